What follows belongs to an exercise in optimizing a design on an open flow for a short achievable clock period and few clock cycles per item; a production flow would make more cautious choices. In this exercise RTL edits were held to simulation tests only and were not proved equivalent to the original. Order is by start time. A run may have started before the one above it ended, and the first run may already hold edits. Not every run is shown, and edits may drop behaviour that the tests do not exercise. Power is estimated from default activity; no workload was simulated.

<file path="run.sh">
#!/bin/bash
# synth_recipe.tcl (not shown) runs the flow's synth.tcl, then flattens the netlist and writes it again
# the make line also repeats each setting of config.mk as NAME=value (left out here)
make -C /OpenROAD-flow-scripts/flow DESIGN_CONFIG=/design/flow/config.mk WORK_HOME=/design/flow/orfs CLKGATE_MAP_FILE= SYNTH_SCRIPT=/design/flow/synth_recipe.tcl finish
</file>
<file path="config.mk">
export PLATFORM = sky130hd
export DESIGN_NAME = lc4_processor_ss
export DESIGN_NICKNAME = lc4_processor_ss
export VERILOG_FILES = /design/flow/design.v
export SDC_FILE = /design/flow/constraint.sdc
export NUM_CORES = 4
export LEC_CHECK = 0
export CAP_MARGIN = 20
export CORE_MARGIN = 2
export CORE_UTILIZATION = 40
export SLEW_MARGIN = 20
</file>
<file path="constraint.sdc">
create_clock -name core_clock -period 6.5 [get_ports {gwe}]
set_input_delay 1.3000 -clock core_clock [delete_from_list [all_inputs] [get_ports {gwe}]]
set_output_delay 1.3000 -clock core_clock [all_outputs]
set_load 0.01 [all_outputs]
</file>
<file path="design.v">
module lc4_decoder (
    input  logic [15:0] i_insn,
    output logic [2:0]  o_rs,
    output logic [2:0]  o_rt,       
    output logic [2:0]  o_rd,
    output logic        o_rs_re,
    output logic        o_rt_re,
    output logic        o_rd_we,
    output logic        o_is_load,
    output logic        o_is_store
);
    always_comb begin
        o_rs = 3'd0; o_rt = 3'd0; o_rd = 3'd0;
        o_rs_re = 1'b0; o_rt_re = 1'b0; o_rd_we = 1'b0;
        o_is_load = 1'b0; o_is_store = 1'b0;
        case (i_insn[15:12])
            4'h1: begin
                if (i_insn[5] || !i_insn[3]) begin
                    o_rd    = i_insn[11:9];
                    o_rs    = i_insn[8:6];
                    o_rt    = i_insn[2:0];
                    o_rs_re = 1'b1;
                    o_rt_re = !i_insn[5];   
                    o_rd_we = 1'b1;
                end
            end
            4'h5: begin
                if (i_insn[5:3] == 3'b000) begin
                    o_rd    = i_insn[11:9];
                    o_rs    = i_insn[8:6];
                    o_rt    = i_insn[2:0];
                    o_rs_re = 1'b1;
                    o_rt_re = 1'b1;
                    o_rd_we = 1'b1;
                end
            end
            4'h6: begin
                o_rd      = i_insn[11:9];
                o_rs      = i_insn[8:6];
                o_rs_re   = 1'b1;
                o_rd_we   = 1'b1;
                o_is_load = 1'b1;
            end
            4'h7: begin
                o_rt       = i_insn[11:9];   
                o_rs       = i_insn[8:6];    
                o_rs_re    = 1'b1;
                o_rt_re    = 1'b1;
                o_is_store = 1'b1;
            end
            4'h9: begin
                o_rd    = i_insn[11:9];
                o_rd_we = 1'b1;
            end
            default: ;
        endcase
    end
endmodule
module lc4_alu (
    input  logic [15:0] i_insn,
    input  logic [15:0] i_rs,
    input  logic [15:0] i_rt,
    output logic [15:0] o_result
);
    logic [15:0] imm5, imm6, imm9;
    assign imm5 = {{11{i_insn[4]}}, i_insn[4:0]};
    assign imm6 = {{10{i_insn[5]}}, i_insn[5:0]};
    assign imm9 = {{7{i_insn[8]}}, i_insn[8:0]};
    always_comb begin
        case (i_insn[15:12])
            4'h1: begin
                if (i_insn[5])      o_result = i_rs + imm5;
                else if (i_insn[4]) o_result = i_rs - i_rt;
                else                o_result = i_rs + i_rt;
            end
            4'h5:       o_result = i_rs & i_rt;
            4'h6, 4'h7: o_result = i_rs + imm6;   
            4'h9:       o_result = imm9;
            default:    o_result = 16'd0;
        endcase
    end
endmodule
module lc4_regfile_ss (
    input  logic        gwe,
    input  logic        i_rst_n,
    input  logic [2:0]  i_rs_a,
    input  logic [2:0]  i_rt_a,
    input  logic [2:0]  i_rs_b,
    input  logic [2:0]  i_rt_b,
    input  logic        i_we_a,
    input  logic [2:0]  i_rd_a,
    input  logic [15:0] i_wdata_a,
    input  logic        i_we_b,
    input  logic [2:0]  i_rd_b,
    input  logic [15:0] i_wdata_b,
    output logic [15:0] o_rs_data_a,
    output logic [15:0] o_rt_data_a,
    output logic [15:0] o_rs_data_b,
    output logic [15:0] o_rt_data_b
);
    logic [127:0] regs;
    always_ff @(posedge gwe or negedge i_rst_n) begin
        if (!i_rst_n) begin
            regs <= 128'd0;
        end else begin
            if (i_we_a) regs[i_rd_a*16 +: 16] <= i_wdata_a;
            if (i_we_b) regs[i_rd_b*16 +: 16] <= i_wdata_b;   
        end
    end
    function automatic [15:0] read_port(input [2:0] sel);
        if (i_we_b && i_rd_b == sel)      read_port = i_wdata_b;
        else if (i_we_a && i_rd_a == sel) read_port = i_wdata_a;
        else                              read_port = regs[sel*16 +: 16];
    endfunction
    always_comb begin
        o_rs_data_a = read_port(i_rs_a);
        o_rt_data_a = read_port(i_rt_a);
        o_rs_data_b = read_port(i_rs_b);
        o_rt_data_b = read_port(i_rt_b);
    end
endmodule
module lc4_issue #(
    parameter logic [15:0] PC_RESET = 16'h8200
) (
    input  logic        gwe,
    input  logic        i_rst_n,
    input  logic [15:0] i_insn_a,
    input  logic [15:0] i_insn_b,
    input  logic        i_xa_valid,
    input  logic        i_xa_is_load,
    input  logic [2:0]  i_xa_rd,
    input  logic        i_xb_valid,
    input  logic        i_xb_is_load,
    input  logic [2:0]  i_xb_rd,
    output logic [15:0] o_pc,
    output logic [2:0]  o_rs_a,
    output logic [2:0]  o_rt_a,
    output logic [2:0]  o_rs_b,
    output logic [2:0]  o_rt_b,
    input  logic [15:0] i_rs_data_a,
    input  logic [15:0] i_rt_data_a,
    input  logic [15:0] i_rs_data_b,
    input  logic [15:0] i_rt_data_b,
    output logic        o_a_valid,
    output logic [15:0] o_a_pc,
    output logic [15:0] o_a_insn,
    output logic [2:0]  o_a_rs,
    output logic [2:0]  o_a_rt,
    output logic [2:0]  o_a_rd,
    output logic        o_a_rs_re,
    output logic        o_a_rt_re,
    output logic        o_a_rd_we,
    output logic        o_a_is_load,
    output logic        o_a_is_store,
    output logic [15:0] o_a_rs_data,
    output logic [15:0] o_a_rt_data,
    output logic        o_b_valid,
    output logic [15:0] o_b_pc,
    output logic [15:0] o_b_insn,
    output logic [2:0]  o_b_rs,
    output logic [2:0]  o_b_rt,
    output logic [2:0]  o_b_rd,
    output logic        o_b_rs_re,
    output logic        o_b_rt_re,
    output logic        o_b_rd_we,
    output logic        o_b_is_load,
    output logic        o_b_is_store,
    output logic [15:0] o_b_rs_data,
    output logic [15:0] o_b_rt_data
);
    logic [15:0] pc_q;
    logic        da_valid, db_valid;
    logic [15:0] da_pc, db_pc, da_insn, db_insn;
    logic [2:0] ca_rs, ca_rt, ca_rd, cb_rs, cb_rt, cb_rd;
    logic       ca_rs_re, ca_rt_re, ca_rd_we, ca_ld, ca_st;
    logic       cb_rs_re, cb_rt_re, cb_rd_we, cb_ld, cb_st;
    logic       ldu_a, ldu_b, b_needs_a, both_mem, split;
    lc4_decoder u_dec_a (
        .i_insn(da_insn), .o_rs(ca_rs), .o_rt(ca_rt), .o_rd(ca_rd),
        .o_rs_re(ca_rs_re), .o_rt_re(ca_rt_re), .o_rd_we(ca_rd_we),
        .o_is_load(ca_ld), .o_is_store(ca_st)
    );
    lc4_decoder u_dec_b (
        .i_insn(db_insn), .o_rs(cb_rs), .o_rt(cb_rt), .o_rd(cb_rd),
        .o_rs_re(cb_rs_re), .o_rt_re(cb_rt_re), .o_rd_we(cb_rd_we),
        .o_is_load(cb_ld), .o_is_store(cb_st)
    );
    function automatic load_use(input xv, input xld, input [2:0] xrd,
                                input rs_re, input [2:0] rs,
                                input rt_re, input is_st, input [2:0] rt);
        load_use = xv && xld && ((rs_re && rs == xrd) || (rt_re && !is_st && rt == xrd));
    endfunction
    assign ldu_a = da_valid &&
        (load_use(i_xa_valid, i_xa_is_load, i_xa_rd, ca_rs_re, ca_rs, ca_rt_re, ca_st, ca_rt) ||
         load_use(i_xb_valid, i_xb_is_load, i_xb_rd, ca_rs_re, ca_rs, ca_rt_re, ca_st, ca_rt));
    assign ldu_b = db_valid &&
        (load_use(i_xa_valid, i_xa_is_load, i_xa_rd, cb_rs_re, cb_rs, cb_rt_re, cb_st, cb_rt) ||
         load_use(i_xb_valid, i_xb_is_load, i_xb_rd, cb_rs_re, cb_rs, cb_rt_re, cb_st, cb_rt));
    assign b_needs_a = ca_rd_we &&
                       ((cb_rs_re && cb_rs == ca_rd) || (cb_rt_re && cb_rt == ca_rd));
    assign both_mem  = (ca_ld || ca_st) && (cb_ld || cb_st);
    assign split     = da_valid && db_valid && (b_needs_a || both_mem || ldu_b);
    assign o_pc   = pc_q;
    assign o_rs_a = ca_rs;
    assign o_rt_a = ca_rt;
    assign o_rs_b = cb_rs;
    assign o_rt_b = cb_rt;
    assign o_a_valid    = da_valid && !ldu_a;
    assign o_a_pc       = da_pc;
    assign o_a_insn     = da_insn;
    assign o_a_rs       = ca_rs;
    assign o_a_rt       = ca_rt;
    assign o_a_rd       = ca_rd;
    assign o_a_rs_re    = ca_rs_re;
    assign o_a_rt_re    = ca_rt_re;
    assign o_a_rd_we    = ca_rd_we;
    assign o_a_is_load  = ca_ld;
    assign o_a_is_store = ca_st;
    assign o_a_rs_data  = i_rs_data_a;
    assign o_a_rt_data  = i_rt_data_a;
    assign o_b_valid    = db_valid && !ldu_a && !split;
    assign o_b_pc       = db_pc;
    assign o_b_insn     = db_insn;
    assign o_b_rs       = cb_rs;
    assign o_b_rt       = cb_rt;
    assign o_b_rd       = cb_rd;
    assign o_b_rs_re    = cb_rs_re;
    assign o_b_rt_re    = cb_rt_re;
    assign o_b_rd_we    = cb_rd_we;
    assign o_b_is_load  = cb_ld;
    assign o_b_is_store = cb_st;
    assign o_b_rs_data  = i_rs_data_b;
    assign o_b_rt_data  = i_rt_data_b;
    always_ff @(posedge gwe or negedge i_rst_n) begin
        if (!i_rst_n) begin
            pc_q     <= PC_RESET;
            da_valid <= 1'b0;
            da_pc    <= 16'd0;
            da_insn  <= 16'd0;
            db_valid <= 1'b0;
            db_pc    <= 16'd0;
            db_insn  <= 16'd0;
        end else if (ldu_a) begin
        end else if (split) begin
            da_valid <= db_valid;
            da_pc    <= db_pc;
            da_insn  <= db_insn;
            db_valid <= 1'b1;
            db_pc    <= pc_q;
            db_insn  <= i_insn_a;
            pc_q     <= pc_q + 16'd1;
        end else begin
            da_valid <= 1'b1;
            da_pc    <= pc_q;
            da_insn  <= i_insn_a;
            db_valid <= 1'b1;
            db_pc    <= pc_q + 16'd1;
            db_insn  <= i_insn_b;
            pc_q     <= pc_q + 16'd2;
        end
    end
endmodule
module lc4_lane (
    input  logic        gwe,
    input  logic        i_rst_n,
    input  logic        i_valid,
    input  logic [15:0] i_pc,
    input  logic [15:0] i_insn,
    input  logic [2:0]  i_rs,
    input  logic [2:0]  i_rt,
    input  logic [2:0]  i_rd,
    input  logic        i_rs_re,
    input  logic        i_rt_re,
    input  logic        i_rd_we,
    input  logic        i_is_load,
    input  logic        i_is_store,
    input  logic [15:0] i_rs_data,
    input  logic [15:0] i_rt_data,
    input  logic        i_mb_en,
    input  logic [2:0]  i_mb_rd,
    input  logic [15:0] i_mb_data,
    input  logic        i_ma_en,
    input  logic [2:0]  i_ma_rd,
    input  logic [15:0] i_ma_data,
    input  logic        i_wb_en,
    input  logic [2:0]  i_wb_rd,
    input  logic [15:0] i_wb_data,
    input  logic        i_wa_en,
    input  logic [2:0]  i_wa_rd,
    input  logic [15:0] i_wa_data,
    input  logic [15:0] i_mem_rdata,
    output logic        o_x_valid,
    output logic        o_x_is_load,
    output logic [2:0]  o_x_rd,
    output logic        o_m_en,
    output logic [2:0]  o_m_rd,
    output logic [15:0] o_m_data,
    output logic        o_w_en,
    output logic [2:0]  o_w_rd,
    output logic [15:0] o_w_data,
    output logic        o_mem_ld,
    output logic        o_mem_st,
    output logic [15:0] o_mem_addr,
    output logic [15:0] o_mem_wdata,
    output logic        o_ret_valid,
    output logic [15:0] o_ret_pc,
    output logic [15:0] o_ret_insn,
    output logic        o_ret_rd_we,
    output logic [2:0]  o_ret_rd,
    output logic [15:0] o_ret_wdata,
    output logic        o_ret_dmem_we,
    output logic [15:0] o_ret_dmem_addr
);
    logic        x_valid, x_rs_re, x_rt_re, x_rd_we, x_ld, x_st;
    logic [15:0] x_pc, x_insn, x_rs_data, x_rt_data;
    logic [2:0]  x_rs, x_rt, x_rd;
    logic        m_valid, m_rd_we, m_ld, m_st;
    logic [15:0] m_pc, m_insn, m_rt_data;
    logic [2:0]  m_rt, m_rd;
    logic        w_valid, w_rd_we, w_ld, w_st;
    logic [15:0] w_pc, w_insn;
    logic [2:0]  w_rd;
    logic [15:0] x_rs_v, x_rt_v, x_alu;
    logic [15:0] m_alu, m_st_data;
    logic [15:0] w_alu, w_load, w_data;
    function automatic [15:0] mx_wx(input [2:0] sel, input [15:0] rf_data);
        if (i_mb_en && i_mb_rd == sel)      mx_wx = i_mb_data;
        else if (i_ma_en && i_ma_rd == sel) mx_wx = i_ma_data;
        else if (i_wb_en && i_wb_rd == sel) mx_wx = i_wb_data;
        else if (i_wa_en && i_wa_rd == sel) mx_wx = i_wa_data;
        else                                mx_wx = rf_data;
    endfunction
    always_comb begin
        x_rs_v = mx_wx(x_rs, x_rs_data);
        x_rt_v = mx_wx(x_rt, x_rt_data);
        if (i_wb_en && i_wb_rd == m_rt)      m_st_data = i_wb_data;
        else if (i_wa_en && i_wa_rd == m_rt) m_st_data = i_wa_data;
        else                                 m_st_data = m_rt_data;
    end
    lc4_alu u_alu (.i_insn(x_insn), .i_rs(x_rs_v), .i_rt(x_rt_v), .o_result(x_alu));
    always_ff @(posedge gwe or negedge i_rst_n) begin
        if (!i_rst_n) begin
            x_valid <= 1'b0; x_pc <= 16'd0; x_insn <= 16'd0;
            x_rs <= 3'd0; x_rt <= 3'd0; x_rd <= 3'd0;
            x_rs_re <= 1'b0; x_rt_re <= 1'b0; x_rd_we <= 1'b0; x_ld <= 1'b0; x_st <= 1'b0;
            x_rs_data <= 16'd0; x_rt_data <= 16'd0;
            m_valid <= 1'b0; m_pc <= 16'd0; m_insn <= 16'd0;
            m_rt <= 3'd0; m_rd <= 3'd0; m_rd_we <= 1'b0; m_ld <= 1'b0; m_st <= 1'b0;
            m_rt_data <= 16'd0;
            w_valid <= 1'b0; w_pc <= 16'd0; w_insn <= 16'd0;
            w_rd <= 3'd0; w_rd_we <= 1'b0; w_ld <= 1'b0; w_st <= 1'b0;
        end else begin
            x_valid <= i_valid; x_pc <= i_pc; x_insn <= i_insn;
            x_rs <= i_rs; x_rt <= i_rt; x_rd <= i_rd;
            x_rs_re <= i_rs_re; x_rt_re <= i_rt_re; x_rd_we <= i_rd_we;
            x_ld <= i_is_load; x_st <= i_is_store;
            x_rs_data <= i_rs_data; x_rt_data <= i_rt_data;
            m_valid <= x_valid; m_pc <= x_pc; m_insn <= x_insn;
            m_rt <= x_rt; m_rd <= x_rd; m_rd_we <= x_rd_we; m_ld <= x_ld; m_st <= x_st;
            m_rt_data <= x_rt_v;   
            w_valid <= m_valid; w_pc <= m_pc; w_insn <= m_insn;
            w_rd <= m_rd; w_rd_we <= m_rd_we; w_ld <= m_ld; w_st <= m_st;
        end
    end
    always_ff @(posedge gwe) begin
        m_alu  <= x_alu;
        w_alu  <= m_alu;
        w_load <= i_mem_rdata;
    end
    assign w_data = w_ld ? w_load : w_alu;
    assign o_x_valid   = x_valid;
    assign o_x_is_load = x_ld;
    assign o_x_rd      = x_rd;
    assign o_m_en   = m_valid && m_rd_we && !m_ld;   
    assign o_m_rd   = m_rd;
    assign o_m_data = m_alu;
    assign o_w_en   = w_valid && w_rd_we;
    assign o_w_rd   = w_rd;
    assign o_w_data = w_data;
    assign o_mem_ld    = m_valid && m_ld;
    assign o_mem_st    = m_valid && m_st;
    assign o_mem_addr  = m_alu;
    assign o_mem_wdata = m_st_data;
    assign o_ret_valid     = w_valid;
    assign o_ret_pc        = w_pc;
    assign o_ret_insn      = w_insn;
    assign o_ret_rd_we     = w_valid && w_rd_we;
    assign o_ret_rd        = w_rd;
    assign o_ret_wdata     = w_data;
    assign o_ret_dmem_we   = w_valid && w_st;
    assign o_ret_dmem_addr = (w_ld || w_st) ? w_alu : 16'd0;
endmodule
module lc4_dmem_arbiter (
    input  logic        i_ld_a,
    input  logic        i_st_a,
    input  logic [15:0] i_addr_a,
    input  logic [15:0] i_wdata_a,
    input  logic        i_ld_b,
    input  logic        i_st_b,
    input  logic [15:0] i_addr_b,
    input  logic [15:0] i_wdata_b,
    input  logic [15:0] i_rdata,
    output logic [15:0] o_addr,
    output logic        o_we,
    output logic [15:0] o_wdata,
    output logic [15:0] o_rdata_a,
    output logic [15:0] o_rdata_b
);
    logic act_a, act_b;
    assign act_a = i_ld_a || i_st_a;
    assign act_b = i_ld_b || i_st_b;
    always_comb begin
        o_addr    = 16'd0;   
        o_we      = 1'b0;
        o_wdata   = 16'd0;
        o_rdata_a = 16'd0;
        o_rdata_b = 16'd0;
        if (act_a) begin
            o_addr    = i_addr_a;
            o_we      = i_st_a;
            o_wdata   = i_wdata_a;
            o_rdata_a = i_rdata;
        end else if (act_b) begin
            o_addr    = i_addr_b;
            o_we      = i_st_b;
            o_wdata   = i_wdata_b;
            o_rdata_b = i_rdata;
        end
    end
endmodule
module lc4_processor_ss #(
    parameter logic [15:0] PC_RESET = 16'h8200
) (
    input  logic        gwe,
    input  logic        i_rst_n,
    output logic [15:0] o_cur_pc,
    input  logic [15:0] i_cur_insn_a,     
    input  logic [15:0] i_cur_insn_b,     
    output logic [15:0] o_dmem_addr,
    output logic        o_dmem_we,
    output logic [15:0] o_dmem_towrite,
    input  logic [15:0] i_dmem_rdata,
    output logic        o_retire_a_valid,
    output logic [15:0] o_retire_a_pc,
    output logic [15:0] o_retire_a_insn,
    output logic        o_retire_a_rd_we,
    output logic [2:0]  o_retire_a_rd,
    output logic [15:0] o_retire_a_wdata,
    output logic        o_retire_a_dmem_we,
    output logic [15:0] o_retire_a_dmem_addr,
    output logic        o_retire_b_valid,
    output logic [15:0] o_retire_b_pc,
    output logic [15:0] o_retire_b_insn,
    output logic        o_retire_b_rd_we,
    output logic [2:0]  o_retire_b_rd,
    output logic [15:0] o_retire_b_wdata,
    output logic        o_retire_b_dmem_we,
    output logic [15:0] o_retire_b_dmem_addr
);
    logic [2:0]  rs_a, rt_a, rs_b, rt_b;
    logic [15:0] rd_rs_a, rd_rt_a, rd_rs_b, rd_rt_b;
    logic        a_valid, a_rs_re, a_rt_re, a_rd_we, a_ld, a_st;
    logic [15:0] a_pc, a_insn, a_rs_data, a_rt_data;
    logic [2:0]  a_rs, a_rt, a_rd;
    logic        b_valid, b_rs_re, b_rt_re, b_rd_we, b_ld, b_st;
    logic [15:0] b_pc, b_insn, b_rs_data, b_rt_data;
    logic [2:0]  b_rs, b_rt, b_rd;
    logic        xa_valid, xa_ld, xb_valid, xb_ld;
    logic [2:0]  xa_rd, xb_rd;
    logic        ma_en, mb_en, wa_en, wb_en;
    logic [2:0]  ma_rd, mb_rd, wa_rd, wb_rd;
    logic [15:0] ma_data, mb_data, wa_data, wb_data;
    logic        req_ld_a, req_st_a, req_ld_b, req_st_b;
    logic [15:0] req_addr_a, req_wdata_a, req_addr_b, req_wdata_b;
    logic [15:0] mem_rdata_a, mem_rdata_b;
    lc4_issue #(.PC_RESET(PC_RESET)) u_issue (
        .gwe(gwe), .i_rst_n(i_rst_n),
        .i_insn_a(i_cur_insn_a), .i_insn_b(i_cur_insn_b),
        .i_xa_valid(xa_valid), .i_xa_is_load(xa_ld), .i_xa_rd(xa_rd),
        .i_xb_valid(xb_valid), .i_xb_is_load(xb_ld), .i_xb_rd(xb_rd),
        .o_pc(o_cur_pc),
        .o_rs_a(rs_a), .o_rt_a(rt_a), .o_rs_b(rs_b), .o_rt_b(rt_b),
        .i_rs_data_a(rd_rs_a), .i_rt_data_a(rd_rt_a),
        .i_rs_data_b(rd_rs_b), .i_rt_data_b(rd_rt_b),
        .o_a_valid(a_valid), .o_a_pc(a_pc), .o_a_insn(a_insn),
        .o_a_rs(a_rs), .o_a_rt(a_rt), .o_a_rd(a_rd),
        .o_a_rs_re(a_rs_re), .o_a_rt_re(a_rt_re), .o_a_rd_we(a_rd_we),
        .o_a_is_load(a_ld), .o_a_is_store(a_st),
        .o_a_rs_data(a_rs_data), .o_a_rt_data(a_rt_data),
        .o_b_valid(b_valid), .o_b_pc(b_pc), .o_b_insn(b_insn),
        .o_b_rs(b_rs), .o_b_rt(b_rt), .o_b_rd(b_rd),
        .o_b_rs_re(b_rs_re), .o_b_rt_re(b_rt_re), .o_b_rd_we(b_rd_we),
        .o_b_is_load(b_ld), .o_b_is_store(b_st),
        .o_b_rs_data(b_rs_data), .o_b_rt_data(b_rt_data)
    );
    lc4_regfile_ss u_regfile (
        .gwe(gwe), .i_rst_n(i_rst_n),
        .i_rs_a(rs_a), .i_rt_a(rt_a), .i_rs_b(rs_b), .i_rt_b(rt_b),
        .i_we_a(wa_en), .i_rd_a(wa_rd), .i_wdata_a(wa_data),
        .i_we_b(wb_en), .i_rd_b(wb_rd), .i_wdata_b(wb_data),
        .o_rs_data_a(rd_rs_a), .o_rt_data_a(rd_rt_a),
        .o_rs_data_b(rd_rs_b), .o_rt_data_b(rd_rt_b)
    );
    lc4_lane u_lane_a (
        .gwe(gwe), .i_rst_n(i_rst_n),
        .i_valid(a_valid), .i_pc(a_pc), .i_insn(a_insn),
        .i_rs(a_rs), .i_rt(a_rt), .i_rd(a_rd),
        .i_rs_re(a_rs_re), .i_rt_re(a_rt_re), .i_rd_we(a_rd_we),
        .i_is_load(a_ld), .i_is_store(a_st), .i_rs_data(a_rs_data), .i_rt_data(a_rt_data),
        .i_mb_en(mb_en), .i_mb_rd(mb_rd), .i_mb_data(mb_data),
        .i_ma_en(ma_en), .i_ma_rd(ma_rd), .i_ma_data(ma_data),
        .i_wb_en(wb_en), .i_wb_rd(wb_rd), .i_wb_data(wb_data),
        .i_wa_en(wa_en), .i_wa_rd(wa_rd), .i_wa_data(wa_data),
        .i_mem_rdata(mem_rdata_a),
        .o_x_valid(xa_valid), .o_x_is_load(xa_ld), .o_x_rd(xa_rd),
        .o_m_en(ma_en), .o_m_rd(ma_rd), .o_m_data(ma_data),
        .o_w_en(wa_en), .o_w_rd(wa_rd), .o_w_data(wa_data),
        .o_mem_ld(req_ld_a), .o_mem_st(req_st_a), .o_mem_addr(req_addr_a),
        .o_mem_wdata(req_wdata_a),
        .o_ret_valid(o_retire_a_valid), .o_ret_pc(o_retire_a_pc), .o_ret_insn(o_retire_a_insn),
        .o_ret_rd_we(o_retire_a_rd_we), .o_ret_rd(o_retire_a_rd), .o_ret_wdata(o_retire_a_wdata),
        .o_ret_dmem_we(o_retire_a_dmem_we), .o_ret_dmem_addr(o_retire_a_dmem_addr)
    );
    lc4_lane u_lane_b (
        .gwe(gwe), .i_rst_n(i_rst_n),
        .i_valid(b_valid), .i_pc(b_pc), .i_insn(b_insn),
        .i_rs(b_rs), .i_rt(b_rt), .i_rd(b_rd),
        .i_rs_re(b_rs_re), .i_rt_re(b_rt_re), .i_rd_we(b_rd_we),
        .i_is_load(b_ld), .i_is_store(b_st), .i_rs_data(b_rs_data), .i_rt_data(b_rt_data),
        .i_mb_en(mb_en), .i_mb_rd(mb_rd), .i_mb_data(mb_data),
        .i_ma_en(ma_en), .i_ma_rd(ma_rd), .i_ma_data(ma_data),
        .i_wb_en(wb_en), .i_wb_rd(wb_rd), .i_wb_data(wb_data),
        .i_wa_en(wa_en), .i_wa_rd(wa_rd), .i_wa_data(wa_data),
        .i_mem_rdata(mem_rdata_b),
        .o_x_valid(xb_valid), .o_x_is_load(xb_ld), .o_x_rd(xb_rd),
        .o_m_en(mb_en), .o_m_rd(mb_rd), .o_m_data(mb_data),
        .o_w_en(wb_en), .o_w_rd(wb_rd), .o_w_data(wb_data),
        .o_mem_ld(req_ld_b), .o_mem_st(req_st_b), .o_mem_addr(req_addr_b),
        .o_mem_wdata(req_wdata_b),
        .o_ret_valid(o_retire_b_valid), .o_ret_pc(o_retire_b_pc), .o_ret_insn(o_retire_b_insn),
        .o_ret_rd_we(o_retire_b_rd_we), .o_ret_rd(o_retire_b_rd), .o_ret_wdata(o_retire_b_wdata),
        .o_ret_dmem_we(o_retire_b_dmem_we), .o_ret_dmem_addr(o_retire_b_dmem_addr)
    );
    lc4_dmem_arbiter u_dmem_arb (
        .i_ld_a(req_ld_a), .i_st_a(req_st_a), .i_addr_a(req_addr_a), .i_wdata_a(req_wdata_a),
        .i_ld_b(req_ld_b), .i_st_b(req_st_b), .i_addr_b(req_addr_b), .i_wdata_b(req_wdata_b),
        .i_rdata(i_dmem_rdata),
        .o_addr(o_dmem_addr), .o_we(o_dmem_we), .o_wdata(o_dmem_towrite),
        .o_rdata_a(mem_rdata_a), .o_rdata_b(mem_rdata_b)
    );
endmodule
</file>
==> metrics.log, run 1 <==
INFO  metric initial_utilization = 40.5%
INFO  metric layout-drive-gt1-share = around a tenth
INFO  metric outcome = finished clean
INFO  metric timing.slew.headroom = between 10% and 20%
INFO  metric compound_gate_portion_of_the_synthesized_area = between 20% and 30%
INFO  metric sequentialPowerShare = a little over a third
INFO  metric wl_per_cell = between 20 and 30 µm
INFO  metric timing.final.crit_share = approximately 93%
INFO  metric power.internal = between 9000 and 10000 µW
INFO  metric hold_path.class = reg -> reg
INFO  metric grt_pass1_wl = around 210000 µm
INFO  metric clk_pin_slew = roughly 60 ps
INFO  metric most-common-layout-cells = sky130_fd_sc_hd__nand2_1 (684), sky130_fd_sc_hd__dfrtp_1 (552), sky130_fd_sc_hd__o21ai_0 (384), sky130_fd_sc_hd__clkdlybuf4s50_1 (237), sky130_fd_sc_hd__a21oi_1 (159)
INFO  metric htree_levels = 3
INFO  metric synth_top_area_share = about 39%
INFO  metric worstSetupPathType = reg -> reg
INFO  metric layout-area-overhead-vs-synth = 18.2%
INFO  metric timing.final.ws_setup = roughly 450 ps
INFO  metric gr-max-usage-layer = met2
INFO  metric maximum_fanout_along_the_worst_path = 7
INFO  metric dieArea = between 90000 and 100000 µm²
INFO  metric synth.ff_latch_count = 654
INFO  metric power_switching = between 5000 and 6000 µW
INFO  metric layout.cells.non_filler = about 5400
INFO  metric numPortBuffers = approximately 240
INFO  metric dpl.hpwl = 96100 µm
INFO  metric max-vdd-ir-drop = roughly 0.17 mV
INFO  metric start_kind = flop
INFO  metric drtIter0Drc = approximately 4000
INFO  metric dominant_combinational_cell_family_by_area_after_synthesis = compound AO/OA/AOI/OAI gates
INFO  metric maximum_number_of_pins_on_one_net_before_global_route_repair = between 150 and 200
INFO  metric fin_skew = between 20 and 30 ps
INFO  metric most_frequently_used_flop_master_after_synthesis = sky130_fd_sc_hd__dfrtp_1
INFO  metric cts.path.max_buffers = 3
INFO  metric io-pin-count = between 200 and 250
INFO  metric cts-root-buf = sky130_fd_sc_hd__clkbuf_16
INFO  metric synth.avg_cell_area = between 8 and 9 µm²
INFO  metric grt_pass1_vias = 30500
INFO  metric route.vias.total = ~33000
INFO  metric worst_slew_pin_tran = 1200 ps
INFO  metric power_density = roughly 350 nW/µm²
INFO  metric worstPathArrival = approximately 6600 ps
INFO  metric dp.cells = 5257
INFO  metric synth_largest_area_cell = sky130_fd_sc_hd__dfrtp_1
INFO  metric most_common_library_cell_in_the_layout_ignoring_fill_and_taps = sky130_fd_sc_hd__nand2_1
INFO  metric routabilityCongestion = around 0.94
INFO  metric die-height = ~300 µm
INFO  metric cpPeakStageDelay = 560 ps
INFO  metric slew_violations = 0
INFO  metric number_of_distinct_standard_cells_referenced_by_the_synthesized_netlist = 87
INFO  metric post_synth_and_or_nand_nor_area_fraction = 17.3%
INFO  metric registers.top_by_ff_count = u_regfile.regs
INFO  metric num_rows = 109
INFO  metric groute.layer.met2.usage = between 40% and 50%
INFO  metric synth_xor_area_share = under 10%
INFO  metric design.final.nets = 4275
INFO  metric clock_insertion_delay_worst_skew = approximately 650 ps
INFO  metric mappedNetlistNets = 4134
INFO  metric die_width = slightly above 300 µm
INFO  metric number_of_iterations_in_the_first_detailed_routing_pass = 10
INFO  metric flip_flop_count_of_the_largest_register_all_copies_and_words_added = 128
INFO  metric gr-usage-met3 = between 5 and 6%
INFO  metric syn-instance-count = just over 4000
INFO  metric post-route-drc-count = 0
INFO  metric hold_violations = 0
INFO  metric number_of_enable_type_register_cells_in_the_synthesized_netlist = 0
INFO  metric grt_setup_unrepaired = false
INFO  metric cts_buffers = 74
INFO  metric cts_tree = built
INFO  metric place_ws = around 220 ps
INFO  metric grtUsageTotal = 29.0%
INFO  metric max_cap_violations = 0
INFO  metric crit_required = around 7000 ps
INFO  metric core_area = about 89000 µm²
INFO  metric met1_usage = about 43%
INFO  metric synth_fa_ha_area_share = around 2.0%
INFO  metric yosysWarnings = 6
INFO  metric asyncSetResetFlopFracSynth = a little under nine tenths
INFO  metric design_power_total = roughly 15000 µW
INFO  metric grt_antenna_before_repair = 7
INFO  metric detailed_route_wire_length = approximately 140000 µm
INFO  metric max_clock_freq = approximately 170 MHz
INFO  metric synth.cell_area = roughly 36000 µm²
INFO  metric avgViaCountPerCell = 6.09
INFO  metric critical_path.cell_chain = xor2_1 > or4_4 > or3b_1 > o221a_2 > ha_1 > nor2_1 > a21o_1 > ha_1 > mux2_2 > ha_1 > a21o_1 > a21oi_1 > o21bai_1 > a21oi_1 > o21bai_1 > a211o_1 > a2111oi_2 > o41ai_2 > a31oi_2 > nand3b_1 > a21oi_1 > a2111oi_1 > nand2_1
INFO  metric post_synthesis_sequential_area_ratio = roughly 44%
INFO  metric ant_nets = 0
INFO  metric leakage = around 0.018 µW
INFO  metric slowest_stage = sky130_fd_sc_hd__or4_4
INFO  metric setup.reg_to_reg.worst_slack = around 450 ps
INFO  metric clock_sinks = 654
INFO  metric final_setup_violation_count = 0
INFO  metric netlist_top_cells_area = sky130_fd_sc_hd__dfrtp_1 (39%), sky130_fd_sc_hd__nand2_1 (7.1%), sky130_fd_sc_hd__dfxtp_1 (5.3%), sky130_fd_sc_hd__o21ai_0 (5.3%), sky130_fd_sc_hd__mux2i_1 (4.4%)
INFO  metric synth_mux_area_share = 6.56%
INFO  metric min_period = around 6000 ps
INFO  metric fin_tns_setup = 0 ps
INFO  metric worstSetupEndpointType = flop
INFO  metric globalRoute.totalOverflow = 0
INFO  metric power.share.switching = a little under two fifths
INFO  metric share_comb_of_total_power = 34.4%
INFO  metric clkPwrFrac = around 30%
-- logic make-up (layout without fill, tap and decap cells) --
| family | Yosys count | after routing |
|---|---|---|
| DFF | 654 | 654 |
| AOI/OAI and AO/OA | 1144 | 1144 |
| and+or+nand+nor | 1318 | 1318 |
| adders and majority gates | 55 | 55 |
| xor gates and xnor gates | 210 | 210 |
| other | 1 | 2 |
| muxes | 227 | 227 |
| buffers and inverters | 420 | 622 |
-- worst max-delay path, delay by kind of cell (launching register included) --
family                   cells  cell delay, ps
AO/OA/AOI/OAI               13            3020
multiplexers                 1             290
XOR/XNOR                     1             170
flip-flops                   1             470
AND/OR/NAND/NOR              5            1190
adder cells (fa/ha/maj)      3             770
-- cell type report --
cell class	instances	area (µm²)
multi-input cells	2955	18600
flip-flops and latches	654	15900
well taps	1165	1460
fillers	8315	46300
inverters	102	385
clock buffers	103	2170
repair buffers	383	3550
diodes	1	2.50
clock inverters	34	432
-- path summary, 6_finish.rpt --
kind	startpoint	to	depth (start not counted)
max	u_lane_a.x_rt[1]	u_lane_a.m_alu[15]	23
min	u_lane_a.x_rd_we	u_lane_a.m_rd_we	0
max reg2reg	u_lane_a.x_rt[1]	u_lane_a.m_alu[15]	23
min reg2reg	u_lane_a.x_rd_we	u_lane_a.m_rd_we	0
max in group asynchronous	i_rst_n	u_lane_a.m_rt_data[3]	3
min in group asynchronous	i_rst_n	u_lane_a.w_pc[5]	1
-- cells in the mapped netlist, drive strengths merged, types with 8 or more instances --
cell      n
nand2   684
dfrtp   556
o21ai   385
clkbuf  275
a21oi   159
mux2i   158
nand3   135
nor2    135
a22oi   134
o22ai   119
xor2    106
xnor2   104
dfxtp    96
inv      96
a31oi    90
mux2     69
and3     67
and2     63
ha       53
nor2b    52
nor4     46
o221ai   45
buf      43
o211ai   39
a22o     37
a311oi   35
nor3     30
nand4    22
nand4b   16
a221o    14
o21bai   13
a211oi   11
nor3b    11
or2      11
nand2b    9
nand3b    9
o221a     9
a21o      8
a221oi    8
or3       8
-- power groups by stage --
| stage | clock network [µW] | logic (µW) | registers (µW) |
|---|---|---|---|
| floorplan | 0 | 3170 | 5090 |
| global placement | 0 | 4890 | 5320 |
| detailed placement | 0 | 4930 | 5320 |
| CTS | 4510 | 4950 | 5250 |
| global route | 4690 | 5500 | 5320 |
| finish | 4460 | 5100 | 5270 |
-- layer usage --
| layer | up-vias | wire, µm |
|---|---|---|
| met5 | - | 17 |
| met4 | 2 | 4140 |
| met3 | 289 | 14100 |
| met2 | 1913 | 59500 |
| met1 | 16000 | 59600 |
| li1 | 14700 | - |
-- through the flow --
stage	utilization, %	hold WS [ps]	cell area [µm²]
after floorplan	-	331	35900
after global placement	44.9	331	39800
after detailed placement	44.9	335	39800
after CTS	47.8	333	42400
after global routing	47.9	346	42500
final	47.9	330	42500
-- repair_timing --
item | in CTS | in global routing
endpoints found under the setup margin | 0 | 1
setup buffers | 0 | 1
resized for setup | 0 | 5
hold buffers | 0 | 0
Testbench counts, summed over its fixed seeds: cycles 9,725, insns 16,000.
==> run 2, diff against run 1 <==
==> design.v (replaced) <==
module lc4_decoder (
    input  logic [15:0] i_insn,
    output logic        o_rd_we,     
    output logic        o_rs_re,     
    output logic        o_rt_re,     
    output logic        o_is_load,
    output logic        o_is_store,  
    output logic        o_sub,
    output logic        o_and,
    output logic        o_const,
    output logic [15:0] o_imm        
);
    logic op1, rr, addi;
    assign op1        = i_insn[15:12] == 4'h1;
    assign rr         = op1 && !i_insn[5] && !i_insn[3];            
    assign addi       = op1 && i_insn[5];
    assign o_and      = i_insn[15:12] == 4'h5 && i_insn[5:3] == 3'b000;
    assign o_is_load  = i_insn[15:12] == 4'h6;
    assign o_is_store = i_insn[15:12] == 4'h7;
    assign o_const    = i_insn[15:12] == 4'h9;
    assign o_sub      = rr && i_insn[4];
    assign o_rt_re    = rr || o_and;
    assign o_rs_re    = rr || addi || o_and || o_is_load || o_is_store;
    assign o_rd_we    = rr || addi || o_and || o_is_load || o_const;
    always_comb begin
        if (o_const)                      o_imm = {{7{i_insn[8]}}, i_insn[8:0]};
        else if (o_is_load || o_is_store) o_imm = {{10{i_insn[5]}}, i_insn[5:0]};
        else                              o_imm = {{11{i_insn[4]}}, i_insn[4:0]};
    end
endmodule
module lc4_alu (
    input  logic [15:0] i_ma,        
    input  logic [15:0] i_mb,        
    input  logic [15:0] i_a,         
    input  logic        i_a_ma,      
    input  logic        i_a_mb,
    input  logic        i_a_r,
    input  logic [15:0] i_b,         
    input  logic        i_b_ma,
    input  logic        i_b_mb,
    input  logic        i_b_r,
    input  logic        i_sub,
    input  logic        i_and,
    output logic [15:0] o_result
);
    logic [15:0] a, b, g0, p0;
    logic [15:0] g [5];
    logic [15:0] p [5];
    logic [15:0] c;
    assign a  = ({16{i_a_mb}} & i_mb) | ({16{i_a_ma}} & i_ma) | ({16{i_a_r}} & i_a);
    assign b  = (({16{i_b_mb}} & i_mb) | ({16{i_b_ma}} & i_ma) | ({16{i_b_r}} & i_b)) ^
                {16{i_sub}};
    assign g0 = a & b;
    assign p0 = a ^ b;
    always_comb begin
        g[0] = g0;
        p[0] = p0;
        g[0][0] = g0[0] | (p0[0] & i_sub);
        for (int l = 1; l < 5; l++) begin
            for (int i = 0; i < 16; i++) begin
                if (i >= (1 << (l - 1))) begin
                    g[l][i] = g[l-1][i] | (p[l-1][i] & g[l-1][i - (1 << (l - 1))]);
                    p[l][i] = p[l-1][i] & p[l-1][i - (1 << (l - 1))];
                end else begin
                    g[l][i] = g[l-1][i];
                    p[l][i] = p[l-1][i];
                end
            end
        end
        c[0] = i_sub;
        for (int i = 1; i < 16; i++) c[i] = g[4][i-1];
    end
    assign o_result = i_and ? g0 : (p0 ^ c);
endmodule
module lc4_regfile_ss (
    input  logic        gwe,
    input  logic        i_rst_n,
    input  logic        i_we_a,
    input  logic [2:0]  i_rd_a,
    input  logic [15:0] i_wdata_a,
    input  logic        i_we_b,
    input  logic [2:0]  i_rd_b,
    input  logic [15:0] i_wdata_b,
    input  logic [2:0]  i_r0,
    input  logic [2:0]  i_r1,
    input  logic [2:0]  i_r2,
    input  logic [2:0]  i_r3,
    input  logic [2:0]  i_r4,
    input  logic [2:0]  i_r5,
    output logic [15:0] o_d0,
    output logic [15:0] o_d1,
    output logic [15:0] o_d2,
    output logic [15:0] o_d3,
    output logic [15:0] o_d4,
    output logic [15:0] o_d5
);
    logic [15:0] regs [8];
    always_ff @(posedge gwe or negedge i_rst_n) begin
        if (!i_rst_n) begin
            for (int i = 0; i < 8; i++) regs[i] <= 16'd0;
        end else begin
            for (int i = 0; i < 8; i++) begin
                if (i_we_b && i_rd_b == 3'(i))      regs[i] <= i_wdata_b;   
                else if (i_we_a && i_rd_a == 3'(i)) regs[i] <= i_wdata_a;
            end
        end
    end
    function automatic [15:0] rd(input [2:0] sel);
        if (i_we_b && i_rd_b == sel)      rd = i_wdata_b;
        else if (i_we_a && i_rd_a == sel) rd = i_wdata_a;
        else                              rd = regs[sel];
    endfunction
    assign o_d0 = rd(i_r0);
    assign o_d1 = rd(i_r1);
    assign o_d2 = rd(i_r2);
    assign o_d3 = rd(i_r3);
    assign o_d4 = rd(i_r4);
    assign o_d5 = rd(i_r5);
endmodule
module lc4_processor_ss #(
    parameter logic [15:0] PC_RESET = 16'h8200
) (
    input  logic        gwe,
    input  logic        i_rst_n,
    output logic [15:0] o_cur_pc,
    input  logic [15:0] i_cur_insn_a,     
    input  logic [15:0] i_cur_insn_b,     
    output logic [15:0] o_dmem_addr,
    output logic        o_dmem_we,
    output logic [15:0] o_dmem_towrite,
    input  logic [15:0] i_dmem_rdata,
    output logic        o_retire_a_valid,
    output logic [15:0] o_retire_a_pc,
    output logic [15:0] o_retire_a_insn,
    output logic        o_retire_a_rd_we,
    output logic [2:0]  o_retire_a_rd,
    output logic [15:0] o_retire_a_wdata,
    output logic        o_retire_a_dmem_we,
    output logic [15:0] o_retire_a_dmem_addr,
    output logic        o_retire_b_valid,
    output logic [15:0] o_retire_b_pc,
    output logic [15:0] o_retire_b_insn,
    output logic        o_retire_b_rd_we,
    output logic [2:0]  o_retire_b_rd,
    output logic [15:0] o_retire_b_wdata,
    output logic        o_retire_b_dmem_we,
    output logic [15:0] o_retire_b_dmem_addr
);
    logic        fa_rd_we, fa_rs_re, fa_rt_re, fa_ld, fa_st, fa_sub, fa_and, fa_const;
    logic        fb_rd_we, fb_rs_re, fb_rt_re, fb_ld, fb_st, fb_sub, fb_and, fb_const;
    logic [15:0] fa_imm, fb_imm;
    lc4_decoder u_dec_a (
        .i_insn(i_cur_insn_a), .o_rd_we(fa_rd_we), .o_rs_re(fa_rs_re), .o_rt_re(fa_rt_re),
        .o_is_load(fa_ld), .o_is_store(fa_st), .o_sub(fa_sub), .o_and(fa_and),
        .o_const(fa_const), .o_imm(fa_imm)
    );
    lc4_decoder u_dec_b (
        .i_insn(i_cur_insn_b), .o_rd_we(fb_rd_we), .o_rs_re(fb_rs_re), .o_rt_re(fb_rt_re),
        .o_is_load(fb_ld), .o_is_store(fb_st), .o_sub(fb_sub), .o_and(fb_and),
        .o_const(fb_const), .o_imm(fb_imm)
    );
    logic [15:0] pc_q, pc_x;                     
    assign pc_q = pc_x ^ PC_RESET;
    logic        da_valid, da_rd_we, da_rs_re, da_rt_re, da_ld, da_st, da_sub, da_and, da_const;
    logic        db_valid, db_rd_we, db_rs_re, db_rt_re, db_ld, db_st, db_sub, db_and, db_const;
    logic [15:0] da_pc, da_insn, da_imm, db_pc, db_insn, db_imm;
    logic        xa_valid, xa_rd_we, xa_ld, xa_st, xa_sub, xa_and;
    logic        xb_valid, xb_rd_we, xb_ld, xb_st, xb_sub, xb_and;
    logic [15:0] xa_pc, xa_insn, xb_pc, xb_insn;
    logic [2:0]  xa_rd, xb_rd;
    logic [15:0] xa_a, xa_b, xb_a, xb_b;
    logic        xa_a_ma, xa_a_mb, xa_b_ma, xa_b_mb, xb_a_ma, xb_a_mb, xb_b_ma, xb_b_mb;
    logic        xa_a_r, xa_b_r, xb_a_r, xb_b_r, xm_base_r;
    logic        xm_valid, xm_st;                  
    logic [15:0] xm_base, xm_imm, xm_sd;
    logic        xm_base_ma, xm_base_mb, xm_sd_ma, xm_sd_mb, xm_sd_ld;
    logic        ma_valid, ma_rd_we, ma_ld, ma_st;
    logic        mb_valid, mb_rd_we, mb_ld, mb_st;
    logic [15:0] ma_pc, ma_insn, mb_pc, mb_insn, ma_alu, mb_alu;
    logic [2:0]  ma_rd, mb_rd;
    logic [15:0] m_addr, m_wdata;
    logic        m_we;
    logic        wa_valid, wa_rd_we, wa_st, wb_valid, wb_rd_we, wb_st;
    logic [15:0] wa_pc, wa_insn, wa_wdata, wa_addr, wb_pc, wb_insn, wb_wdata, wb_addr;
    logic [2:0]  wa_rd, wb_rd;
    logic [2:0]  da_rs, da_rt, da_rd, db_rs, db_rt, db_rd, dm_base_r, dm_sd_r;
    logic [15:0] ma_wd, mb_wd;
    logic [15:0] v_a_rs, v_a_rt, v_b_rs, v_b_rt, v_m_base, v_m_sd;
    logic        a_mem, b_mem;
    assign da_rs = da_insn[8:6];
    assign da_rt = da_insn[2:0];
    assign da_rd = da_insn[11:9];
    assign db_rs = db_insn[8:6];
    assign db_rt = db_insn[2:0];
    assign db_rd = db_insn[11:9];
    assign a_mem = da_ld || da_st;
    assign b_mem = db_ld || db_st;
    assign dm_base_r = a_mem ? da_rs : db_rs;
    assign dm_sd_r   = da_st ? da_rd : db_rd;
    assign ma_wd = ma_ld ? i_dmem_rdata : ma_alu;
    assign mb_wd = mb_ld ? i_dmem_rdata : mb_alu;
    lc4_regfile_ss u_regfile (
        .gwe(gwe), .i_rst_n(i_rst_n),
        .i_we_a(ma_valid && ma_rd_we), .i_rd_a(ma_rd), .i_wdata_a(ma_wd),
        .i_we_b(mb_valid && mb_rd_we), .i_rd_b(mb_rd), .i_wdata_b(mb_wd),
        .i_r0(da_rs), .i_r1(da_rt), .i_r2(db_rs), .i_r3(db_rt), .i_r4(dm_base_r), .i_r5(dm_sd_r),
        .o_d0(v_a_rs), .o_d1(v_a_rt), .o_d2(v_b_rs), .o_d3(v_b_rt), .o_d4(v_m_base), .o_d5(v_m_sd)
    );
    function automatic logic p_b(input [2:0] r);
        p_b = xb_valid && xb_rd_we && xb_rd == r;
    endfunction
    function automatic logic p_a(input [2:0] r);
        p_a = xa_valid && xa_rd_we && xa_rd == r;
    endfunction
    function automatic logic s_mb(input [2:0] r);
        s_mb = p_b(r) && !xb_ld;
    endfunction
    function automatic logic s_ma(input [2:0] r);
        s_ma = !p_b(r) && p_a(r) && !xa_ld;
    endfunction
    function automatic logic s_ld(input [2:0] r);
        s_ld = p_b(r) ? xb_ld : (p_a(r) && xa_ld);
    endfunction
    logic h_ldu_a, h_ldu_b, h_bna;
    logic ldu_a, split, issue_a, issue_b;
    assign ldu_a   = da_valid && h_ldu_a;
    assign split   = da_valid && db_valid && (h_bna || (a_mem && b_mem) || h_ldu_b);
    assign issue_a = da_valid && !ldu_a;
    assign issue_b = db_valid && !ldu_a && !split;
    function automatic logic op_reads(input [15:0] insn, input rs_re, input rt_re, input [2:0] r);
        op_reads = (rs_re && insn[8:6] == r) || (rt_re && insn[2:0] == r);
    endfunction
    function automatic logic any_reads(input [15:0] insn, input rs_re, input rt_re, input st,
                                       input [2:0] r);
        any_reads = op_reads(insn, rs_re, rt_re, r) || (st && insn[11:9] == r);
    endfunction
    function automatic logic ldu_pair(input [15:0] insn, input rs_re, input rt_re);
        logic wb_s, wa_s, wb_t, wa_t;
        wb_s = db_valid && db_rd_we && db_rd == insn[8:6];
        wa_s = da_valid && da_rd_we && da_rd == insn[8:6];
        wb_t = db_valid && db_rd_we && db_rd == insn[2:0];
        wa_t = da_valid && da_rd_we && da_rd == insn[2:0];
        ldu_pair = (rs_re && (wb_s ? db_ld : (wa_s && da_ld))) ||
                   (rt_re && (wb_t ? db_ld : (wa_t && da_ld)));
    endfunction
    always_ff @(posedge gwe or negedge i_rst_n) begin
        if (!i_rst_n) begin
            pc_x     <= 16'd0;
            da_valid <= 1'b0;
            db_valid <= 1'b0;
            h_ldu_a  <= 1'b0;
            h_ldu_b  <= 1'b0;
            h_bna    <= 1'b0;
        end else if (ldu_a) begin
            h_ldu_a  <= 1'b0;
            h_ldu_b  <= 1'b0;
        end else if (split) begin
            da_valid <= db_valid;
            db_valid <= 1'b1;
            pc_x     <= (pc_q + 16'd1) ^ PC_RESET;
            h_ldu_a  <= da_ld && op_reads(db_insn, db_rs_re, db_rt_re, da_rd);
            h_ldu_b  <= da_ld && op_reads(i_cur_insn_a, fa_rs_re, fa_rt_re, da_rd);
            h_bna    <= db_rd_we && any_reads(i_cur_insn_a, fa_rs_re, fa_rt_re, fa_st, db_rd);
        end else begin
            da_valid <= 1'b1;
            db_valid <= 1'b1;
            pc_x     <= (pc_q + 16'd2) ^ PC_RESET;
            h_ldu_a  <= ldu_pair(i_cur_insn_a, fa_rs_re, fa_rt_re);
            h_ldu_b  <= ldu_pair(i_cur_insn_b, fb_rs_re, fb_rt_re);
            h_bna    <= fa_rd_we && any_reads(i_cur_insn_b, fb_rs_re, fb_rt_re, fb_st,
                                              i_cur_insn_a[11:9]);
        end
    end
    always_ff @(posedge gwe) begin
        if (ldu_a) begin
        end else if (split) begin
            {da_pc, da_insn, da_imm} <= {db_pc, db_insn, db_imm};
            {da_rd_we, da_rs_re, da_rt_re, da_ld, da_st, da_sub, da_and, da_const} <=
                {db_rd_we, db_rs_re, db_rt_re, db_ld, db_st, db_sub, db_and, db_const};
            {db_pc, db_insn, db_imm} <= {pc_q, i_cur_insn_a, fa_imm};
            {db_rd_we, db_rs_re, db_rt_re, db_ld, db_st, db_sub, db_and, db_const} <=
                {fa_rd_we, fa_rs_re, fa_rt_re, fa_ld, fa_st, fa_sub, fa_and, fa_const};
        end else begin
            {da_pc, da_insn, da_imm} <= {pc_q, i_cur_insn_a, fa_imm};
            {da_rd_we, da_rs_re, da_rt_re, da_ld, da_st, da_sub, da_and, da_const} <=
                {fa_rd_we, fa_rs_re, fa_rt_re, fa_ld, fa_st, fa_sub, fa_and, fa_const};
            {db_pc, db_insn, db_imm} <= {pc_q + 16'd1, i_cur_insn_b, fb_imm};
            {db_rd_we, db_rs_re, db_rt_re, db_ld, db_st, db_sub, db_and, db_const} <=
                {fb_rd_we, fb_rs_re, fb_rt_re, fb_ld, fb_st, fb_sub, fb_and, fb_const};
        end
    end
    always_ff @(posedge gwe or negedge i_rst_n) begin
        if (!i_rst_n) begin
            xa_valid <= 1'b0;
            xb_valid <= 1'b0;
            xm_valid <= 1'b0;
        end else begin
            xa_valid <= issue_a;
            xb_valid <= issue_b;
            xm_valid <= (issue_a && a_mem) || (issue_b && b_mem);
        end
    end
    always_ff @(posedge gwe) begin
        xa_pc <= da_pc; xa_insn <= da_insn; xa_rd <= da_rd;
        xa_rd_we <= da_rd_we; xa_ld <= da_ld; xa_st <= da_st; xa_sub <= da_sub; xa_and <= da_and;
        xa_a    <= da_const ? 16'd0 : v_a_rs;
        xa_a_ma <= da_rs_re && s_ma(da_rs);
        xa_a_mb <= da_rs_re && s_mb(da_rs);
        xa_a_r  <= !(da_rs_re && (s_ma(da_rs) || s_mb(da_rs)));
        xa_b    <= da_rt_re ? v_a_rt : da_imm;
        xa_b_ma <= da_rt_re && s_ma(da_rt);
        xa_b_mb <= da_rt_re && s_mb(da_rt);
        xa_b_r  <= !(da_rt_re && (s_ma(da_rt) || s_mb(da_rt)));
        xb_pc <= db_pc; xb_insn <= db_insn; xb_rd <= db_rd;
        xb_rd_we <= db_rd_we; xb_ld <= db_ld; xb_st <= db_st; xb_sub <= db_sub; xb_and <= db_and;
        xb_a    <= db_const ? 16'd0 : v_b_rs;
        xb_a_ma <= db_rs_re && s_ma(db_rs);
        xb_a_mb <= db_rs_re && s_mb(db_rs);
        xb_a_r  <= !(db_rs_re && (s_ma(db_rs) || s_mb(db_rs)));
        xb_b    <= db_rt_re ? v_b_rt : db_imm;
        xb_b_ma <= db_rt_re && s_ma(db_rt);
        xb_b_mb <= db_rt_re && s_mb(db_rt);
        xb_b_r  <= !(db_rt_re && (s_ma(db_rt) || s_mb(db_rt)));
        xm_st      <= a_mem ? da_st : db_st;
        xm_base    <= v_m_base;
        xm_base_ma <= s_ma(dm_base_r);
        xm_base_mb <= s_mb(dm_base_r);
        xm_base_r  <= !(s_ma(dm_base_r) || s_mb(dm_base_r));
        xm_imm     <= a_mem ? da_imm : db_imm;
        xm_sd      <= v_m_sd;
        xm_sd_ma   <= s_ma(dm_sd_r);
        xm_sd_mb   <= s_mb(dm_sd_r);
        xm_sd_ld   <= s_ld(dm_sd_r);
    end
    logic [15:0] xa_res, xb_res, xm_addr, xm_data;
    lc4_alu u_alu_a (
        .i_ma(ma_alu), .i_mb(mb_alu),
        .i_a(xa_a), .i_a_ma(xa_a_ma), .i_a_mb(xa_a_mb), .i_a_r(xa_a_r),
        .i_b(xa_b), .i_b_ma(xa_b_ma), .i_b_mb(xa_b_mb), .i_b_r(xa_b_r),
        .i_sub(xa_sub), .i_and(xa_and), .o_result(xa_res)
    );
    lc4_alu u_alu_b (
        .i_ma(ma_alu), .i_mb(mb_alu),
        .i_a(xb_a), .i_a_ma(xb_a_ma), .i_a_mb(xb_a_mb), .i_a_r(xb_a_r),
        .i_b(xb_b), .i_b_ma(xb_b_ma), .i_b_mb(xb_b_mb), .i_b_r(xb_b_r),
        .i_sub(xb_sub), .i_and(xb_and), .o_result(xb_res)
    );
    lc4_alu u_agu (
        .i_ma(ma_alu), .i_mb(mb_alu),
        .i_a(xm_base), .i_a_ma(xm_base_ma), .i_a_mb(xm_base_mb), .i_a_r(xm_base_r),
        .i_b(xm_imm), .i_b_ma(1'b0), .i_b_mb(1'b0), .i_b_r(1'b1),
        .i_sub(1'b0), .i_and(1'b0), .o_result(xm_addr)
    );
    assign xm_data = xm_sd_mb ? mb_alu : xm_sd_ma ? ma_alu : xm_sd_ld ? i_dmem_rdata : xm_sd;
    always_ff @(posedge gwe or negedge i_rst_n) begin
        if (!i_rst_n) begin
            ma_valid <= 1'b0;
            mb_valid <= 1'b0;
            m_we     <= 1'b0;
        end else begin
            ma_valid <= xa_valid;
            mb_valid <= xb_valid;
            m_we     <= xm_valid && xm_st;
        end
    end
    always_ff @(posedge gwe) begin
        ma_pc <= xa_pc; ma_insn <= xa_insn; ma_rd <= xa_rd;
        ma_rd_we <= xa_rd_we; ma_ld <= xa_ld; ma_st <= xa_st; ma_alu <= xa_res;
        mb_pc <= xb_pc; mb_insn <= xb_insn; mb_rd <= xb_rd;
        mb_rd_we <= xb_rd_we; mb_ld <= xb_ld; mb_st <= xb_st; mb_alu <= xb_res;
        m_addr  <= xm_addr;
        m_wdata <= xm_data;
    end
    assign o_cur_pc       = pc_q;
    assign o_dmem_addr    = m_addr;
    assign o_dmem_we      = m_we;
    assign o_dmem_towrite = m_wdata;
    always_ff @(posedge gwe or negedge i_rst_n) begin
        if (!i_rst_n) begin
            wa_valid <= 1'b0;
            wb_valid <= 1'b0;
        end else begin
            wa_valid <= ma_valid;
            wb_valid <= mb_valid;
        end
    end
    always_ff @(posedge gwe) begin
        wa_pc <= ma_pc; wa_insn <= ma_insn; wa_rd <= ma_rd;
        wa_rd_we <= ma_valid && ma_rd_we;
        wa_st    <= ma_valid && ma_st;
        wa_wdata <= ma_wd;
        wa_addr  <= (ma_ld || ma_st) ? m_addr : 16'd0;
        wb_pc <= mb_pc; wb_insn <= mb_insn; wb_rd <= mb_rd;
        wb_rd_we <= mb_valid && mb_rd_we;
        wb_st    <= mb_valid && mb_st;
        wb_wdata <= mb_wd;
        wb_addr  <= (mb_ld || mb_st) ? m_addr : 16'd0;
    end
    assign o_retire_a_valid     = wa_valid;
    assign o_retire_a_pc        = wa_pc;
    assign o_retire_a_insn      = wa_insn;
    assign o_retire_a_rd_we     = wa_rd_we;
    assign o_retire_a_rd        = wa_rd;
    assign o_retire_a_wdata     = wa_wdata;
    assign o_retire_a_dmem_we   = wa_st;
    assign o_retire_a_dmem_addr = wa_addr;
    assign o_retire_b_valid     = wb_valid;
    assign o_retire_b_pc        = wb_pc;
    assign o_retire_b_insn      = wb_insn;
    assign o_retire_b_rd_we     = wb_rd_we;
    assign o_retire_b_rd        = wb_rd;
    assign o_retire_b_wdata     = wb_wdata;
    assign o_retire_b_dmem_we   = wb_st;
    assign o_retire_b_dmem_addr = wb_addr;
endmodule
--- a/config.mk
+++ b/config.mk
@@ -6,6 +6,9 @@
 export NUM_CORES = 4
 export LEC_CHECK = 0
 export CAP_MARGIN = 20
+export CELL_PAD_IN_SITES_DETAIL_PLACEMENT = 1
 export CORE_MARGIN = 2
-export CORE_UTILIZATION = 40
+export CORE_UTILIZATION = 50
+export PLACE_DENSITY = 0.7
+export SETUP_SLACK_MARGIN = 4.3
 export SLEW_MARGIN = 20
==> run 2 against run 1 <==
Synthesized cell count shrank 0.94%. Synthesized area rose by 0.14%. The run now fails in global routing (5_1_grt).
==> metrics.log, run 2 <==
INFO  metric yosysWarnings = 7 (was 6)
INFO  metric synth_top_area_share = 25.8% (was 38.7%)
INFO  metric die-height = 272 µm (was 304 µm)
INFO  metric netlist_top_cells_area = sky130_fd_sc_hd__dfxtp_1 (26%), sky130_fd_sc_hd__dfrtp_1 (11%), sky130_fd_sc_hd__edfxtp_1 (7.3%), sky130_fd_sc_hd__o21ai_0 (5.5%), sky130_fd_sc_hd__nand2_1 (5.3%) (was sky130_fd_sc_hd__dfrtp_1 (39%), sky130_fd_sc_hd__nand2_1 (7.1%), sky130_fd_sc_hd__dfxtp_1 (5.3%), sky130_fd_sc_hd__o21ai_0 (5.3%), sky130_fd_sc_hd__mux2i_1 (4.4%))
INFO  metric grt_pass1_vias = between 50000 and 60000
INFO  metric synth_largest_area_cell = sky130_fd_sc_hd__dfxtp_1 (was sky130_fd_sc_hd__dfrtp_1)
INFO  metric maximum_number_of_pins_on_one_net_before_global_route_repair = 70
INFO  metric synth.cell_area = 36000 µm² (was 35900 µm²)
INFO  metric htree_levels = 3 (unchanged)
INFO  metric num_rows = 98 (was 109)
INFO  metric post_synthesis_sequential_area_ratio = 44.1% (was 44.2%)
INFO  metric io-pin-count = 239 (unchanged)
INFO  metric initial_utilization = 50.4% (was 40.5%)
INFO  metric numPortBuffers = 238 (unchanged)
INFO  metric dpl.hpwl = 116000 µm (was 96100 µm)
INFO  metric clock_sinks = 709 (was 654)
INFO  metric most_frequently_used_flop_master_after_synthesis = sky130_fd_sc_hd__dfxtp_1 (was sky130_fd_sc_hd__dfrtp_1)
INFO  metric number_of_distinct_standard_cells_referenced_by_the_synthesized_netlist = 93 (was 87)
INFO  metric place_ws = 2770 ps (was 222 ps)
INFO  metric cts-root-buf = sky130_fd_sc_hd__clkbuf_16 (unchanged)
INFO  metric yosysMostFrequentCell = sky130_fd_sc_hd__nand2_1 (unchanged)
INFO  metric syn-instance-count = 3991 (was 4029)
INFO  metric die_width = 272 µm (was 304 µm)
INFO  metric flow.stopped_at = global routing (5_1_grt)
INFO  metric outcome = stopped before the end (was finished clean)
INFO  metric flow.first_error = [ERROR GRT-0116] Global routing finished with congestion. Check the congestion regions in the DRC Viewer.
INFO  metric asyncSetResetFlopFracSynth = 22.1% (was 85.3%)
INFO  metric grt_pass1_wl = ~450000 µm
INFO  metric cts.path.max_buffers = 3 (unchanged)
INFO  metric globalRoute.totalOverflow = about 910
INFO  metric synth.cells.most_frequent = sky130_fd_sc_hd__nand2_1 (508), sky130_fd_sc_hd__dfxtp_1 (464), sky130_fd_sc_hd__o21ai_0 (398), sky130_fd_sc_hd__clkbuf_1 (242), sky130_fd_sc_hd__nor2_1 (223) (was sky130_fd_sc_hd__nand2_1 (684), sky130_fd_sc_hd__dfrtp_1 (556), sky130_fd_sc_hd__o21ai_0 (384), sky130_fd_sc_hd__clkbuf_1 (275), sky130_fd_sc_hd__a21oi_1 (159))
INFO  metric dp.cells = 4919 (was 5257)
INFO  metric grtUsageTotal = between 80% and 90%
INFO  metric mappedNetlistNets = 4094 (was 4134)
INFO  metric cts_buffers = 78 (was 74)
INFO  metric number_of_enable_type_register_cells_in_the_synthesized_netlist = 88 (was 0)
INFO  metric synth.ff_latch_count = 709 (was 654)
INFO  metric hold_buffers = 0 (unchanged)
INFO  metric routabilityCongestion = 1.06 (was 0.939)
INFO  metric synth.avg_cell_area = 9.02 µm² (was 8.92 µm²)
==> run 2: changes by cell type after synthesis, moves of 66 or more <==
| cell | previous run | this run |
|---|---|---|
| sky130_fd_sc_hd__nor2_1 | 133 | 223 |
| sky130_fd_sc_hd__a31oi_1 | 90 | 24 |
| sky130_fd_sc_hd__a221oi_1 | 5 | 74 |
| sky130_fd_sc_hd__o211ai_1 | 38 | 120 |
| sky130_fd_sc_hd__nand2_1 | 684 | 508 |
| sky130_fd_sc_hd__inv_1 | 92 | 158 |
| sky130_fd_sc_hd__dfxtp_1 | 96 | 464 |
| sky130_fd_sc_hd__a222oi_1 | 0 | 84 |
| sky130_fd_sc_hd__nand3_1 | 135 | 68 |
| sky130_fd_sc_hd__dfrtp_1 | 556 | 157 |
| sky130_fd_sc_hd__a22oi_1 | 134 | 43 |
| sky130_fd_sc_hd__edfxtp_1 | 0 | 88 |
==> run 2: power groups by stage <==
| stage | registers (µW) | clock network, µW | logic, µW |
|---|---|---|---|
| floorplan | 6830 | 0 | 4360 |
| global placement | 7570 | 0 | 6750 |
| detailed placement | 7630 | 0 | 7040 |
| CTS | 7700 | 5090 | 8980 |
==> run 2: kinds of logic after synthesis <==
| kind of cell | synth area share [%] |
|---|---|
| compound gates | 22.9 |
| xor+xnor | 4.89 |
| fa+ha+maj | 1.90 |
| buf+inv | 5.82 |
| flops | 44.1 |
| mux | 6.36 |
| other cells | 0.0104 |
| simple gates | 14.1 |
==> run 2: worst max-delay path by stage <==
stage                           end  depth (start not counted)
2_1_floorplan               h_ldu_b                          7
3_3_place_gp   u_regfile.regs[4][8]                          5
3_5_place_dp               xm_sd[7]                          8
4_1_cts                  m_addr[13]                         10
==> run 2: repair_timing <==
item | in CTS
hold endpoints to repair | 0
setup buffers | 339
cloned | 57
gates resized for setup | 1985
endpoints found under the setup margin | 675
pin swaps | 214
==> run 2: layer usage <==
layer	GRT usage, %	GRT overflow
met5	51.3	9
met2	95.9	417
met4	81.4	322
met1	81.3	77
met3	71.4	89
==> run 2: through the flow <==
step                hold slack (ps)  area (µm²)
CTS                             290       50000
detailed placement              313       39200
global placement                310       39100
floorplan                       310       36500
Testbench counts for the RTL of run 2, summed over its fixed seeds: cycles 9,701, insns 16,000.
==> run 3, diff against run 2 <==
--- a/design.v
+++ b/design.v
@@ -85,14 +85,10 @@
     input  logic [2:0]  i_r1,
     input  logic [2:0]  i_r2,
     input  logic [2:0]  i_r3,
-    input  logic [2:0]  i_r4,
-    input  logic [2:0]  i_r5,
     output logic [15:0] o_d0,
     output logic [15:0] o_d1,
     output logic [15:0] o_d2,
-    output logic [15:0] o_d3,
-    output logic [15:0] o_d4,
-    output logic [15:0] o_d5
+    output logic [15:0] o_d3
 );
     logic [15:0] regs [8];
     always_ff @(posedge gwe or negedge i_rst_n) begin
@@ -114,8 +110,6 @@
     assign o_d1 = rd(i_r1);
     assign o_d2 = rd(i_r2);
     assign o_d3 = rd(i_r3);
-    assign o_d4 = rd(i_r4);
-    assign o_d5 = rd(i_r5);
 endmodule
 module lc4_processor_ss #(
     parameter logic [15:0] PC_RESET = 16'h8200
@@ -193,6 +187,9 @@
     assign db_rs = db_insn[8:6];
     assign db_rt = db_insn[2:0];
     assign db_rd = db_insn[11:9];
+    logic [2:0] da_rp, db_rp;
+    assign da_rp = da_st ? da_rd : da_rt;
+    assign db_rp = db_st ? db_rd : db_rt;
     assign a_mem = da_ld || da_st;
     assign b_mem = db_ld || db_st;
     assign dm_base_r = a_mem ? da_rs : db_rs;
@@ -203,9 +200,11 @@
         .gwe(gwe), .i_rst_n(i_rst_n),
         .i_we_a(ma_valid && ma_rd_we), .i_rd_a(ma_rd), .i_wdata_a(ma_wd),
         .i_we_b(mb_valid && mb_rd_we), .i_rd_b(mb_rd), .i_wdata_b(mb_wd),
-        .i_r0(da_rs), .i_r1(da_rt), .i_r2(db_rs), .i_r3(db_rt), .i_r4(dm_base_r), .i_r5(dm_sd_r),
-        .o_d0(v_a_rs), .o_d1(v_a_rt), .o_d2(v_b_rs), .o_d3(v_b_rt), .o_d4(v_m_base), .o_d5(v_m_sd)
+        .i_r0(da_rs), .i_r1(da_rp), .i_r2(db_rs), .i_r3(db_rp),
+        .o_d0(v_a_rs), .o_d1(v_a_rt), .o_d2(v_b_rs), .o_d3(v_b_rt)
     );
+    assign v_m_base = a_mem ? v_a_rs : v_b_rs;
+    assign v_m_sd   = da_st ? v_a_rt : v_b_rt;
     function automatic logic p_b(input [2:0] r);
         p_b = xb_valid && xb_rd_we && xb_rd == r;
     endfunction
--- a/config.mk
+++ b/config.mk
@@ -7,8 +7,8 @@
 export LEC_CHECK = 0
 export CAP_MARGIN = 20
 export CELL_PAD_IN_SITES_DETAIL_PLACEMENT = 1
+export CELL_PAD_IN_SITES_GLOBAL_PLACEMENT = 1
 export CORE_MARGIN = 2
-export CORE_UTILIZATION = 50
-export PLACE_DENSITY = 0.7
+export CORE_UTILIZATION = 30
 export SETUP_SLACK_MARGIN = 4.3
 export SLEW_MARGIN = 20
==> run 3 against run 2 <==
Synthesized cell count down 8.9%. Now clean on timing, DRC and antenna. Synthesized area down 7.0%.
==> metrics.log, run 3 <==
INFO  metric slowest_stage = sky130_fd_sc_hd__a222oi_1
INFO  metric clock_insertion_delay_worst_skew = between 600 and 700 ps
INFO  metric fin_skew = ~26 ps
INFO  metric final_area = between 40000 and 50000 µm²
INFO  metric critical_path.cell_chain = a222oi_1 > inv_1 > buf_6 > fa_2 > a21oi_2 > o211ai_1 > o31ai_2 > buf_4 > o311ai_1 > a21oi_1 > xnor2_1
INFO  metric flip_flop_count_of_the_largest_register_all_copies_and_words_added = ~130
INFO  metric die_width = 338 µm (was 272 µm)
INFO  metric dpl.hpwl = 106000 µm (was 116000 µm)
INFO  metric slew_violations = 0
INFO  metric post_synthesis_sequential_area_ratio = 47.4% (was 44.1%)
INFO  metric multiInputGateArea = 19900 µm²
INFO  metric layout-area-overhead-vs-synth = 49.3%
INFO  metric finalHoldWorstSlack = ~320 ps
INFO  metric numPortBuffers = 238 (unchanged)
INFO  metric grt_pass1_vias = ~33000
INFO  metric hold_violations = 0
INFO  metric rr_startpoint = xm_base_ma
INFO  metric min_period = 3280 ps
INFO  metric worstSetupPathType = reg -> reg
INFO  metric htree_levels = 3 (unchanged)
INFO  metric die-height = 338 µm (was 272 µm)
INFO  metric cts_tree = built
INFO  metric design.final.nets = roughly 4400
INFO  metric crit_required = between 7000 and 8000 ps
INFO  metric sequential_cell_area = around 16000 µm²
INFO  metric most_frequently_used_flop_master_after_synthesis = sky130_fd_sc_hd__dfxtp_1 (unchanged)
INFO  metric outcome = finished clean (was stopped before the end)
INFO  metric max-vdd-ir-drop = around 0.20 mV
INFO  metric globalRoute.totalOverflow = 0
INFO  metric synth.cell_area = 33500 µm² (was 36000 µm²)
INFO  metric cts_buffers = 79 (was 78)
INFO  metric final.fill_count = 12000
INFO  metric worst_path_dominant_cell_family = compound AO/OA/AOI/OAI gates
INFO  metric synth.avg_cell_area = 9.21 µm² (was 9.02 µm²)
INFO  metric yosysWarnings = 7 (unchanged)
INFO  metric layout-drive-gt1-share = roughly two fifths
INFO  metric worstSetupStartpoint = xm_base_ma
INFO  metric grtUsageTotal = between 20 and 30%
INFO  metric critPathBufInv = 3
INFO  metric avgViaCountPerCell = between 5 and 6
INFO  metric number_of_iterations_in_the_first_detailed_routing_pass = 9
INFO  metric most-common-layout-cells = sky130_fd_sc_hd__nand2_1 (424), sky130_fd_sc_hd__buf_4 (327), sky130_fd_sc_hd__dfxtp_1 (319), sky130_fd_sc_hd__buf_6 (242), sky130_fd_sc_hd__o21ai_0 (223)
INFO  metric synth_top_area_share = 27.7% (was 25.8%)
INFO  metric syn-instance-count = 3635 (was 3991)
INFO  metric asyncSetResetFlopFracSynth = 22.1% (unchanged)
INFO  metric timing.final.crit_share = a little over 50%
INFO  metric hold_path_startpoint = ma_pc[10]
INFO  metric cts-root-buf = sky130_fd_sc_hd__clkbuf_16 (unchanged)
INFO  metric dieArea = roughly 110000 µm²
INFO  metric fin_tns_setup = 0 ps
INFO  metric routabilityCongestion = 0.988 (was 1.06)
INFO  metric cpPeakStageDelay = a little over 900 ps
INFO  metric clk_pin_slew = 60 ps
INFO  metric final_util = 45.2%
INFO  metric post-route-drc-count = 0
INFO  metric io-pin-count = 239 (unchanged)
INFO  metric maximum_number_of_pins_on_one_net_before_global_route_repair = 83
INFO  metric hold_buffers = 0 (unchanged)
INFO  metric area_of_placed_instances = 37900 µm² (was 39200 µm²)
INFO  metric num_rows = 122 (was 98)
INFO  metric initial_utilization = 30.3% (was 50.4%)
INFO  metric synth_largest_area_cell = sky130_fd_sc_hd__dfxtp_1 (unchanged)
INFO  metric netlist_top_cells_area = sky130_fd_sc_hd__dfxtp_1 (28%), sky130_fd_sc_hd__dfrtp_1 (12%), sky130_fd_sc_hd__edfxtp_1 (7.9%), sky130_fd_sc_hd__nand2_1 (5.9%), sky130_fd_sc_hd__o21ai_0 (4.9%) (was sky130_fd_sc_hd__dfxtp_1 (26%), sky130_fd_sc_hd__dfrtp_1 (11%), sky130_fd_sc_hd__edfxtp_1 (7.3%), sky130_fd_sc_hd__o21ai_0 (5.5%), sky130_fd_sc_hd__nand2_1 (5.3%))
INFO  metric ant_nets = 0
INFO  metric final_setup_violation_count = 0
INFO  metric wl_per_cell = 32.0 µm
INFO  metric worst_slew_pin_tran = approximately 1200 ps
INFO  metric grt_setup_unrepaired = true
INFO  metric detailed_route_wire_length = roughly 190000 µm
INFO  metric core_area = approximately 110000 µm²
INFO  metric registers.top_by_ff_count = u_regfile.regs
INFO  metric route.vias.total = around 35000
INFO  metric timing.slew.headroom = between 20% and 30%
INFO  metric worstSetupEndpointType = flop
INFO  metric synth.ff_latch_count = 709 (unchanged)
INFO  metric yosysMostFrequentCell = sky130_fd_sc_hd__nand2_1 (unchanged)
INFO  metric clock_sinks = 709 (unchanged)
INFO  metric maximum_fanout_along_the_worst_path = 6
INFO  metric power_density = a little over 400 nW/µm²
INFO  metric grt_pass1_wl = between 200000 and 250000 µm
INFO  metric hold_path.class = reg -> reg
INFO  metric worstPathArrival = roughly 3900 ps
INFO  metric drtIter0Drc = 4060
INFO  metric number_of_distinct_standard_cells_referenced_by_the_synthesized_netlist = 94 (was 93)
INFO  metric synth.cells.most_frequent = sky130_fd_sc_hd__nand2_1 (522), sky130_fd_sc_hd__dfxtp_1 (464), sky130_fd_sc_hd__o21ai_0 (330), sky130_fd_sc_hd__nor2_1 (250), sky130_fd_sc_hd__a21oi_1 (233) (was sky130_fd_sc_hd__nand2_1 (508), sky130_fd_sc_hd__dfxtp_1 (464), sky130_fd_sc_hd__o21ai_0 (398), sky130_fd_sc_hd__clkbuf_1 (242), sky130_fd_sc_hd__nor2_1 (223))
INFO  metric max_cap_violations = 0
INFO  metric start_kind = flop
INFO  metric most_common_library_cell_in_the_layout_ignoring_fill_and_taps = sky130_fd_sc_hd__nand2_1
INFO  metric grt_antenna_before_repair = 18
INFO  metric leakage = 0.0201 µW
INFO  metric max_clock_freq = approximately 310 MHz
INFO  metric number_of_enable_type_register_cells_in_the_synthesized_netlist = 88 (unchanged)
INFO  metric cts.path.max_buffers = 3 (unchanged)
INFO  metric mappedNetlistNets = 3738 (was 4094)
[run 3: path summary, 6_finish.rpt]
check | cells past startpoint | slack, ps | endpoint
min in group asynchronous | 1 | 670 | u_regfile.regs[7][2]
hold / removal | 0 | 320 | wa_pc[10]
hold reg to reg | 0 | 320 | wa_pc[10]
setup / recovery | 11 | 3220 | m_addr[12]
max in group asynchronous | 2 | 4690 | pc_x[10]
setup reg to reg | 11 | 3220 | m_addr[12]
[run 3: kinds of logic (layout without fill, tap and decap cells)]
| group | count (synthesis) | in the layout | share of synthesized area [%] |
|---|---|---|---|
| AND/OR/NAND/NOR | 1064 | 1066 | 14.1 |
| AO/OA/AOI/OAI | 1017 | 1021 | 19.8 |
| flip-flops | 709 | 709 | 47.4 |
| buffers and inverters | 409 | 1083 | 4.91 |
| XOR/XNOR | 200 | 200 | 5.23 |
| multiplexers | 182 | 184 | 6.51 |
| adder cells (fa/ha/maj) | 53 | 53 | 2.05 |
| other | 1 | 9 | 0.0112 |
[run 3: power breakdown]
group	switching, µW	internal [µW]
clock	2010	2690
combinational	4660	3790
sequential	1820	5790
total	8490	12300
[run 3: area by class of cell]
cell class / count / area share, %
Sequential cell: 709 / 32.3
Inverter: 126 / 1.08
Antenna cell: 8 / 0.0400
Timing Repair Buffer: 810 / 17.6
Tap cell: 1488 / 3.72
Timing Repair inverter: 1 / 0.0100
Clock buffer: 124 / 4.75
Multi-Input combinational cell: 2525 / 39.9
Clock inverter: 22 / 0.573
[run 3: layer usage]
layer / vias up / track usage, % / share of wire, %
met5: - / 0 / 0.11
met4: 18 / 17.1 / 8.0
met3: 828 / 8.63 / 11
met2: 2336 / 45.7 / 43
met1: 17100 / 37.7 / 38
li1: 14300 / - / -
[run 3: what timing repair did]
item,4_1_cts,5_1_grt
setup buffers,326,127
resized for setup,1729,517
cloned,36,13
setup endpoints to repair,631,554
pin swaps,213,288
[run 3: worst register-to-register path: stages (launching register included)]
cell	delay [ps]
sky130_fd_sc_hd__dfxtp_4	380
sky130_fd_sc_hd__a222oi_1	910
sky130_fd_sc_hd__inv_1	130
sky130_fd_sc_hd__buf_6	170
sky130_fd_sc_hd__fa_2	340
sky130_fd_sc_hd__a21oi_2	200
sky130_fd_sc_hd__o211ai_1	150
sky130_fd_sc_hd__o31ai_2	290
sky130_fd_sc_hd__buf_4	170
sky130_fd_sc_hd__o311ai_1	80
sky130_fd_sc_hd__a21oi_1	180
sky130_fd_sc_hd__xnor2_1	160
[run 3: metrics by stage]
stage | cells | total power, µW | setup WS, ps
floorplan | 3635 | 10300 | 3720
global placement | 5157 | 13300 | 2590
detailed placement | 5157 | 13400 | 2560
CTS | 5665 | 19500 | 3240
global route | 5809 | 21400 | 3180
finish | 5813 | 20800 | 3220
Testbench counts for the RTL of run 3, summed over its fixed seeds: cycles 9,701, insns 16,000.
==> run 4, diff against run 3 <==
--- a/design.v
+++ b/design.v
@@ -344,12 +344,12 @@
         .i_b(xb_b), .i_b_ma(xb_b_ma), .i_b_mb(xb_b_mb), .i_b_r(xb_b_r),
         .i_sub(xb_sub), .i_and(xb_and), .o_result(xb_res)
     );
-    lc4_alu u_agu (
-        .i_ma(ma_alu), .i_mb(mb_alu),
-        .i_a(xm_base), .i_a_ma(xm_base_ma), .i_a_mb(xm_base_mb), .i_a_r(xm_base_r),
-        .i_b(xm_imm), .i_b_ma(1'b0), .i_b_mb(1'b0), .i_b_r(1'b1),
-        .i_sub(1'b0), .i_and(1'b0), .o_result(xm_addr)
-    );
+    logic [15:0] ag_ma, ag_mb, ag_r;
+    assign ag_ma   = ma_alu + xm_imm;
+    assign ag_mb   = mb_alu + xm_imm;
+    assign ag_r    = xm_base + xm_imm;
+    assign xm_addr = ({16{xm_base_mb}} & ag_mb) | ({16{xm_base_ma}} & ag_ma) |
+                     ({16{xm_base_r}} & ag_r);
     assign xm_data = xm_sd_mb ? mb_alu : xm_sd_ma ? ma_alu : xm_sd_ld ? i_dmem_rdata : xm_sd;
     always_ff @(posedge gwe or negedge i_rst_n) begin
         if (!i_rst_n) begin
==> run 4 against run 3 <==
Still clean. Cell area increased by 6.2%. Clock skew rose by 23 ps. Total power increased by 6.6%. Register-to-register slack improved by 120 ps. Utilization rose by 1.2 points. Non-clock buffer count increased by 55. Synthesized area is 3.5% higher. Worst hold slack lost 15 ps. Largest cell class unchanged.
==> metrics.log, run 4 <==
INFO  metric clock_insertion_delay_worst_skew = 730 ps (was 690 ps)
INFO  metric design_power_total = 22100 µW (was 20800 µW)
INFO  metric hold_violations = 0 (unchanged)
INFO  metric min_path_cells = 0 (unchanged)
INFO  metric yosysWarnings = 7 (unchanged)
INFO  metric registers.top_by_ff_count = u_regfile.regs (unchanged)
INFO  metric hold_buffers = 0 (unchanged)
INFO  metric min_period = 3160 ps (was 3280 ps)
INFO  metric clk_pin_slew = 60 ps (about the same)
INFO  metric htree_levels = 3 (unchanged)
INFO  metric synth.ff_latch_count = 709 (unchanged)
INFO  metric setup.reg_to_reg.worst_slack = 3340 ps (was 3220 ps)
INFO  metric cts_tree = built (unchanged)
INFO  metric cts-root-buf = sky130_fd_sc_hd__clkbuf_16 (unchanged)
INFO  metric netlist_top_cells_area = sky130_fd_sc_hd__dfxtp_1 (27%), sky130_fd_sc_hd__dfrtp_1 (11%), sky130_fd_sc_hd__edfxtp_1 (7.6%), sky130_fd_sc_hd__nand2_1 (6.0%), sky130_fd_sc_hd__o21ai_0 (4.7%) (was sky130_fd_sc_hd__dfxtp_1 (28%), sky130_fd_sc_hd__dfrtp_1 (12%), sky130_fd_sc_hd__edfxtp_1 (7.9%), sky130_fd_sc_hd__nand2_1 (5.9%), sky130_fd_sc_hd__o21ai_0 (4.9%))
INFO  metric sequential_cell_area = 16100 µm² (was 16200 µm²)
INFO  metric hold_path.class = reg -> reg (unchanged)
INFO  metric power_density = 417 nW/µm² (was 415 nW/µm²)
INFO  metric fin_skew = 49.0 ps (was 25.8 ps)
INFO  metric timing.slew.headroom = 26.5% (was 22.7%)
INFO  metric routabilityCongestion = 0.890 (was 0.988)
INFO  metric layout-area-overhead-vs-synth = 53.3% (was 49.3%)
INFO  metric slew_violations = 0 (unchanged)
INFO  metric fin_tns_setup = 0 ps (unchanged)
INFO  metric yosysMostFrequentCell = sky130_fd_sc_hd__nand2_1 (unchanged)
INFO  metric post-route-drc-count = 0 (unchanged)
INFO  metric io-pin-count = 239 (unchanged)
INFO  metric max_clock_freq = 317 MHz (was 305 MHz)
INFO  metric number_of_enable_type_register_cells_in_the_synthesized_netlist = 88 (unchanged)
INFO  metric synth.avg_cell_area = 9.13 µm² (was 9.21 µm²)
INFO  metric ant_nets = 0 (unchanged)
INFO  metric synth.cell_area = 34600 µm² (was 33500 µm²)
INFO  metric die_width = 344 µm (was 338 µm)
INFO  metric flip_flop_count_of_the_largest_register_all_copies_and_words_added = 128 (unchanged)
INFO  metric globalRoute.totalOverflow = 0 (unchanged)
INFO  metric numPortBuffers = 238 (unchanged)
INFO  metric synth.cells.most_frequent = sky130_fd_sc_hd__nand2_1 (552), sky130_fd_sc_hd__dfxtp_1 (464), sky130_fd_sc_hd__o21ai_0 (324), sky130_fd_sc_hd__nor2_1 (302), sky130_fd_sc_hd__a21oi_1 (268) (was sky130_fd_sc_hd__nand2_1 (522), sky130_fd_sc_hd__dfxtp_1 (464), sky130_fd_sc_hd__o21ai_0 (330), sky130_fd_sc_hd__nor2_1 (250), sky130_fd_sc_hd__a21oi_1 (233))
INFO  metric most_common_library_cell_in_the_layout_ignoring_fill_and_taps = sky130_fd_sc_hd__nand2_1 (unchanged)
INFO  metric asyncSetResetFlopFracSynth = 22.1% (unchanged)
INFO  metric outcome = finished clean (unchanged)
INFO  metric most-common-layout-cells = sky130_fd_sc_hd__nand2_1 (428), sky130_fd_sc_hd__dfxtp_1 (326), sky130_fd_sc_hd__buf_4 (319), sky130_fd_sc_hd__buf_6 (258), sky130_fd_sc_hd__nor2_1 (252) (was sky130_fd_sc_hd__nand2_1 (424), sky130_fd_sc_hd__buf_4 (327), sky130_fd_sc_hd__dfxtp_1 (319), sky130_fd_sc_hd__buf_6 (242), sky130_fd_sc_hd__o21ai_0 (223))
INFO  metric layout-drive-gt1-share = 41.5% (was 39.7%)
INFO  metric layout.cells.non_filler = 6053 (was 5813)
INFO  metric avgViaCountPerCell = 5.94 (was 5.95)
INFO  metric worstPathArrival = 3800 ps (was 3860 ps)
INFO  metric r2r.worst_path.cells = 12 (was 11)
INFO  metric num_rows = 124 (was 122)
INFO  metric dieArea = 118000 µm² (was 114000 µm²)
INFO  metric mappedNetlistNets = 3928 (was 3738)
INFO  metric post_synthesis_sequential_area_ratio = 45.8% (was 47.4%)
INFO  metric maximum_number_of_pins_on_one_net_before_global_route_repair = 71 (was 83)
INFO  metric drtIter0Drc = 4469 (was 4060)
INFO  metric worstSetupPathType = reg -> reg (unchanged)
INFO  metric crit_required = 7140 ps (was 7080 ps)
INFO  metric timing.final.crit_share = 48.6% (was 50.4%)
INFO  metric number_of_distinct_standard_cells_referenced_by_the_synthesized_netlist = 77 (was 94)
INFO  metric final.fill_count = 12300 (was 12000)
INFO  metric clock_sinks = 709 (unchanged)
INFO  metric grt_antenna_before_repair = 20 (was 18)
INFO  metric grt_setup_unrepaired = true (unchanged)
INFO  metric design.final.nets = 4597 (was 4355)
INFO  metric grt_pass1_wl = 252000 µm (was 246000 µm)
INFO  metric synth_top_area_share = 26.8% (was 27.7%)
INFO  metric synth_largest_area_cell = sky130_fd_sc_hd__dfxtp_1 (unchanged)
INFO  metric core_area = 115000 µm² (was 111000 µm²)
INFO  metric most_frequently_used_flop_master_after_synthesis = sky130_fd_sc_hd__dfxtp_1 (unchanged)
INFO  metric start_kind = flop (unchanged)
INFO  metric final_setup_violation_count = 0 (unchanged)
INFO  metric number_of_iterations_in_the_first_detailed_routing_pass = 7 (was 9)
INFO  metric cts_buffers = 82 (was 79)
INFO  metric maximum_fanout_along_the_worst_path = 4 (was 6)
INFO  metric dp.cells = 5318 (was 5157)
INFO  metric dpl.hpwl = 99300 µm (was 106000 µm)
INFO  metric max-vdd-ir-drop = 0.219 mV (was 0.198 mV)
INFO  metric grtUsageTotal = 29.1% (was 29.9%)
INFO  metric route.vias.total = 36000 (was 34600)
INFO  metric worstSetupEndpointType = flop (unchanged)
INFO  metric initial_utilization = 30.2% (was 30.3%)
INFO  metric wl_per_cell = 32.3 µm (was 32.0 µm)
INFO  metric syn-instance-count = 3793 (was 3635)
INFO  metric max_cap_violations = 0 (unchanged)
INFO  metric cts.path.max_buffers = 3 (unchanged)
INFO  metric grt_pass1_vias = 35200 (was 32600)
INFO  metric detailed_route_wire_length = 196000 µm (was 186000 µm)
INFO  metric multiInputGateArea = 21900 µm² (was 19900 µm²)
INFO  metric worst_slew_pin_tran = 1100 ps (was 1160 ps)
INFO  metric leakage = 0.0216 µW (was 0.0201 µW)
INFO  metric die-height = 344 µm (was 338 µm)
[run 4: what timing repair did]
item | CTS | global route
pin swaps | 241 | 287
setup endpoints to repair | 580 | 542
resized for setup | 1865 | 632
setup buffers | 341 | 169
gates cloned | 49 | 13
[run 4: critical path, cell delays in order (launching register included)]
cell and delay, ps:
sky130_fd_sc_hd__dfxtp_4 370, sky130_fd_sc_hd__buf_4 150, sky130_fd_sc_hd__a222oi_1 460, sky130_fd_sc_hd__mux2_4 280, sky130_fd_sc_hd__fa_2 240, sky130_fd_sc_hd__nor2b_4 50, sky130_fd_sc_hd__o21ai_2 150, sky130_fd_sc_hd__a21boi_2 100
sky130_fd_sc_hd__o211ai_1 400, sky130_fd_sc_hd__a21boi_1 170, sky130_fd_sc_hd__o21a_1 240, sky130_fd_sc_hd__or4_1 400, sky130_fd_sc_hd__nand3_1 80
[run 4: metrics by stage]
stage	hold slack (ps)	util, %	worst slack, ps	cell area (µm²)
final	308	46.4	3340	53100
after global routing	330	46.4	3220	53100
after CTS	321	42.5	3440	48700
after detailed placement	313	33.7	2230	38600
after global placement	310	33.7	2360	38600
after floorplan	310	-	3700	35100
[run 4: metal layers]
layer | part of all wire [%] | up-vias | track usage [%]
li1 | - | 14900 | -
met1 | 37 | 17800 | 36.2
met2 | 44 | 2364 | 45.5
met3 | 11 | 928 | 7.65
met4 | 8.1 | 12 | 17.0
met5 | 0.066 | - | 0
[run 4: logic make-up (layout without fill, tap and decap cells)]
family,Yosys count,count (layout),share of synthesized area [%]
xor+xnor,214,214,5.41
mux,244,249,8.44
fa+ha+maj,85,85,3.18
simple gates,1161,1163,14.7
buf+inv,395,1124,4.76
compound gates,984,985,17.7
other cells,1,12,0.0108
flops,709,709,45.8
[run 4: final timing paths]
kind,from,endpoint
min reg2reg,xb_insn[4],mb_insn[4]
min,xb_insn[4],mb_insn[4]
max,mb_alu[0],ma_alu[10]
max reg2reg,mb_alu[0],ma_alu[10]
max in group asynchronous,i_rst_n,mb_valid
min in group asynchronous,i_rst_n,u_regfile.regs[7][10]
[run 4: power by group]
part	switching [µW]	internal, µW
logic	5270	4350
clock network	2150	2860
registers	1730	5760
total	9160	13000
[run 4: area by class of cell]
| cell class | count | area share (%) |
|---|---|---|
| flip-flops and latches | 709 | 30.4 |
| multi-input cells | 2697 | 41.2 |
| clock inverters | 41 | 0.933 |
| well taps | 1512 | 3.56 |
| repair buffers | 865 | 18.5 |
| inverters | 107 | 0.851 |
| clock buffers | 111 | 4.51 |
| diodes | 11 | 0.0519 |
Testbench counts for the RTL of run 4, summed over its fixed seeds: cycles 9,701, insns 16,000.
==> run 5, diff against run 4 <==
--- a/design.v
+++ b/design.v
@@ -39,7 +39,7 @@
     input  logic        i_b_ma,
     input  logic        i_b_mb,
     input  logic        i_b_r,
-    input  logic        i_sub,
+    input  logic        i_sub,       
     input  logic        i_and,
     output logic [15:0] o_result
 );
@@ -48,8 +48,7 @@
     logic [15:0] p [5];
     logic [15:0] c;
     assign a  = ({16{i_a_mb}} & i_mb) | ({16{i_a_ma}} & i_ma) | ({16{i_a_r}} & i_a);
-    assign b  = (({16{i_b_mb}} & i_mb) | ({16{i_b_ma}} & i_ma) | ({16{i_b_r}} & i_b)) ^
-                {16{i_sub}};
+    assign b  = ({16{i_b_mb}} & i_mb) | ({16{i_b_ma}} & i_ma) | ({16{i_b_r}} & i_b);
     assign g0 = a & b;
     assign p0 = a ^ b;
     always_comb begin
@@ -233,14 +232,18 @@
                                        input [2:0] r);
         any_reads = op_reads(insn, rs_re, rt_re, r) || (st && insn[11:9] == r);
     endfunction
-    function automatic logic ldu_pair(input [15:0] insn, input rs_re, input rt_re);
+    function automatic logic waits(input [15:0] insn, input rs_re, input rt_re, input sub,
+                                   input ld, input [2:0] r);
+        waits = ld ? op_reads(insn, rs_re, rt_re, r) : (sub && rt_re && insn[2:0] == r);
+    endfunction
+    function automatic logic h_pair(input [15:0] insn, input rs_re, input rt_re, input sub);
         logic wb_s, wa_s, wb_t, wa_t;
         wb_s = db_valid && db_rd_we && db_rd == insn[8:6];
         wa_s = da_valid && da_rd_we && da_rd == insn[8:6];
         wb_t = db_valid && db_rd_we && db_rd == insn[2:0];
         wa_t = da_valid && da_rd_we && da_rd == insn[2:0];
-        ldu_pair = (rs_re && (wb_s ? db_ld : (wa_s && da_ld))) ||
-                   (rt_re && (wb_t ? db_ld : (wa_t && da_ld)));
+        h_pair = (rs_re && (wb_s ? db_ld : (wa_s && da_ld))) ||
+                 (rt_re && (wb_t ? (db_ld || sub) : (wa_t && (da_ld || sub))));
     endfunction
     always_ff @(posedge gwe or negedge i_rst_n) begin
         if (!i_rst_n) begin
@@ -257,15 +260,15 @@
             da_valid <= db_valid;
             db_valid <= 1'b1;
             pc_x     <= (pc_q + 16'd1) ^ PC_RESET;
-            h_ldu_a  <= da_ld && op_reads(db_insn, db_rs_re, db_rt_re, da_rd);
-            h_ldu_b  <= da_ld && op_reads(i_cur_insn_a, fa_rs_re, fa_rt_re, da_rd);
+            h_ldu_a  <= da_rd_we && waits(db_insn, db_rs_re, db_rt_re, db_sub, da_ld, da_rd);
+            h_ldu_b  <= da_rd_we && waits(i_cur_insn_a, fa_rs_re, fa_rt_re, fa_sub, da_ld, da_rd);
             h_bna    <= db_rd_we && any_reads(i_cur_insn_a, fa_rs_re, fa_rt_re, fa_st, db_rd);
         end else begin
             da_valid <= 1'b1;
             db_valid <= 1'b1;
             pc_x     <= (pc_q + 16'd2) ^ PC_RESET;
-            h_ldu_a  <= ldu_pair(i_cur_insn_a, fa_rs_re, fa_rt_re);
-            h_ldu_b  <= ldu_pair(i_cur_insn_b, fb_rs_re, fb_rt_re);
+            h_ldu_a  <= h_pair(i_cur_insn_a, fa_rs_re, fa_rt_re, fa_sub);
+            h_ldu_b  <= h_pair(i_cur_insn_b, fb_rs_re, fb_rt_re, fb_sub);
             h_bna    <= fa_rd_we && any_reads(i_cur_insn_b, fb_rs_re, fb_rt_re, fb_st,
                                               i_cur_insn_a[11:9]);
         end
@@ -306,7 +309,7 @@
         xa_a_ma <= da_rs_re && s_ma(da_rs);
         xa_a_mb <= da_rs_re && s_mb(da_rs);
         xa_a_r  <= !(da_rs_re && (s_ma(da_rs) || s_mb(da_rs)));
-        xa_b    <= da_rt_re ? v_a_rt : da_imm;
+        xa_b    <= da_rt_re ? (v_a_rt ^ {16{da_sub}}) : da_imm;   
         xa_b_ma <= da_rt_re && s_ma(da_rt);
         xa_b_mb <= da_rt_re && s_mb(da_rt);
         xa_b_r  <= !(da_rt_re && (s_ma(da_rt) || s_mb(da_rt)));
@@ -316,7 +319,7 @@
         xb_a_ma <= db_rs_re && s_ma(db_rs);
         xb_a_mb <= db_rs_re && s_mb(db_rs);
         xb_a_r  <= !(db_rs_re && (s_ma(db_rs) || s_mb(db_rs)));
-        xb_b    <= db_rt_re ? v_b_rt : db_imm;
+        xb_b    <= db_rt_re ? (v_b_rt ^ {16{db_sub}}) : db_imm;
         xb_b_ma <= db_rt_re && s_ma(db_rt);
         xb_b_mb <= db_rt_re && s_mb(db_rt);
         xb_b_r  <= !(db_rt_re && (s_ma(db_rt) || s_mb(db_rt)));
==> run 5 against run 4 <==
Via count decreased by 0.53%. Largest cell class unchanged. Combinational power up about 50%. Sequential cell count unchanged.
==> metrics.log, run 5 <==
INFO  metric numPortBuffers = 238 (unchanged)
INFO  metric cts_tree = built (unchanged)
INFO  metric compound_gate_portion_of_the_synthesized_area = 19.2% (was 17.7%)
INFO  metric layout-area-overhead-vs-synth = 53.9% (was 53.3%)
INFO  metric clock_sinks = 709 (unchanged)
INFO  metric synth.avg_cell_area = 9.28 µm² (was 9.13 µm²)
INFO  metric synth_xor_area_share = 5.70% (was 5.41%)
INFO  metric route.vias.total = 35800 (was 36000)
INFO  metric most-common-layout-cells = sky130_fd_sc_hd__nand2_1 (398), sky130_fd_sc_hd__buf_4 (347), sky130_fd_sc_hd__dfxtp_1 (326), sky130_fd_sc_hd__buf_6 (256), sky130_fd_sc_hd__o21ai_0 (194) (was sky130_fd_sc_hd__nand2_1 (428), sky130_fd_sc_hd__dfxtp_1 (326), sky130_fd_sc_hd__buf_4 (319), sky130_fd_sc_hd__buf_6 (258), sky130_fd_sc_hd__nor2_1 (252))
INFO  metric flip_flop_count_of_the_largest_register_all_copies_and_words_added = 128 (unchanged)
INFO  metric maximum_number_of_pins_on_one_net_before_global_route_repair = 81 (was 71)
INFO  metric final_util = 46.5% (was 46.4%)
INFO  metric max_cap_violations = 0 (unchanged)
INFO  metric slowest_stage = sky130_fd_sc_hd__or4_4 (was sky130_fd_sc_hd__a222oi_1)
INFO  metric netlist_top_cells_area = sky130_fd_sc_hd__dfxtp_1 (27%), sky130_fd_sc_hd__dfrtp_1 (11%), sky130_fd_sc_hd__edfxtp_1 (7.7%), sky130_fd_sc_hd__nand2_1 (5.3%), sky130_fd_sc_hd__o21ai_0 (4.9%) (was sky130_fd_sc_hd__dfxtp_1 (27%), sky130_fd_sc_hd__dfrtp_1 (11%), sky130_fd_sc_hd__edfxtp_1 (7.6%), sky130_fd_sc_hd__nand2_1 (6.0%), sky130_fd_sc_hd__o21ai_0 (4.7%))
INFO  metric die-height = 343 µm (was 344 µm)
INFO  metric outcome = finished clean (unchanged)
INFO  metric post_synth_and_or_nand_nor_area_fraction = 13.2% (was 14.7%)
INFO  metric place_ws = 2610 ps (was 2230 ps)
INFO  metric crit_required = 7110 ps (was 7140 ps)
INFO  metric die_width = 343 µm (was 344 µm)
INFO  metric htree_levels = 3 (unchanged)
INFO  metric num_rows = 124 (unchanged)
INFO  metric dominant_combinational_cell_family_by_area_after_synthesis = compound AO/OA/AOI/OAI gates (unchanged)
INFO  metric io-pin-count = 239 (unchanged)
INFO  metric registers.top_by_ff_count = u_regfile.regs (unchanged)
INFO  metric max_clock_freq = 322 MHz (was 317 MHz)
INFO  metric cts-root-buf = sky130_fd_sc_hd__clkbuf_16 (unchanged)
INFO  metric timing.final.ws_setup = 3390 ps (was 3340 ps)
INFO  metric worst_path_dominant_cell_family = simple AND/OR/NAND/NOR gates (was compound AO/OA/AOI/OAI gates)
INFO  metric initial_utilization = 30.2% (about the same)
INFO  metric fin_skew = 46.8 ps (was 49.0 ps)
INFO  metric most_common_library_cell_in_the_layout_ignoring_fill_and_taps = sky130_fd_sc_hd__nand2_1 (unchanged)
INFO  metric post-route-drc-count = 0 (unchanged)
INFO  metric synth_largest_area_cell = sky130_fd_sc_hd__dfxtp_1 (unchanged)
INFO  metric max-vdd-ir-drop = 0.259 mV (was 0.219 mV)
INFO  metric hold_violations = 0 (unchanged)
INFO  metric fin_tns_setup = 0 ps (unchanged)
INFO  metric mappedNetlistNets = 3848 (was 3928)
INFO  metric avgViaCountPerCell = 5.97 (was 5.94)
INFO  metric timing.slew.headroom = 24.8% (was 26.5%)
INFO  metric wl_per_cell = 32.5 µm (was 32.3 µm)
INFO  metric setup.reg_to_reg.worst_slack = 3390 ps (was 3340 ps)
INFO  metric worst_slew_pin_tran = 1130 ps (was 1100 ps)
INFO  metric detailed_route_wire_length = 195000 µm (was 196000 µm)
INFO  metric power.internal = 15400 µW (was 13000 µW)
INFO  metric cpPeakStageDelay = 710 ps (was 460 ps)
INFO  metric globalRoute.totalOverflow = 0 (unchanged)
INFO  metric most_frequently_used_flop_master_after_synthesis = sky130_fd_sc_hd__dfxtp_1 (unchanged)
INFO  metric power.share.switching = 43.9% (was 41.4%)
INFO  metric timing.final.crit_share = 47.8% (was 48.6%)
INFO  metric yosysMostFrequentCell = sky130_fd_sc_hd__nand2_1 (unchanged)
INFO  metric yosysWarnings = 7 (unchanged)
INFO  metric synth_fa_ha_area_share = 3.31% (was 3.18%)
INFO  metric core_area = 114000 µm² (was 115000 µm²)
INFO  metric synth.ff_latch_count = 709 (unchanged)
INFO  metric grt_pass1_wl = 248000 µm (was 252000 µm)
INFO  metric number_of_distinct_standard_cells_referenced_by_the_synthesized_netlist = 86 (was 77)
INFO  metric syn-instance-count = 3711 (was 3793)
INFO  metric layout-drive-gt1-share = 42.9% (was 41.5%)
INFO  metric drtIter0Drc = 4343 (was 4469)
INFO  metric synth_top_area_share = 27.0% (was 26.8%)
INFO  metric hold_path.class = reg -> reg (unchanged)
INFO  metric power_density = 518 nW/µm² (was 417 nW/µm²)
INFO  metric share_comb_of_total_power = 52.3% (was 43.5%)
INFO  metric number_of_iterations_in_the_first_detailed_routing_pass = 9 (was 7)
INFO  metric clkPwrFrac = 18.3% (was 22.6%)
INFO  metric min_period = 3110 ps (was 3160 ps)
INFO  metric clk_pin_slew = 70 ps (was 60 ps)
INFO  metric asyncSetResetFlopFracSynth = 22.1% (unchanged)
INFO  metric worstSetupEndpointType = flop (unchanged)
INFO  metric worstSetupPathType = reg -> reg (unchanged)
INFO  metric worstPathArrival = 3720 ps (was 3800 ps)
INFO  metric power_switching = 12000 µW (was 9160 µW)
INFO  metric critPathBufInv = 4 (was 1)
INFO  metric dieArea = 118000 µm² (about the same)
INFO  metric synth.cells.most_frequent = sky130_fd_sc_hd__nand2_1 (486), sky130_fd_sc_hd__dfxtp_1 (464), sky130_fd_sc_hd__o21ai_0 (337), sky130_fd_sc_hd__nor2_1 (251), sky130_fd_sc_hd__a21oi_1 (242) (was sky130_fd_sc_hd__nand2_1 (552), sky130_fd_sc_hd__dfxtp_1 (464), sky130_fd_sc_hd__o21ai_0 (324), sky130_fd_sc_hd__nor2_1 (302), sky130_fd_sc_hd__a21oi_1 (268))
INFO  metric number_of_enable_type_register_cells_in_the_synthesized_netlist = 88 (unchanged)
INFO  metric leakage = 0.0215 µW (was 0.0216 µW)
INFO  metric routabilityCongestion = 0.949 (was 0.890)
INFO  metric maximum_fanout_along_the_worst_path = 6 (was 4)
INFO  metric clock_insertion_delay_worst_skew = 720 ps (was 730 ps)
INFO  metric slew_violations = 0 (unchanged)
INFO  metric post_synthesis_sequential_area_ratio = 46.1% (was 45.8%)
INFO  metric final_setup_violation_count = 0 (unchanged)
INFO  metric start_kind = flop (unchanged)
INFO  metric cts_buffers = 85 (was 82)
INFO  metric critical_path.cell_chain = buf_6 > buf_6 > mux2i_4 > buf_12 > buf_12 > xnor2_4 > or4_4 > o21ai_2 > a31oi_2 > a21oi_2 > xnor2_1 > mux2_4 (was buf_4 > a222oi_1 > mux2_4 > fa_2 > nor2b_4 > o21ai_2 > a21boi_2 > o211ai_1 > a21boi_1 > o21a_1 > or4_1 > nand3_1)
INFO  metric dpl.hpwl = 104000 µm (was 99300 µm)
INFO  metric cts.path.max_buffers = 3 (unchanged)
INFO  metric grt_setup_unrepaired = true (unchanged)
INFO  metric design.final.nets = 4532 (was 4597)
INFO  metric grt_antenna_before_repair = 19 (was 20)
INFO  metric grtUsageTotal = 28.9% (was 29.1%)
INFO  metric ant_nets = 0 (unchanged)
INFO  metric synth_mux_area_share = 7.46% (was 8.44%)
INFO  metric sequentialPowerShare = 29.4% (was 33.9%)
INFO  metric grt_pass1_vias = 33800 (was 35200)
INFO  metric synth.cell_area = 34400 µm² (was 34600 µm²)
-- run 5: cell count changes after synthesis, sizes merged, moves of 33 or more --
cell / previous run / this run
nand2: 552 / 486
o211ai: 46 / 94
mux2i: 158 / 113
nor2: 302 / 251
xor2: 76 / 109
inv: 104 / 139
-- run 5: power groups by stage --
stage	sequential (µW)	clock (µW)	combinational [µW]
6_report	8070	5020	14400
5_1_grt	8140	5260	15000
4_1_cts	7850	5050	11800
3_5_place_dp	7880	0	9300
3_3_place_gp	7880	0	9170
2_1_floorplan	7050	0	6270
-- run 5: kinds of logic (layout without fill, tap and decap cells) --
family | count (synthesis) | after routing
AO/OA/AOI/OAI | 1037 | 1037
XOR/XNOR | 224 | 224
adder cells (fa/ha/maj) | 87 | 87
buffers and inverters | 421 | 1169
flip-flops | 709 | 709
multiplexers | 204 | 206
other | 1 | 10
AND/OR/NAND/NOR | 1028 | 1035
-- run 5: worst paths after layout --
path | start | to | cells after the start
worst max-delay path | da_st | xa_b[1] | 12
min in group asynchronous | i_rst_n | u_regfile.regs[6][14] | 1
max in group asynchronous | i_rst_n | pc_x[10] | 2
worst min register to register | ma_insn[15] | wa_insn[15] | 0
worst max register to register | da_st | xa_b[1] | 12
worst min-delay path | ma_insn[15] | wa_insn[15] | 0
-- run 5: cell type report --
cell class | count | area, µm²
fill | 12200 | 61000
multi-input combinational | 2590 | 21900
sequential | 709 | 16200
timing repair buffer | 861 | 9360
clock buffer | 117 | 2420
tap | 1512 | 1890
inverter | 143 | 612
clock inverter | 43 | 488
timing repair inverter | 5 | 98.8
antenna | 9 | 22.5
-- run 5: metal layers --
metal	GRT usage, %	part of all wire, %	vias to the layer above
met4	14.3	8.0	16
met2	44.5	42	2428
met3	8.01	12	912
met5	0	0.096	-
met1	37.1	37	17700
li1	-	-	14700
-- run 5: timing repair --
item,CTS,global route
pin swaps,221,243
endpoints found under the setup margin,660,492
gates resized for setup,1846,554
cloned,48,11
setup buffers,330,179
hold buffers,0,0
-- run 5: through the flow --
step / hold WS (ps) / area, µm² / std cells / total power [µW]
6_report: 321 / 53000 / 5989 / 27500
3_3_place_gp: 311 / 39100 / 5252 / 17000
3_5_place_dp: 313 / 39100 / 5252 / 17200
5_1_grt: 327 / 53000 / 5984 / 28400
4_1_cts: 322 / 48800 / 5790 / 24700
2_1_floorplan: 310 / 35700 / 3711 / 13300
Testbench counts for the RTL of run 5, summed over its fixed seeds: cycles 9,883, insns 16,000.

==> afterwards: timing with drivers on the ports <==
Ports are ideal in the flow. The routed layouts listed here were re-timed in OpenROAD.
Step 1 (the two cells are an assumption about what drives the block):
set clk [get_ports {gwe}]
set_driving_cell -lib_cell sky130_fd_sc_hd__clkbuf_16 $clk
set_driving_cell -lib_cell sky130_fd_sc_hd__buf_2 [delete_from_list [all_inputs] $clk]
Step 2 adds t to the input delays and takes it off the output delays; t is the mean of the earliest and latest rising clock arrival at the registers after step 1. Input paths then give back, and output paths get back, about the clock's delay inside the block.
Slacks: ideal / step 1 / step 2; pairs: ideal / step 1.
| run | shift t [ns] | slack for setup (ns) | cell pins on the clock port's net |
|---|---|---|---|
| run 1 | 0.701 | 0.451 / 0.451 / 0.451 | 1 |
| run 3 | 0.752 | 3.223 / 3.223 / 3.223 | 1 |
| run 4 | 0.782 | 3.343 / 3.343 / 3.162 | 1 |
| run 5 | 0.789 | 3.390 / 3.390 / 3.004 | 1 |
After both steps every run listed still meets setup and hold. For run 5, which loses most, drivers alone change the setup slack by 0.000 ns; drivers and shift together by -0.386 ns.
